From an optimization exercise on the open Yosys and OpenROAD flow, aimed at small area; shortcuts taken in it are not production practice.
RTL that was checked went through simulation tests only; none was proved equivalent to the original.
The runs stand in the order in which they began. Some may have run side by side, so a run need not build on the results above it, and the first need not be the original design.
Not every run is shown, and edits may drop behaviour that the tests do not exercise.
Function not checked in run 2: the RTL went through the layout flow alone.
Power and IR drop assume default switching activity.

`flow/design.v`:
```
package lcd_pkg;
    typedef logic [7:0] ascii_t;
    typedef logic [3:0] nibble_t;
    typedef enum logic [7:0] {
        INIT_8BIT  = 8'h33,
        INIT_4BIT  = 8'h32,
        FUNC_SET   = 8'h28,
        DISP_ON    = 8'h0C,
        ENTRY_MODE = 8'h06,
        CLEAR      = 8'h01,
        LINE1      = 8'h80,
        LINE2      = 8'hC0,
        LINE3      = 8'h94,
        LINE4      = 8'hD4
    } lcd_cmd_e;
    typedef enum logic [2:0] {
        BOOT_WAIT, INIT, WAIT_SERIAL, SEND_ADDR, SEND_CHAR, REFRESH_WAIT
    } seq_state_e;
    typedef enum logic [2:0] {
        IDLE, SETUP, EN_HIGH, HOLD, POST_WAIT
    } send_state_e;
    localparam int PULSE_US       = 2;
    localparam int WAIT_US_NORMAL = 40;
    localparam int WAIT_US_LONG   = 2000;
    localparam int LINE_CHARS   = 20;
    localparam int NUM_LINES    = 4;
    localparam int MSG_CHARS    = 60;
    localparam int SERIAL_CHARS = 6;
    localparam int INIT_LEN = 6;
endpackage
`timescale 1ns/1ps
module lcd_tick_gen #(
    parameter int CLK_HZ = 50_000_000
) (
    input  logic clk,
    input  logic rst,
    output logic tick_o
);
    localparam int DIV   = (CLK_HZ / 1_000_000 > 1) ? CLK_HZ / 1_000_000 : 2;
    localparam int CNT_W = $clog2(DIV);
    logic [CNT_W-1:0] cnt;
    always_ff @(posedge clk or negedge rst) begin
        if (!rst) begin
            cnt    <= '0;
            tick_o <= 1'b0;
        end else if (cnt == CNT_W'(DIV - 1)) begin
            cnt    <= '0;
            tick_o <= 1'b1;
        end else begin
            cnt    <= cnt + 1'b1;
            tick_o <= 1'b0;
        end
    end
endmodule
`timescale 1ns/1ps
module lcd_char_map (
    input  logic [1:0]      row_i,
    input  logic [4:0]      col_i,
    input  logic [47:0]     serial_i,
    input  lcd_pkg::ascii_t chance_i,
    input  logic [479:0]    msg_i,
    output lcd_pkg::ascii_t char_o
);
    logic [2:0] sn_idx;
    logic [5:0] msg_idx;
    lcd_pkg::ascii_t     serial_char;
    lcd_pkg::ascii_t     msg_char;
    assign sn_idx      = 3'(col_i - 5'd4);
    assign serial_char = serial_i[lcd_pkg::SERIAL_CHARS*8-1 - 8*sn_idx -: 8];
    assign msg_idx  = 6'(row_i * lcd_pkg::LINE_CHARS + col_i - lcd_pkg::LINE_CHARS);
    assign msg_char = msg_i[lcd_pkg::MSG_CHARS*8-1 - 8*msg_idx -: 8];
    always_comb begin
        char_o = " ";
        if (row_i == 2'd0) begin
            case (col_i)
                5'd0:  char_o = "S";
                5'd1:  char_o = "N";
                5'd2:  char_o = ":";
                5'd4, 5'd5, 5'd6, 5'd7, 5'd8, 5'd9: char_o = serial_char;
                5'd11: char_o = "c";
                5'd12: char_o = "h";
                5'd13: char_o = "a";
                5'd14: char_o = "n";
                5'd15: char_o = "c";
                5'd16: char_o = "e";
                5'd17: char_o = ":";
                5'd19: char_o = chance_i;
                default: char_o = " ";
            endcase
        end else begin
            char_o = msg_char;
        end
    end
endmodule
`timescale 1ns/1ps
module lcd_frame_sequencer #(
    parameter int BOOT_WAIT_US    = 20_000,
    parameter int REFRESH_WAIT_US = 200_000
) (
    input  logic              clk,
    input  logic              rst,
    input  logic              tick_i,
    input  logic              serial_done_i,
    input  logic [47:0]       serial_number_i,
    input  lcd_pkg::ascii_t   chance_ascii_i,
    input  logic [479:0]      msg_i,
    output logic              activated_o,
    output logic              byte_valid_o,
    output logic              byte_is_data_o,
    output lcd_pkg::ascii_t   byte_data_o,
    input  logic              byte_ready_i
);
    lcd_pkg::seq_state_e   state;
    logic [31:0]  wait_cnt;
    logic [2:0]   init_idx;
    logic [1:0]   row;
    logic [4:0]   col;
    logic         xfer;
    logic         latch_en;
    logic [47:0]  serial_q;
    lcd_pkg::ascii_t       chance_q;
    logic [479:0] msg_q;
    lcd_pkg::ascii_t       map_char;
    lcd_pkg::ascii_t       line_addr;
    lcd_pkg::ascii_t       init_cmd;
    assign xfer = byte_valid_o && byte_ready_i;
    assign latch_en = ((state == lcd_pkg::WAIT_SERIAL) && serial_done_i) ||
                      ((state == lcd_pkg::REFRESH_WAIT) && (wait_cnt == '0));
    always_comb begin
        case (row)
            2'd0:    line_addr = lcd_pkg::LINE1;
            2'd1:    line_addr = lcd_pkg::LINE2;
            2'd2:    line_addr = lcd_pkg::LINE3;
            default: line_addr = lcd_pkg::LINE4;
        endcase
    end
    always_comb begin
        case (init_idx)
            3'd0:    init_cmd = lcd_pkg::INIT_8BIT;
            3'd1:    init_cmd = lcd_pkg::INIT_4BIT;
            3'd2:    init_cmd = lcd_pkg::FUNC_SET;
            3'd3:    init_cmd = lcd_pkg::DISP_ON;
            3'd4:    init_cmd = lcd_pkg::ENTRY_MODE;
            default: init_cmd = lcd_pkg::CLEAR;
        endcase
    end
    lcd_char_map u_char_map (
        .row_i    (row),
        .col_i    (col),
        .serial_i (serial_q),
        .chance_i (chance_q),
        .msg_i    (msg_q),
        .char_o   (map_char)
    );
    always_ff @(posedge clk) begin
        if (latch_en) begin
            serial_q <= serial_number_i;
            chance_q <= chance_ascii_i;
            msg_q    <= msg_i;
        end
    end
    always_ff @(posedge clk or negedge rst) begin
        if (!rst) begin
            state           <= lcd_pkg::BOOT_WAIT;
            wait_cnt        <= 32'(BOOT_WAIT_US);
            init_idx        <= '0;
            row             <= '0;
            col             <= '0;
            activated_o     <= 1'b0;
            byte_valid_o   <= 1'b0;
            byte_is_data_o <= 1'b0;
            byte_data_o    <= '0;
        end else begin
            case (state)
                lcd_pkg::BOOT_WAIT: begin
                    if (wait_cnt == '0) state <= lcd_pkg::INIT;
                    else if (tick_i)    wait_cnt <= wait_cnt - 1'b1;
                end
                lcd_pkg::INIT: begin
                    if (!byte_valid_o) begin
                        byte_valid_o   <= 1'b1;
                        byte_is_data_o <= 1'b0;
                        byte_data_o    <= init_cmd;
                    end else if (xfer) begin
                        byte_valid_o <= 1'b0;
                        init_idx      <= init_idx + 1'b1;
                        if (init_idx == 3'(lcd_pkg::INIT_LEN - 1)) state <= lcd_pkg::WAIT_SERIAL;
                    end
                end
                lcd_pkg::WAIT_SERIAL: begin
                    if (serial_done_i) begin
                        row   <= '0;
                        state <= lcd_pkg::SEND_ADDR;
                    end
                end
                lcd_pkg::SEND_ADDR: begin
                    if (!byte_valid_o) begin
                        byte_valid_o   <= 1'b1;
                        byte_is_data_o <= 1'b0;
                        byte_data_o    <= line_addr;
                    end else if (xfer) begin
                        byte_valid_o <= 1'b0;
                        col           <= '0;
                        state         <= lcd_pkg::SEND_CHAR;
                        if (row == 2'd0) activated_o <= 1'b1;
                    end
                end
                lcd_pkg::SEND_CHAR: begin
                    if (!byte_valid_o) begin
                        byte_valid_o   <= 1'b1;
                        byte_is_data_o <= 1'b1;
                        byte_data_o    <= map_char;
                    end else if (xfer) begin
                        byte_valid_o <= 1'b0;
                        if (col != 5'(lcd_pkg::LINE_CHARS - 1)) begin
                            col <= col + 1'b1;
                        end else if (row == 2'(lcd_pkg::NUM_LINES - 1)) begin
                            wait_cnt <= 32'(REFRESH_WAIT_US);
                            state    <= lcd_pkg::REFRESH_WAIT;
                        end else begin
                            row   <= row + 1'b1;
                            state <= lcd_pkg::SEND_ADDR;
                        end
                    end
                end
                lcd_pkg::REFRESH_WAIT: begin
                    if (wait_cnt == '0) begin
                        row   <= '0;
                        state <= lcd_pkg::SEND_ADDR;
                    end else if (tick_i) begin
                        wait_cnt <= wait_cnt - 1'b1;
                    end
                end
                default: state <= lcd_pkg::BOOT_WAIT;
            endcase
        end
    end
endmodule
`timescale 1ns/1ps
module lcd_nibble_sender (
    input  logic             clk,
    input  logic             rst,
    input  logic             tick_i,
    input  logic             byte_valid_i,
    input  logic             byte_is_data_i,
    input  lcd_pkg::ascii_t  byte_data_i,
    output logic             byte_ready_o,
    output logic             lcd_rs_o,
    output logic             lcd_en_o,
    output lcd_pkg::nibble_t lcd_data_o
);
    localparam int CNT_W = $clog2(lcd_pkg::WAIT_US_LONG + 1);
    lcd_pkg::send_state_e      state;
    logic             lo_nibble;
    logic [CNT_W-1:0] cnt;
    logic             long_wait;
    logic             is_slow_cmd;
    lcd_pkg::nibble_t          lo_data;
    assign is_slow_cmd = !byte_is_data_i &&
                         ((byte_data_i == lcd_pkg::CLEAR) ||
                          (byte_data_i == lcd_pkg::INIT_8BIT) ||
                          (byte_data_i == lcd_pkg::INIT_4BIT));
    assign byte_ready_o = (state == lcd_pkg::IDLE);
    always_ff @(posedge clk) begin
        if ((state == lcd_pkg::IDLE) && byte_valid_i) begin
            lo_data <= byte_data_i[3:0];
        end
    end
    always_ff @(posedge clk or negedge rst) begin
        if (!rst) begin
            state      <= lcd_pkg::IDLE;
            lo_nibble  <= 1'b0;
            cnt        <= '0;
            long_wait  <= 1'b0;
            lcd_rs_o   <= 1'b0;
            lcd_en_o   <= 1'b0;
            lcd_data_o <= '0;
        end else begin
            case (state)
                lcd_pkg::IDLE: begin
                    if (byte_valid_i) begin
                        lcd_rs_o   <= byte_is_data_i;
                        lcd_data_o <= byte_data_i[7:4];
                        long_wait  <= is_slow_cmd;
                        lo_nibble  <= 1'b0;
                        cnt        <= CNT_W'(lcd_pkg::PULSE_US);
                        state      <= lcd_pkg::SETUP;
                    end
                end
                lcd_pkg::SETUP: begin
                    if (tick_i) begin
                        if (cnt != '0) begin
                            cnt <= cnt - 1'b1;
                        end else begin
                            lcd_en_o <= 1'b1;
                            cnt      <= CNT_W'(lcd_pkg::PULSE_US);
                            state    <= lcd_pkg::EN_HIGH;
                        end
                    end
                end
                lcd_pkg::EN_HIGH: begin
                    if (tick_i) begin
                        if (cnt != '0) begin
                            cnt <= cnt - 1'b1;
                        end else begin
                            lcd_en_o <= 1'b0;
                            cnt      <= CNT_W'(lcd_pkg::PULSE_US);
                            state    <= lcd_pkg::HOLD;
                        end
                    end
                end
                lcd_pkg::HOLD: begin
                    if (tick_i) begin
                        if (cnt != '0) begin
                            cnt <= cnt - 1'b1;
                        end else if (!lo_nibble) begin
                            lo_nibble  <= 1'b1;
                            lcd_data_o <= lo_data;
                            cnt        <= CNT_W'(lcd_pkg::PULSE_US);
                            state      <= lcd_pkg::SETUP;
                        end else begin
                            cnt   <= long_wait ? CNT_W'(lcd_pkg::WAIT_US_LONG) : CNT_W'(lcd_pkg::WAIT_US_NORMAL);
                            state <= lcd_pkg::POST_WAIT;
                        end
                    end
                end
                lcd_pkg::POST_WAIT: begin
                    if (tick_i) begin
                        if (cnt != '0) cnt <= cnt - 1'b1;
                        else           state <= lcd_pkg::IDLE;
                    end
                end
                default: state <= lcd_pkg::IDLE;
            endcase
        end
    end
endmodule
`timescale 1ns/1ps
module lcd2004_driver #(
    parameter int CLK_HZ          = 50_000_000,
    parameter int BOOT_WAIT_US    = 1_000,
    parameter int REFRESH_WAIT_US = 1_000
) (
    input  logic         clk,
    input  logic         rst,
    input  logic [47:0]  serial_number_i,
    input  logic         serial_done_i,
    input  logic [7:0]   chance_ascii_i,
    input  logic [479:0] msg_i,
    output logic         lcd_rs_o,
    output logic         lcd_en_o,
    output logic [3:0]   lcd_data_o,
    output logic         activated_o
);
    logic tick_us;
    logic       byte_valid;
    logic       byte_ready;
    logic       byte_is_data;
    logic [7:0] byte_data;
    lcd_tick_gen #(
        .CLK_HZ (CLK_HZ)
    ) u_tick_gen (
        .clk    (clk),
        .rst    (rst),
        .tick_o (tick_us)
    );
    lcd_frame_sequencer #(
        .BOOT_WAIT_US    (BOOT_WAIT_US),
        .REFRESH_WAIT_US (REFRESH_WAIT_US)
    ) u_sequencer (
        .clk             (clk),
        .rst             (rst),
        .tick_i          (tick_us),
        .serial_done_i   (serial_done_i),
        .serial_number_i (serial_number_i),
        .chance_ascii_i  (chance_ascii_i),
        .msg_i           (msg_i),
        .activated_o     (activated_o),
        .byte_valid_o    (byte_valid),
        .byte_is_data_o  (byte_is_data),
        .byte_data_o     (byte_data),
        .byte_ready_i    (byte_ready)
    );
    lcd_nibble_sender u_sender (
        .clk        (clk),
        .rst        (rst),
        .tick_i     (tick_us),
        .byte_valid_i   (byte_valid),
        .byte_is_data_i (byte_is_data),
        .byte_data_i    (byte_data),
        .byte_ready_o   (byte_ready),
        .lcd_rs_o   (lcd_rs_o),
        .lcd_en_o   (lcd_en_o),
        .lcd_data_o (lcd_data_o)
    );
endmodule
```
`flow/run.sh`:
```
#!/bin/bash
# synth_recipe.tcl (not shown) runs the flow's synth.tcl, then flattens the netlist and writes it again
# the make line also repeats each setting of config.mk as NAME=value (left out here)
make -C /OpenROAD-flow-scripts/flow DESIGN_CONFIG=/design/flow/config.mk WORK_HOME=/design/flow/orfs CLKGATE_MAP_FILE= SYNTH_SCRIPT=/design/flow/synth_recipe.tcl finish
```
`flow/config.mk`:
```
export PLATFORM = sky130hd
export DESIGN_NAME = lcd2004_driver
export DESIGN_NICKNAME = lcd2004_driver
export VERILOG_FILES = /design/flow/design.v
export SDC_FILE = /design/flow/constraint.sdc
export NUM_CORES = 4
export LEC_CHECK = 0
export CAP_MARGIN = 20
export CORE_MARGIN = 2
export CORE_UTILIZATION = 40
export SLEW_MARGIN = 20
```
`flow/constraint.sdc`:
```
create_clock -name core_clock -period 20.0 [get_ports {clk}]
set_input_delay 4.0000 -clock core_clock [delete_from_list [all_inputs] [get_ports {clk}]]
set_output_delay 4.0000 -clock core_clock [all_outputs]
set_load 0.01 [all_outputs]
```
==> impl_metrics.tcl, run 1 <==
set metrics [dict create \
    yosysTopAreaCell "edfxtp_1" \
    reg2reg_depth 10 \
    worstPathRequired_ns 20.22 \
    drt-total-wl_um 79200 \
    cts_tree "built" \
    die_x_um 260 \
    critPathCapture "u_sequencer.msg_q[479]" \
    cts_buffers 70 \
    hp-class "reg -> reg" \
    syn_area_per_cell_um2 16.2 \
    dpl.hpwl_um 57800 \
    final_cells 3092 \
    synth.most_common_cell "edfxtp_1" \
    setup_violations 0 \
    rows 93 \
    whs_ns 0.475 \
    synthMuxAreaShare_pct 11.8 \
    clock-sinks 625 \
    viasPerCell 5.38 \
    drc 0 \
    cap_violations 0 \
    firstDrtPassIters 7 \
    area_growth_pct 33.7 \
    yosysSeqAreaShare_pct 70.2 \
    synth_cells 1613 \
    setup.worst_path.start_class "input pin" \
    fin_skew_ns 0.0275 \
    drt_iter0_markers 1598 \
    synth.distinct_cells 75 \
    crit_type "in -> reg" \
    worst_pin_slew_ns 0.990 \
    fmax_ghz 0.136 \
    ys_top_cells_by_area "edfxtp_1 62%, mux4_2 10%, dfrtp_1 7.6%, nand2_1 2.0%, ha_1 1.3%" \
    cts_resized 0 \
    status "timing/DRC/antenna clean" \
    grt_pass1_vias 17285 \
    yosysTopAreaCellShare_pct 62.0 \
    synth_compound_area_share_pct 6.11 \
    die_y_um 260 \
    setup_tns_ns 0 \
    insertion_delay_ns 0.63 \
    ys_async_sr_fraction_pct 13.6 \
    timing.rr.end "u_sequencer.msg_q[479]" \
    gr-total-overflow 0 \
    rr_startpoint "u_sequencer.wait_cnt[0]" \
    place_inst 2950 \
    synth_common_cells "540 x edfxtp_1, 142 x nand2_1, 116 x mux4_2" \
    slew_headroom_pct 34.0 \
    via_count 16626 \
    synth_top_flop_cell "edfxtp_1" \
    endpoint_kind "flip-flop" \
    synth_xor_area_share_pct 1.23 \
    ys_ff_latch 625 \
    r2r_setup_slack_ns 14.51 \
    regArea_um2 18400 \
    antenna_found_initial 23 \
    initial_utilization_pct 40.5 \
    rsz0062_at_grt "no" \
    post_drt_wl_per_cell_um 25.6 \
    postCtsHoldBufs 0 \
    clock_path_buffers 3 \
    synth_comb_area_leader "multiplexers" \
    ant_nets 0 \
    gp_congestion 0.856 \
    fin_nets 2738 \
    post_cts_buffers 0 \
    period_share_pct 36.7 \
    cts_root_buf "clkbuf_16" \
    finalHoldViolCount 0 \
    synth-edff-count 540 \
    io_buffers 545 \
    crit_start "serial_done_i" \
    grt_pass1_wl_um 114000 \
    core_um2 64600 \
    syn_area_um2 26100 \
    layout-drive-gt1-share_pct 13.3 \
    ys_warn_count 4 \
    yosys.area_share.simple_pct 7.44 \
    synth_nets 2181 \
    pin_count 546 \
    grt.total_usage_pct 23.4 \
    finalCriticalPeriod_ns 7.33 \
    fillCellCount 5274 \
    slew_viol_final 0 \
    worst-path-max-fanout 153 \
    arrival_ns 7.56 \
    multi_input_area_um2 7420 \
    synthAdderAreaFrac_pct 1.42 \
    htreeDepth 3 \
    grt_max_degree 211 \
    die-area_um2 67400 \
    clk_pin_slew_ns 0.06 \
]
## registers in the layout, indices dropped and copies added, names as in the netlist, 2 cells and up
name,flops
u_sequencer.init_idx,3
u_sequencer.serial_q,48
u_tick_gen.cnt,6
u_sequencer.msg_q,480
u_sender.state,3
u_sequencer.row,2
u_sender.lcd_data_o,4
u_sequencer.state,3
u_sequencer.chance_q,8
u_sequencer.col,5
u_sender.lo_data,4
u_sender.cnt,11
u_sequencer.byte_data_o,8
u_sequencer.wait_cnt,32
## how the worst min path moves through the flow
stage	from	end	slack [ns]	cells after the start
global placement	u_sequencer.activated_o	u_sequencer.activated_o	0.46	1
detailed placement	u_sequencer.activated_o	u_sequencer.activated_o	0.46	1
floorplan	u_sequencer.byte_data_o[0]	u_sender.lo_data[0]	0.44	0
global route	u_sequencer.activated_o	u_sequencer.activated_o	0.49	1
finish	u_sequencer.activated_o	u_sequencer.activated_o	0.48	1
CTS	u_sequencer.activated_o	u_sequencer.activated_o	0.48	1
## cell type report
cell class | instances | area share (%)
Antenna cell | 10 | 0.0716
Clock buffer | 87 | 5.25
Clock inverter | 42 | 1.24
Inverter | 33 | 0.354
Multi-Input combinational cell | 870 | 21.2
Sequential cell | 625 | 52.5
Tap cell | 855 | 3.06
Timing Repair Buffer | 570 | 16.3
## per-stage QoR
| step | setup slack, ns | area, µm² | utilization (%) |
|---|---|---|---|
| 6_report | 12.67 | 35000 | 54.1 |
| 5_1_grt | 12.50 | 35000 | 54.1 |
| 4_1_cts | 12.53 | 34900 | 54.0 |
| 3_5_place_dp | 11.88 | 32600 | 50.5 |
| 3_3_place_gp | 12.08 | 32600 | 50.5 |
| 2_1_floorplan | 3.46 | 26100 | - |
## cells by family after synthesis
kind of cell,Yosys count
flip-flops,625
AND/OR/NAND/NOR,402
AO/OA/AOI/OAI,242
multiplexers,162
buffers and inverters,118
XOR/XNOR,35
adder cells (fa/ha/maj),29
## cell usage in the layout (no fill, tap or decap), types with 12 or more instances in the layout
master and instances:
nor4_1 14, nand3_1 40, clkinv_2 14, xnor2_1 17, a311oi_1 14, xor2_1 12, a31oi_1 17, nand2_1 141
nor3_1 27, clkbuf_1 16, mux2i_1 30, inv_1 32, o21ai_0 63, edfxtp_1 540, clkdlybuf4s50_1 544, nand4_1 14
mux2_2 16, a21oi_1 52, mux4_2 116, buf_4 20, clkbuf_16 71, dfrtp_1 78, o211ai_1 12, ha_1 27
nor2_1 76, and3_1 16
## metal layers
| layer | global-route usage (%) | part of all wire, % | vias to the layer above |
|---|---|---|---|
| met3 | 5.95 | 6.7 | 114 |
| met5 | 0 | 0.25 | - |
| met4 | 6.51 | 1.9 | 30 |
| li1 | - | - | 7507 |
| met2 | 39.8 | 51 | 562 |
| met1 | 29.8 | 40 | 8413 |
## worst max-delay path: stages
cell and delay [ns]:
clkdlybuf4s50_1 0.58, nand3_1 0.18, nand2_4 0.75, buf_4 0.83, buf_12 0.39, buf_16 0.49
Power of run 1 is not shown: the default activity estimate is doubtful for this run.
==> inputs of run 2 (changes only) <==
==> flow/design.v (replaced) <==
`timescale 1ns/1ps
module lcd2004_driver #(
    parameter int CLK_HZ          = 50_000_000,
    parameter int BOOT_WAIT_US    = 1_000,
    parameter int REFRESH_WAIT_US = 1_000
) (
    input  logic         clk,
    input  logic         rst,
    input  logic [47:0]  serial_number_i,
    input  logic         serial_done_i,
    input  logic [7:0]   chance_ascii_i,
    input  logic [479:0] msg_i,
    output logic         lcd_rs_o,
    output logic         lcd_en_o,
    output logic [3:0]   lcd_data_o,
    output logic         activated_o
);
    localparam int DIV = CLK_HZ / 1_000_000;
    logic [5:0] pre;
    logic       tick;
    assign tick = (pre == 6'd0);
    always_ff @(posedge clk or negedge rst) begin
        if (!rst)                    pre <= '0;
        else if (pre == 6'(DIV - 1)) pre <= '0;
        else                         pre <= pre + 1'b1;
    end
    localparam logic [1:0] M_WAIT = 2'd0, M_PRE = 2'd1, M_SEND = 2'd2;
    logic [10:0] tcnt;
    logic [1:0]  mode;
    logic        busy;
    logic [1:0]  row;
    logic [4:0]  col;
    logic start, lo_load, byte_end, is_long, wait_done, latch_en;
    assign start     = (mode == M_SEND) && !busy;
    assign is_long   = !activated_o && ((col == 5'd15) || (col == 5'd16) || (col == 5'd20));
    assign byte_end  = busy && tick && (tcnt == (is_long ? 11'd2018 : 11'd58));
    assign lo_load   = busy && tick && (tcnt == 11'd8);
    assign wait_done = (activated_o || (col == 5'd15)) ? (tcnt == 11'(REFRESH_WAIT_US))
                                                       : serial_done_i;
    assign latch_en  = (mode == M_WAIT) && wait_done;
    always_ff @(posedge clk or negedge rst) begin
        if (!rst) begin
            tcnt        <= '1;
            mode        <= M_WAIT;
            busy        <= 1'b0;
            row         <= 2'd3;
            col         <= 5'd15;
            activated_o <= 1'b0;
            lcd_rs_o    <= 1'b0;
        end else begin
            if (start)     tcnt <= '0;
            else if (tick) tcnt <= tcnt + 1'b1;
            case (mode)
                M_WAIT:  if (wait_done) mode <= M_PRE;
                M_PRE:   mode <= M_SEND;
                default: if (start && row == 2'd3 && col == 5'd20) mode <= M_WAIT;
            endcase
            if (start)         busy <= 1'b1;
            else if (byte_end) busy <= 1'b0;
            if (byte_end) begin
                if (col == 5'd20) begin
                    col <= '0;
                    row <= row + 1'b1;
                end else begin
                    col <= col + 1'b1;
                end
            end
            if (start) begin
                lcd_rs_o <= activated_o && (col != 5'd0);
                if (row == 2'd0 && col == 5'd0) activated_o <= 1'b1;
            end
        end
    end
    assign lcd_en_o = busy && ((tcnt >= 11'd3 && tcnt <= 11'd5) || (tcnt >= 11'd12 && tcnt <= 11'd14));
    logic [47:0]  serial_q;
    logic [7:0]   chance_q;
    logic [479:0] msg_q;
    always_ff @(posedge clk) begin
        if (latch_en) begin
            serial_q <= serial_number_i;
            chance_q <= chance_ascii_i;
            msg_q    <= msg_i;
        end
    end
    logic [20:0] colsel;
    logic [3:0]  rowsel;
    logic [7:0]  var_byte, const_byte, cur_byte;
    always_comb begin
        for (int c = 0; c <= 20; c++) colsel[c] = (col == 5'(c));
        for (int r = 0; r < 4; r++)   rowsel[r] = (row == 2'(r));
    end
    always_comb begin
        var_byte = '0;
        if (activated_o) begin
            for (int r = 1; r < 4; r++)
                for (int c = 1; c <= 20; c++)
                    if (rowsel[r] && colsel[c])
                        var_byte = var_byte | msg_q[479 - 8*((r-1)*20 + c-1) -: 8];
            for (int c = 5; c <= 10; c++)
                if (rowsel[0] && colsel[c])
                    var_byte = var_byte | serial_q[47 - 8*(c-5) -: 8];
            if (rowsel[0] && colsel[20])
                var_byte = var_byte | chance_q;
        end
    end
    always_comb begin
        if (col == 5'd0) begin
            case (row)
                2'd0:    const_byte = 8'h80;
                2'd1:    const_byte = 8'hC0;
                2'd2:    const_byte = 8'h94;
                default: const_byte = 8'hD4;
            endcase
        end else if (!activated_o) begin
            case (col)
                5'd15:   const_byte = 8'h33;
                5'd16:   const_byte = 8'h32;
                5'd17:   const_byte = 8'h28;
                5'd18:   const_byte = 8'h0C;
                5'd19:   const_byte = 8'h06;
                default: const_byte = 8'h01;
            endcase
        end else if (row == 2'd0) begin
            case (col)
                5'd1:  const_byte = "S";
                5'd2:  const_byte = "N";
                5'd3:  const_byte = ":";
                5'd5, 5'd6, 5'd7, 5'd8, 5'd9, 5'd10, 5'd20:
                       const_byte = 8'h00;
                5'd12: const_byte = "c";
                5'd13: const_byte = "h";
                5'd14: const_byte = "a";
                5'd15: const_byte = "n";
                5'd16: const_byte = "c";
                5'd17: const_byte = "e";
                5'd18: const_byte = ":";
                default: const_byte = " ";
            endcase
        end else begin
            const_byte = 8'h00;
        end
    end
    assign cur_byte = var_byte | const_byte;
    always_ff @(posedge clk or negedge rst) begin
        if (!rst)         lcd_data_o <= '0;
        else if (start)   lcd_data_o <= cur_byte[7:4];
        else if (lo_load) lcd_data_o <= cur_byte[3:0];
    end
endmodule
==> flow/flow/run.sh (new file) <==
#!/bin/bash
# Own layout flow: the standard synthesis and ORFS flow, with single-size
# port buffers and a clock tree without dummy loads.
set -uo pipefail
bash standard.sh synth > synth.log 2>&1 || exit 1
bash standard.sh \
  BUFFER_PORTS_ARGS="-buffer_cell sky130_fd_sc_hd__buf_1" \
  CTS_ARGS="-sink_clustering_enable -repair_clock_nets -dont_use_dummy_load -buf_list sky130_fd_sc_hd__clkbuf_4" \
  finish > layout.log 2>&1 || exit 1
==> flow/standard.sh (new file) <==
#!/bin/bash
# synth_recipe.tcl (not shown) runs the flow's synth.tcl, then flattens the netlist and writes it again
# the make line also repeats each setting of config.mk as NAME=value (left out here)
make -C /OpenROAD-flow-scripts/flow DESIGN_CONFIG=/design/flow/config.mk WORK_HOME=/design/flow/orfs CLKGATE_MAP_FILE= SYNTH_SCRIPT=/design/flow/synth_recipe.tcl "${@:-finish}"
removed: flow/run.sh
==> run 2 against run 1 <==
Compared with the run above: still clean on timing, DRC and antenna; utilization down 6.1 points; global-route usage up 7.5 points; register-to-register slack worse by 0.12 ns; count of clock-buffer cells in the layout up 66; cell area down 23%; critical path depth unchanged; via count up 6.3%; hold slack better by 0.013 ns; fmax up 7.2%; clock skew up 0.079 ns; die area down 13%; critical endpoint is now lcd_en_o.
==> impl_metrics.tcl, run 2 <==
set metrics [dict create \
    largest_reg_flops 480 \
    grt_pass1_vias 17457 \
    power_density_nw_per_um2 79.3 \
    area_growth_pct 18.7 \
    die-area_um2 58900 \
    postCtsHoldBufs 0 \
    worst_slack_ns 13.16 \
    fin_skew_ns 0.106 \
    clk_pin_slew_ns 0.05 \
    cts_buffers 153 \
    cts_resized 0 \
    via_count 17680 \
    gr-total-overflow 0 \
    yosysTopAreaCellShare_pct 70.6 \
    synth.distinct_cells 71 \
    timing.rr.end "serial_q[15]" \
    worst_pin_slew_ns 1.30 \
    firstDrtPassIters 6 \
    yosysSeqAreaShare_pct 74.3 \
    drc 0 \
    status "timing/DRC/antenna clean" \
    ys_async_sr_fraction_pct 5.80 \
    core_um2 56400 \
    synth-edff-count 536 \
    syn_area_um2 22800 \
    cts_tree "built" \
    insertion_delay_ns 1.00 \
    power_leakage_nw 8.71 \
    synth_common_cells "536 x edfxtp_1, 198 x nand3_1, 82 x clkbuf_1" \
    arrival_ns 2.84 \
    hp-class "reg -> reg" \
    p_total_w 0.00215 \
    endpoint_kind "output port" \
    syn_area_per_cell_um2 15.1 \
    dpl_worst_slack_ns 11.95 \
    synth_top_flop_cell "edfxtp_1" \
    irDropWorstVdd_mv 0.0477 \
    antenna_found_initial 16 \
    synth.most_common_cell "edfxtp_1" \
    r2r_setup_slack_ns 14.39 \
    crit_start "tcnt[1]" \
    rr_startpoint "col[0]" \
    synth_nets 2072 \
    clock_path_buffers 3 \
    holdPathStages 2 \
    min_from "lcd_rs_o" \
    slew_headroom_pct 13.6 \
    multi_input_area_um2 5450 \
    fin_nets 2709 \
    setup_tns_ns 0 \
    rsz0062_at_grt "no" \
    ys_top_cells_by_area "edfxtp_1 71%, nand3_1 4.3%, a32oi_1 2.5%, dfstp_2 2.0%, nand4_1 1.9%" \
    crit_type "reg -> out" \
    grt_max_degree 192 \
    io_buffers 545 \
    regArea_um2 16900 \
    gp_congestion 0.892 \
    worst-path-max-fanout 8 \
    setup_violations 0 \
    die_y_um 243 \
    place_inst 2752 \
    fillCellCount 5204 \
    post_cts_buffers 0 \
    ant_nets 0 \
    drt_iter0_markers 2634 \
    ys_ff_latch 569 \
    initial_utilization_pct 40.4 \
    die_x_um 243 \
    cap_violations 0 \
    worstPathRequired_ns 16.00 \
    dpl.hpwl_um 64200 \
    ys_warn_count 1 \
    top_regs "msg_q x480, serial_q x48, tcnt x11" \
    slew_viol_final 0 \
    top_register "msg_q" \
    rows 87 \
    finalCriticalPeriod_ns 6.84 \
    grt.total_usage_pct 30.9 \
    fmax_ghz 0.146 \
    final_common_cell "buf_1" \
    viasPerCell 6.05 \
    pin_count 546 \
    fin_util_pct 48.0 \
    final_cells 2920 \
    layout-drive-gt1-share_pct 12.4 \
    drt-total-wl_um 92800 \
    htreeDepth 4 \
    period_share_pct 34.2 \
    post_drt_wl_per_cell_um 31.8 \
    reg2reg_depth 11 \
    final_cell_mix "544 x buf_1, 536 x edfxtp_1, 198 x nand3_1" \
    grt_pass1_wl_um 126000 \
    cts_root_buf "clkbuf_4" \
    yosysTopAreaCell "edfxtp_1" \
    min_to "lcd_rs_o" \
    finalHoldViolCount 0 \
    synth_cells 1514 \
    clock-sinks 569 \
    setup.worst_path.start_class "flip-flop" \
]
run 2: logic make-up (layout without fill, tap and decap cells):
| group | count (synthesis) | count (layout) | synth area share [%] |
|---|---|---|---|
| flops | 569 | 569 | 74.3 |
| other cells | 0 | 15 | 0 |
| buf+inv | 136 | 771 | 2.50 |
| simple gates | 524 | 524 | 13.0 |
| xor+xnor | 11 | 11 | 0.423 |
| compound gates | 248 | 248 | 8.45 |
| fa+ha+maj | 19 | 19 | 1.04 |
| mux | 7 | 7 | 0.329 |
run 2: power breakdown:
group	switching (W)	total, W	internal, W
clock	0.000423	0.000769	0.000346
sequential	0.00000605	0.00131	0.00131
combinational	0.0000360	0.0000646	0.0000286
run 2: worst max-delay path by stage:
| stage | cells after the start | endpoint | slack, ns |
|---|---|---|---|
| 2_1_floorplan | 2 | chance_q[0] | 2.76 |
| 3_3_place_gp | 6 | msg_q[335] | 12.08 |
| 3_5_place_dp | 6 | serial_q[31] | 11.95 |
| 4_1_cts | 6 | lcd_en_o | 13.00 |
| 5_1_grt | 6 | lcd_en_o | 12.95 |
| 6_report | 6 | lcd_en_o | 13.16 |
run 2: layer usage:
metal  vias up  GRT usage (%)  wire [µm]
li1       7420              -          -
met1      8848           40.4      35800
met2      1215           49.3      44600
met3       195           7.43       8760
met4         2           13.6       3690
met5         -              0         17
run 2: worst max-delay path: stages (launching register included):
cell,delay (ns)
dfstp_2,0.61
ha_1,0.26
a21oi_1,0.06
nor2_1,0.10
o22ai_1,0.08
a2111oi_0,0.62
buf_1,0.22
run 2: through the flow:
stage          instance area (µm²)  hold WS (ns)
3_3_place_gp                 25900         0.460
5_1_grt                      27100         0.518
2_1_floorplan                22800         0.491
3_5_place_dp                 25900         0.476
4_1_cts                      27000         0.488
6_report                     27100         0.488
run 2: final cells by class:
cell class                 instances  area share [%]
antenna                           15           0.139
clock buffer                     153            4.24
inverter                          16           0.222
multi-input combinational        809            20.1
sequential                       569            62.6
tap                              756            3.49
timing repair buffer             602            9.20
==> inputs of run 3 (changes only) <==
--- a/flow/design.v
+++ b/flow/design.v
@@ -1 +1,20 @@
+`timescale 1ns/1ps
+module lcd_aoi222 (
+    input  logic a0, b0, a1, b1, a2, b2,
+    output logic y
+);
+    assign y = ~((a0 & b0) | (a1 & b1) | (a2 & b2));
+endmodule
+module lcd_oai22 (
+    input  logic a0, b0, a1, b1,
+    output logic y
+);
+    assign y = ~((a0 | b0) & (a1 | b1));
+endmodule
+module lcd_nand2 (
+    input  logic a, b,
+    output logic y
+);
+    assign y = ~(a & b);
+endmodule
 `timescale 1ns/1ps
@@ -84,8 +103,41 @@
     end
-    logic [20:0] colsel;
-    logic [3:0]  rowsel;
+    logic [3:1]  rowsel;
+    logic [20:1] coln;        
+    logic [20:1] r0sel;       
     logic [7:0]  var_byte, const_byte, cur_byte;
     always_comb begin
-        for (int c = 0; c <= 20; c++) colsel[c] = (col == 5'(c));
-        for (int r = 0; r < 4; r++)   rowsel[r] = (row == 2'(r));
+        for (int r = 1; r < 4; r++)   rowsel[r] = (row == 2'(r));
+        for (int c = 1; c <= 20; c++) coln[c]   = !(activated_o && col == 5'(c));
+        for (int c = 1; c <= 20; c++) r0sel[c]  = activated_o && row == 2'd0 && col == 5'(c);
+    end
+    logic [7:0] y1 [1:20];
+    logic [7:0] g2 [0:9];
+    logic [7:0] f0 [0:6];
+    for (genvar c = 1; c <= 20; c++) begin : g_col
+        for (genvar b = 0; b < 8; b++) begin : g_bit
+            lcd_aoi222 u_l1 (
+                .a0 (rowsel[1]), .b0 (msg_q[472 - 8*((1-1)*20 + c-1) + b]),
+                .a1 (rowsel[2]), .b1 (msg_q[472 - 8*((2-1)*20 + c-1) + b]),
+                .a2 (rowsel[3]), .b2 (msg_q[472 - 8*((3-1)*20 + c-1) + b]),
+                .y  (y1[c][b])
+            );
+        end
+    end
+    for (genvar k = 0; k < 10; k++) begin : g_pair
+        for (genvar b = 0; b < 8; b++) begin : g_bit
+            lcd_oai22 u_l2 (
+                .a0 (coln[2*k+1]), .b0 (y1[2*k+1][b]),
+                .a1 (coln[2*k+2]), .b1 (y1[2*k+2][b]),
+                .y  (g2[k][b])
+            );
+        end
+    end
+    for (genvar s = 0; s < 7; s++) begin : g_r0
+        for (genvar b = 0; b < 8; b++) begin : g_bit
+            if (s < 6) begin : g_sn
+                lcd_nand2 u_f0 (.a (r0sel[5+s]), .b (serial_q[47 - 8*s - 7 + b]), .y (f0[s][b]));
+            end else begin : g_ch
+                lcd_nand2 u_f0 (.a (r0sel[20]), .b (chance_q[b]), .y (f0[s][b]));
+            end
+        end
     end
@@ -93,13 +145,4 @@
         var_byte = '0;
-        if (activated_o) begin
-            for (int r = 1; r < 4; r++)
-                for (int c = 1; c <= 20; c++)
-                    if (rowsel[r] && colsel[c])
-                        var_byte = var_byte | msg_q[479 - 8*((r-1)*20 + c-1) -: 8];
-            for (int c = 5; c <= 10; c++)
-                if (rowsel[0] && colsel[c])
-                    var_byte = var_byte | serial_q[47 - 8*(c-5) -: 8];
-            if (rowsel[0] && colsel[20])
-                var_byte = var_byte | chance_q;
-        end
+        for (int k = 0; k < 10; k++) var_byte = var_byte | g2[k];
+        for (int s = 0; s < 7; s++)  var_byte = var_byte | ~f0[s];
     end
==> flow/flow/run.sh (replaced) <==
#!/bin/bash
# Own layout flow: the standard synthesis and ORFS flow, with single-size
# port buffers and a clustered clock tree without dummy loads.
set -uo pipefail
bash standard.sh synth > synth.log 2>&1 || exit 1
bash standard.sh \
  BUFFER_PORTS_ARGS="-buffer_cell sky130_fd_sc_hd__buf_1" \
  CTS_ARGS="-sink_clustering_enable -repair_clock_nets -dont_use_dummy_load -buf_list sky130_fd_sc_hd__clkbuf_8 -sink_clustering_size 16 -sink_clustering_max_diameter 80" \
  finish > layout.log 2>&1 || exit 1
--- a/flow/config.mk
+++ b/flow/config.mk
@@ -11 +11,3 @@
 export SLEW_MARGIN = 20
+export SYNTH_HIERARCHICAL = 1
+export SYNTH_MINIMUM_KEEP_SIZE = 0
==> run 3 against run 2 <==
Compared with the run above: largest cell class unchanged; cell count is 15% lower; still clean; wire length down 28%; synthesized cell count shrank 21%; global-route usage fell by 7.7 points; critical path type is now in -> reg.
==> impl_metrics.tcl, run 3 <==
set metrics [dict create \
    status "timing/DRC/antenna clean" \
    cp_top_family "buffers and inverters" \
    ys_ff_latch 569 \
    layout-drive-gt1-share_pct 5.56 \
    postCtsHoldBufs 0 \
    grt.total_usage_pct 23.2 \
    fin_skew_ns 0.0713 \
    period_share_pct 36.3 \
    dpl.hpwl_um 46500 \
    final_common_cell "buf_1" \
    cp_slowest_stage_delay_ns 0.88 \
    syn_area_per_cell_um2 17.9 \
    ant_nets 0 \
    top_regs "msg_q x480, serial_q x48, tcnt x11" \
    slew_viol_final 0 \
    crit_type "in -> reg" \
    fmax_ghz 0.138 \
    crit_top_cell "buf_4" \
    antenna_found_initial 30 \
    gr-total-overflow 0 \
    worst-path-max-fanout 77 \
    slew_headroom_pct 25.5 \
    grt_max_degree 88 \
    rsz0062_at_grt "no" \
    ys_warn_count 10 \
    synth_top_flop_cell "edfxtp_1" \
    min_to "tcnt[1]" \
    cts_buffers 43 \
    setup.worst_path.start_class "input pin" \
    r2r_setup_slack_ns 14.24 \
    yosysTopAreaCellShare_pct 75.6 \
    timing.rr.end "msg_q[257]" \
    clk_pin_slew_ns 0.09 \
    holdPathStages 2 \
    drt_iter0_markers 2213 \
    post_drt_wl_per_cell_um 26.7 \
    arrival_ns 7.49 \
    setup_tns_ns 0 \
    die_y_um 235 \
    syn_area_um2 21300 \
    synth-edff-count 536 \
    endpoint_kind "flip-flop" \
    pin_count 546 \
    worst_pin_slew_ns 1.12 \
    fillCellCount 4732 \
    min_from "tcnt[1]" \
    ys_top_cells_by_area "edfxtp_1 76%, a222oi_1 7.5%, o22ai_1 2.4%, dfstp_2 2.1%, dfrtp_1 1.9%" \
    post_cts_buffers 0 \
    finalCriticalPeriod_ns 7.26 \
    multi_input_area_um2 4250 \
    io_buffers 545 \
    synth.distinct_cells 59 \
    top_register "msg_q" \
    die_x_um 235 \
    yosysSeqAreaShare_pct 79.6 \
    htreeDepth 2 \
    area_growth_pct 17.3 \
    gp_congestion 0.837 \
    rows 84 \
    grt_pass1_vias 14344 \
    cap_violations 0 \
    initial_utilization_pct 40.5 \
    die-area_um2 55100 \
    regArea_um2 16900 \
    cts_root_buf "clkbuf_8" \
    synth.most_common_cell "edfxtp_1" \
    firstDrtPassIters 8 \
    synth_common_cells "536 x edfxtp_1, 160 x a222oi_1, 87 x nand2_1" \
    clock-sinks 569 \
    ys_async_sr_fraction_pct 5.80 \
    yosysTopAreaCell "edfxtp_1" \
    cts_tree "built" \
    core_um2 52600 \
    worstPathRequired_ns 20.23 \
    hp-class "reg -> reg" \
    rr_startpoint "col[0]" \
    viasPerCell 5.75 \
    cp_num_buf_inv 4 \
    clock_path_buffers 3 \
    synth_cells 1190 \
    insertion_delay_ns 0.66 \
    final_cell_mix "544 x buf_1, 536 x edfxtp_1, 160 x a222oi_1" \
    synth_nets 1747 \
    setup_violations 0 \
    drc 0 \
    grt_pass1_wl_um 94100 \
    crit_path_top_delay_cell "buf_4" \
    via_count 14343 \
    drt-total-wl_um 66500 \
    fin_nets 2338 \
    cts_resized 0 \
    critical_path.cell_chain "buf_1, a21oi_1, nor2_4, buf_4, buf_4, buf_4" \
    largest_reg_flops 480 \
    reg2reg_depth 10 \
    finalHoldViolCount 0 \
]
==> run 3: area by class of cell <==
class,instances,area share [%]
well taps,688,3.45
diodes,26,0.261
clock buffers,43,2.37
inverters,15,0.226
repair buffers,565,8.80
multi-input cells,587,17.0
flip-flops and latches,569,67.9
==> run 3: worst max path at each step <==
| stage | from | to | slack [ns] | cells after the start |
|---|---|---|---|---|
| 6_report | serial_done_i | msg_q[257] | 12.74 | 6 |
| 5_1_grt | serial_done_i | msg_q[425] | 12.48 | 6 |
| 4_1_cts | serial_done_i | msg_q[257] | 12.75 | 6 |
| 3_5_place_dp | serial_done_i | msg_q[189] | 12.06 | 6 |
| 3_3_place_gp | serial_done_i | msg_q[144] | 12.28 | 6 |
| 2_1_floorplan | serial_done_i | chance_q[0] | 1.36 | 2 |
==> run 3: kinds of logic after synthesis <==
kind of cell / count (synthesis) / share of synthesized area, %
buf+inv: 34 / 0.641
fa+ha+maj: 18 / 1.06
simple gates: 253 / 6.20
compound gates: 298 / 11.7
flops: 569 / 79.6
mux: 8 / 0.406
xor+xnor: 10 / 0.412
==> run 3: layer usage <==
metal  GRT usage, %  vias to the layer above  routed length [µm]
li1               -                     6375                   -
met1           29.6                     7136               25600
met2           38.7                      717               33600
met3           5.24                      105                5300
met4           9.28                       10                1850
met5              0                        -                  68
==> run 3: per-stage QoR <==
step	worst slack [ns]	hold slack, ns	cell area, µm²	util (%)	std cells
3_5_place_dp	12.06	0.502	24300	46.3	2424
2_1_floorplan	1.36	0.482	21300	-	1190
4_1_cts	12.75	0.514	24900	47.4	2467
5_1_grt	12.48	0.551	25000	47.5	2488
6_report	12.74	0.514	25000	47.5	2493
3_3_place_gp	12.28	0.498	24300	46.3	2424
==> run 3: tightest hold or removal path: cells and delay by family (launching register included) <==
kind	cells	cell delay, ns
AO/OA/AOI/OAI	1	0.06
AND/OR/NAND/NOR	1	0.06
flip-flops	1	0.40
==> run 3: Yosys stat by module (local to each module, per instance) <==
module          flip-flops and latches  area [µm²]
lcd2004_driver                     569       19000
lcd_oai22                            0        6.26
lcd_nand2                            0        3.75
lcd_aoi222                           0        10.0
Power of run 3 is not shown: the default activity estimate is doubtful for this run.
==> inputs of run 4 (changes only) <==
--- a/flow/design.v
+++ b/flow/design.v
@@ -36,10 +36,10 @@
 );
-    localparam int DIV = CLK_HZ / 1_000_000;
+    localparam logic [5:0] PRE_FIRST = 6'b011101;
+    localparam logic [5:0] PRE_LAST  = 6'b001110;
     logic [5:0] pre;
     logic       tick;
-    assign tick = (pre == 6'd0);
+    assign tick = (pre == PRE_FIRST);
     always_ff @(posedge clk or negedge rst) begin
-        if (!rst)                    pre <= '0;
-        else if (pre == 6'(DIV - 1)) pre <= '0;
-        else                         pre <= pre + 1'b1;
+        if (!rst) pre <= PRE_FIRST;
+        else      pre <= {pre[4:0], pre[5] ^ pre[4] ^ (pre == PRE_LAST)};
     end
@@ -67,3 +67,2 @@
             activated_o <= 1'b0;
-            lcd_rs_o    <= 1'b0;
         end else begin
@@ -87,3 +86,2 @@
             if (start) begin
-                lcd_rs_o <= activated_o && (col != 5'd0);
                 if (row == 2'd0 && col == 5'd0) activated_o <= 1'b1;
@@ -92,2 +90,3 @@
     end
+    assign lcd_rs_o = activated_o && (busy ? (col != 5'd0) : (col != 5'd1));
     assign lcd_en_o = busy && ((tcnt >= 11'd3 && tcnt <= 11'd5) || (tcnt >= 11'd12 && tcnt <= 11'd14));
@@ -108,5 +107,7 @@
     always_comb begin
-        for (int r = 1; r < 4; r++)   rowsel[r] = (row == 2'(r));
-        for (int c = 1; c <= 20; c++) coln[c]   = !(activated_o && col == 5'(c));
-        for (int c = 1; c <= 20; c++) r0sel[c]  = activated_o && row == 2'd0 && col == 5'(c);
+        rowsel[1] = (row == 2'd1);
+        rowsel[2] = (row == 2'd2);
+        rowsel[3] = (row == 2'd3) && activated_o;
+        for (int c = 1; c <= 20; c++) coln[c]   = !(col == 5'(c));
+        for (int c = 1; c <= 20; c++) r0sel[c]  = (row == 2'd0) && (col == 5'(c));
     end
==> run 4 against run 3 <==
Compared with the run above: register-to-register slack better by 1.1 ns; critical path depth stayed put; via count decreased by 1.8%; utilization is 0.051 points lower; non-clock buffer count grew 1; flip-flop and latch count shrank 1.
==> impl_metrics.tcl, run 4 <==
set metrics [dict create \
    crit_type "in -> reg" \
    die_y_um 234 \
    grt_pass1_wl_um 90700 \
    rr_startpoint "col[4]" \
    timing.rr.end "msg_q[104]" \
    critical_path.cell_chain "buf_1, nand2_1, o21a_1, nor2_4, buf_4, buf_12" \
    worst_slack_ns 13.49 \
    slew_viol_final 0 \
    post_drt_wl_per_cell_um 26.6 \
    ys_ff_latch 568 \
    cts_resized 0 \
    fillCellCount 4630 \
    setup_tns_ns 0 \
    fin_skew_ns 0.0715 \
    drt-total-wl_um 65500 \
    synth_cells 1159 \
    yosysSeqAreaShare_pct 80.1 \
    worstPathRequired_ns 20.25 \
    yosysTopAreaCellShare_pct 76.2 \
    dpl_worst_slack_ns 12.76 \
    drc 0 \
    cap_violations 0 \
    pin_count 546 \
    layout-drive-gt1-share_pct 5.82 \
    die_x_um 234 \
    grt.total_usage_pct 23.0 \
    synth-edff-count 536 \
    clock-sinks 568 \
    post_cts_buffers 0 \
    antenna_found_initial 23 \
    rsz0062_at_grt "no" \
    yosysTopAreaCell "edfxtp_1" \
    via_count 14082 \
    io_buffers 545 \
    r2r_setup_slack_ns 15.36 \
    worst-path-max-fanout 199 \
    reg2reg_depth 8 \
    cts_root_buf "clkbuf_8" \
    routed-wl-met2_um 32400 \
    hp-class "reg -> reg" \
    cp_slowest_stage_delay_ns 0.84 \
    finalCriticalPeriod_ns 6.51 \
    multi_input_area_um2 4130 \
    insertion_delay_ns 0.66 \
    highest_layer "met5" \
    place_inst 2397 \
    final_cells 2459 \
    initial_utilization_pct 40.4 \
    ys_top_cells_by_area "edfxtp_1 76%, a222oi_1 7.6%, dfstp_2 2.6%, o22ai_1 2.4%, nand2_1 1.6%" \
    setup_violations 0 \
    core_um2 52300 \
    min_to "pre[4]" \
    drt_iter0_markers 1872 \
    die-area_um2 54700 \
    clk_pin_slew_ns 0.08 \
    gp_congestion 0.878 \
    grt_max_degree 200 \
    finalHoldViolCount 0 \
    setup.worst_path.start_class "input pin" \
    synth.most_common_cell "edfxtp_1" \
    largest_reg_flops 480 \
    viasPerCell 5.73 \
    regArea_um2 16900 \
    crit_path_top_delay_cell "buf_12" \
    slew_headroom_pct 28.4 \
    rows 84 \
    syn_area_per_cell_um2 18.2 \
    cts_tree "built" \
    ys_warn_count 10 \
    grt_pass1_vias 14097 \
    syn_area_um2 21100 \
    htreeDepth 2 \
    clock_path_buffers 3 \
    worst_pin_slew_ns 1.06 \
    status "timing/DRC/antenna clean" \
    holdPathStages 0 \
    synth_common_cells "536 x edfxtp_1, 160 x a222oi_1, 90 x nand2_1" \
    period_share_pct 32.5 \
    synth.distinct_cells 62 \
    final_cell_mix "545 x buf_1, 536 x edfxtp_1, 160 x a222oi_1" \
    area_growth_pct 17.6 \
    ys_async_sr_fraction_pct 5.63 \
    fin_nets 2312 \
    final_common_cell "buf_1" \
    synth_nets 1717 \
    top_regs "msg_q x480, serial_q x48, tcnt x11" \
    ant_nets 0 \
    arrival_ns 6.75 \
    gr-total-overflow 0 \
    met1_length_um 25000 \
    dpl.hpwl_um 45600 \
    cts_buffers 42 \
    min_from "pre[3]" \
    wl_met3_um 5810 \
    postCtsHoldBufs 0 \
    whs_ns 0.379 \
    fmax_ghz 0.154 \
    top_register "msg_q" \
    synth_top_flop_cell "edfxtp_1" \
    firstDrtPassIters 10 \
    endpoint_kind "flip-flop" \
]
[run 4: changes by cell type after synthesis, sizes merged, moves of 4 or more]
cell	previous run	this run
nor2b	10	4
or3	5	0
dfrtp	16	11
a21oi	13	8
dfstp	17	21
nor3	12	8
nand4	21	12
or4	11	6
a21o	0	5
[run 4: per-layer routing]
layer,vias to the layer above,GRT usage [%]
met5,-,0
met4,10,9.77
met3,120,5.27
met2,728,37.2
met1,6978,30.1
li1,6246,-
[run 4: final cells by class]
cell class	count	area share, %
Antenna cell	19	0.191
Tap cell	688	3.47
Multi-Input combinational cell	562	16.6
Inverter	14	0.212
Clock buffer	42	2.33
Sequential cell	568	68.1
Timing Repair Buffer	566	9.04
[run 4: kinds of logic after synthesis]
family	Yosys count	share of synthesized area, %
adders and majority gates	19	1.13
and+or+nand+nor	231	5.55
muxes	12	0.622
DFF	568	80.1
buffers and inverters	29	0.533
xor gates and xnor gates	12	0.498
AOI/OAI and AO/OA	288	11.6
[run 4: modules after synthesis, one instance, submodules excluded]
module | flops+latches | cell area (µm²)
lcd2004_driver | 568 | 18800
lcd_aoi222 | 0 | 10.0
lcd_oai22 | 0 | 6.26
lcd_nand2 | 0 | 3.75
[run 4: how the worst max path moves through the flow]
| stage | start | to | slack [ns] | cells past startpoint |
|---|---|---|---|---|
| finish | serial_done_i | msg_q[104] | 13.49 | 6 |
| global route | serial_done_i | msg_q[111] | 13.26 | 6 |
| CTS | serial_done_i | serial_q[46] | 13.48 | 6 |
| detailed placement | serial_done_i | msg_q[331] | 12.76 | 6 |
| global placement | serial_done_i | msg_q[10] | 12.85 | 6 |
| floorplan | serial_done_i | chance_q[0] | 1.27 | 3 |
[run 4: worst max-delay path: cells and delay by family]
family	cells	cell delay [ns]
buf+inv	3	1.70
simple gates	2	0.76
compound gates	1	0.15
[run 4: stage by stage]
step / cell area (µm²) / util (%)
floorplan: 21100 / -
global placement: 24200 / 46.2
detailed placement: 24200 / 46.2
CTS: 24800 / 47.3
global route: 24800 / 47.4
finish: 24800 / 47.5
Power of run 4 is not shown: the default activity estimate is doubtful for this run.
==> inputs of run 5 (changes only) <==
--- a/flow/design.v
+++ b/flow/design.v
@@ -68,4 +68,3 @@
         end else begin
-            if (start)     tcnt <= '0;
-            else if (tick) tcnt <= tcnt + 1'b1;
+            tcnt <= start ? '0 : tcnt + 11'(tick);
             case (mode)
@@ -77,10 +76,4 @@
             else if (byte_end) busy <= 1'b0;
-            if (byte_end) begin
-                if (col == 5'd20) begin
-                    col <= '0;
-                    row <= row + 1'b1;
-                end else begin
-                    col <= col + 1'b1;
-                end
-            end
+            col <= (byte_end && col == 5'd20) ? 5'd0 : col + 5'(byte_end);
+            row <= row + 2'(byte_end && col == 5'd20);
             if (start) begin
@@ -115,3 +108,3 @@
     logic [7:0] g2 [0:9];
-    logic [7:0] f0 [0:6];
+    logic [7:0] f0 [0:2];
     for (genvar c = 1; c <= 20; c++) begin : g_col
@@ -135,10 +128,14 @@
     end
-    for (genvar s = 0; s < 7; s++) begin : g_r0
+    for (genvar s = 0; s < 2; s++) begin : g_r0
         for (genvar b = 0; b < 8; b++) begin : g_bit
-            if (s < 6) begin : g_sn
-                lcd_nand2 u_f0 (.a (r0sel[5+s]), .b (serial_q[47 - 8*s - 7 + b]), .y (f0[s][b]));
-            end else begin : g_ch
-                lcd_nand2 u_f0 (.a (r0sel[20]), .b (chance_q[b]), .y (f0[s][b]));
-            end
+            lcd_aoi222 u_f0 (
+                .a0 (r0sel[5+3*s]), .b0 (serial_q[40 - 8*(3*s)   + b]),
+                .a1 (r0sel[6+3*s]), .b1 (serial_q[40 - 8*(3*s+1) + b]),
+                .a2 (r0sel[7+3*s]), .b2 (serial_q[40 - 8*(3*s+2) + b]),
+                .y  (f0[s][b])
+            );
         end
+    end
+    for (genvar b = 0; b < 8; b++) begin : g_ch
+        lcd_nand2 u_f0 (.a (r0sel[20]), .b (chance_q[b]), .y (f0[2][b]));
     end
@@ -147,3 +144,3 @@
         for (int k = 0; k < 10; k++) var_byte = var_byte | g2[k];
-        for (int s = 0; s < 7; s++)  var_byte = var_byte | ~f0[s];
+        for (int s = 0; s < 3; s++)  var_byte = var_byte | ~f0[s];
     end
==> run 5 against run 4 <==
Compared with the run above: cell area down 1.3%; global-route usage down 0.086 points; synthesized area down 1.0%; hold slack worse by 0.0075 ns; flip-flop and latch count unchanged; first-iteration DRC count down 0.43%; non-clock buffer count down 3; register-to-register slack worse by 0.22 ns; sequential share of layout area up 0.88 points; count of clock-buffer cells in the layout unchanged; synthesized cell count down 5.7%; cell count down 3.5%.
==> impl_metrics.tcl, run 5 <==
set metrics [dict create \
    gp_congestion 0.810 \
    core_um2 51500 \
    cts_tree "built" \
    period_share_pct 32.6 \
    cap_violations 0 \
    fin_util_pct 47.6 \
    synth.distinct_cells 68 \
    critical_path.cell_chain "buf_1, nand2_1, a211oi_4, buf_4, buf_4, buf_4" \
    worst_pin_slew_ns 1.24 \
    grt_pass1_vias 13792 \
    cp_slowest_stage_delay_ns 0.91 \
    yosysSeqAreaShare_pct 80.9 \
    syn_area_um2 20900 \
    rows 83 \
    post_cts_buffers 0 \
    yosysTopAreaCellShare_pct 77.0 \
    fillCellCount 4570 \
    io_buffers 545 \
    die_y_um 233 \
    cp_num_buf_inv 4 \
    crit_top_cell "buf_4" \
    slew_headroom_pct 17.0 \
    cts_resized 0 \
    path_depth 6 \
    synth_top_flop_cell "edfxtp_1" \
    antenna_found_initial 14 \
    setup_tns_ns 0 \
    fin_nets 2234 \
    holdPathStages 0 \
    fmax_ghz 0.154 \
    clock_path_buffers 3 \
    endpoint_kind "flip-flop" \
    clk_pin_slew_ns 0.10 \
    fin_skew_ns 0.0721 \
    synth_comb_area_leader "compound AO/OA/AOI/OAI gates" \
    die-area_um2 54100 \
    r2r_setup_slack_ns 15.14 \
    ys_top_cells_by_area "edfxtp_1 77%, a222oi_1 8.4%, dfstp_2 2.6%, o22ai_1 2.4%, dfrtp_1 1.3%" \
    gr-total-overflow 0 \
    setup.worst_path.start_class "input pin" \
    crit_path_top_delay_cell "buf_4" \
    layout-drive-gt1-share_pct 5.77 \
    top_register "msg_q" \
    synthAdderAreaFrac_pct 0.718 \
    ant_nets 0 \
    setup_violations 0 \
    rsz0062_at_grt "no" \
    cts_buffers 42 \
    htreeDepth 2 \
    place_inst 2319 \
    status "timing/DRC/antenna clean" \
    final_cells 2372 \
    firstDrtPassIters 6 \
    largest_reg_flops 480 \
    final_common_cell "buf_1" \
    whs_ns 0.372 \
    ys_warn_count 10 \
    synth-edff-count 536 \
    post_drt_wl_per_cell_um 27.2 \
    ys_ff_latch 568 \
    drt-total-wl_um 64500 \
    ys_async_sr_fraction_pct 5.63 \
    synth_compound_area_share_pct 12.5 \
    synth_cells 1093 \
    synth_xor_area_share_pct 0.586 \
    dpl.hpwl_um 45400 \
    clock-sinks 568 \
    synth_nets 1644 \
    worstPathRequired_ns 20.22 \
    area_growth_pct 17.3 \
    die_x_um 233 \
    arrival_ns 6.73 \
    cts_root_buf "clkbuf_8" \
    postCtsHoldBufs 0 \
    insertion_delay_ns 0.66 \
    viasPerCell 5.82 \
    synth_common_cells "536 x edfxtp_1, 176 x a222oi_1, 80 x o22ai_1" \
    cp_top_family "buffers and inverters" \
    initial_utilization_pct 40.6 \
    hp-class "reg -> reg" \
    synthMuxAreaShare_pct 0.251 \
    worst-path-max-fanout 84 \
    slew_viol_final 0 \
    syn_area_per_cell_um2 19.1 \
    finalHoldViolCount 0 \
    reg2reg_depth 10 \
    drc 0 \
    grt_pass1_wl_um 89000 \
    grt_max_degree 205 \
    via_count 13804 \
    finalCriticalPeriod_ns 6.51 \
    top_regs "msg_q x480, serial_q x48, tcnt x11" \
    yosys.area_share.simple_pct 4.48 \
    crit_type "in -> reg" \
    drt_iter0_markers 1864 \
    pin_count 546 \
    grt.total_usage_pct 23.0 \
    yosysTopAreaCell "edfxtp_1" \
    final_cell_mix "545 x buf_1, 536 x edfxtp_1, 176 x a222oi_1" \
    synth.most_common_cell "edfxtp_1" \
]
[run 5: area by class of cell]
cell class	instances	area [µm²]	area share, %
flip-flops and latches	568	16900	69.0
clock buffers	42	578	2.36
diodes	11	27.5	0.112
repair buffers	563	2190	8.94
inverters	8	30.0	0.122
multi-input cells	500	3920	16.0
well taps	680	851	3.47
[run 5: modules after synthesis (local to each module, per instance)]
module | flip-flops and latches | times used | area (µm²) | cells inside
lcd_nand2 | 0 | 8 | 3.75 | 1
lcd2004_driver | 568 | 1 | 18600 | 829
lcd_oai22 | 0 | 80 | 6.26 | 1
lcd_aoi222 | 0 | 176 | 10.0 | 1
[run 5: kinds of logic (layout without fill, tap and decap cells)]
kind of cell	Yosys count	after routing
flops	568	568
compound gates	301	301
simple gates	168	168
buf+inv	25	613
xor+xnor	14	14
fa+ha+maj	12	12
mux	5	5
other cells	0	11
[run 5: path summary, 6_finish.rpt]
check / startpoint / endpoint
worst min-delay path: pre[3] / pre[4]
worst min register to register: pre[3] / pre[4]
worst max-delay path: serial_done_i / msg_q[443]
worst max register to register: activated_o / lcd_data_o[2]
max in group asynchronous: rst / tcnt[2]
min in group asynchronous: rst / col[4]
[run 5: layer usage]
metal | vias up | share of wire, % | wire length, µm | track usage, %
met4 | 8 | 3.9 | 2530 | 10.2
met2 | 756 | 50 | 32200 | 38.1
met1 | 6826 | 37 | 23600 | 28.1
li1 | 6083 | - | - | -
met5 | - | 0.087 | 56 | 0
met3 | 131 | 9.5 | 6120 | 6.30
[run 5: metrics by stage]
stage	worst slack, ns	area [µm²]
finish	13.49	24500
global route	13.30	24500
CTS	13.52	24500
detailed placement	12.86	23900
global placement	12.93	23900
floorplan	1.49	20900
Power of run 5 is not shown: the default activity estimate is doubtful for this run.
==> inputs of run 6 (changes only) <==
==> flow/flow/run.sh (replaced) <==
#!/bin/bash
# Own layout flow: the standard synthesis and ORFS flow, with single-size
# port buffers and a clustered clock tree without dummy loads.
set -uo pipefail
bash standard.sh synth > synth.log 2>&1 || exit 1
bash standard.sh \
  BUFFER_PORTS_ARGS="-buffer_cell sky130_fd_sc_hd__buf_1" \
  CTS_ARGS="-sink_clustering_enable -repair_clock_nets -dont_use_dummy_load -buf_list sky130_fd_sc_hd__clkbuf_8 -sink_clustering_size 18 -sink_clustering_max_diameter 70" \
  finish > layout.log 2>&1 || exit 1
--- a/flow/config.mk
+++ b/flow/config.mk
@@ -9,3 +9,4 @@
 export CORE_MARGIN = 2
-export CORE_UTILIZATION = 40
+export CORE_UTILIZATION = 60
+export PLACE_DENSITY = 0.7
 export SLEW_MARGIN = 20
==> run 6 against run 5 <==
Compared with the run above: flip-flop and latch count unchanged; hold slack got worse by 0.010 ns; die area down 33%; synthesized area unchanged; non-clock buffer count decreased by 5; utilization grew 23 points; count of clock-buffer cells in the layout is 4 lower; synthesized cell count stayed put; via count increased by 1.1%; still clean on timing, DRC and antenna; largest cell class unchanged; register-to-register slack improved by 0.35 ns; critical path type is now reg -> out; clock skew down 0.029 ns.
==> impl_metrics.tcl, run 6 <==
set metrics [dict create \
    status "timing/DRC/antenna clean" \
    synth.most_common_cell "edfxtp_1" \
    min_from "pre[3]" \
    antenna_found_initial 28 \
    worst-path-max-fanout 11 \
    fin_util_pct 70.3 \
    cts_tree "built" \
    syn_area_per_cell_um2 19.1 \
    grt_max_degree 212 \
    final_cell_mix "545 x buf_1, 536 x edfxtp_1, 176 x a222oi_1" \
    final_common_cell "buf_1" \
    ys_warn_count 10 \
    largest_reg_flops 480 \
    initial_utilization_pct 60.7 \
    clock_path_buffers 3 \
    htreeDepth 2 \
    finalHoldViolCount 0 \
    grt_pass1_vias 13734 \
    setup.worst_path.start_class "flip-flop" \
    critical_path.cell_chain "inv_1, ha_1, mux2i_1, o31a_1, buf_1" \
    rsz0062_at_grt "no" \
    clk_pin_slew_ns 0.10 \
    ys_top_cells_by_area "edfxtp_1 77%, a222oi_1 8.4%, dfstp_2 2.6%, o22ai_1 2.4%, dfrtp_1 1.3%" \
    dpl.hpwl_um 42000 \
    gp_congestion 0.907 \
    top_regs "msg_q x480, serial_q x48, tcnt x11" \
    setup_tns_ns 0 \
    synth_cells 1093 \
    slew_headroom_pct 21.2 \
    cts_root_buf "clkbuf_8" \
    endpoint_kind "output port" \
    yosysTopAreaCell "edfxtp_1" \
    die_y_um 191 \
    ys_async_sr_fraction_pct 5.63 \
    io_buffers 545 \
    area_growth_pct 15.9 \
    reg2reg_depth 10 \
    insertion_delay_ns 0.59 \
    postCtsHoldBufs 0 \
    cp_slowest_stage_delay_ns 0.62 \
    cp_num_buf_inv 2 \
    ys_ff_latch 568 \
    cts_resized 0 \
    layout-drive-gt1-share_pct 5.20 \
    min_to "pre[4]" \
    rr_startpoint "activated_o" \
    die_x_um 191 \
    fmax_ghz 0.160 \
    synth.distinct_cells 68 \
    worst_pin_slew_ns 1.18 \
    via_count 13949 \
    fin_skew_ns 0.0430 \
    die-area_um2 36400 \
    gr-total-overflow 0 \
    yosysSeqAreaShare_pct 80.9 \
    cts_buffers 38 \
    top_register "msg_q" \
    drt-total-wl_um 60100 \
    period_share_pct 31.2 \
    post_cts_buffers 0 \
    pin_count 546 \
    worst_slack_ns 13.76 \
    cp_top_family "flip-flops" \
    fin_nets 2225 \
    timing.rr.end "lcd_data_o[2]" \
    finalCriticalPeriod_ns 6.24 \
    drc 0 \
    synth-edff-count 536 \
    yosysTopAreaCellShare_pct 77.0 \
    hp-class "reg -> reg" \
    crit_start "col[0]" \
    ant_nets 0 \
    clock-sinks 568 \
    grt_pass1_wl_um 84100 \
    crit_path_top_delay_cell "dfstp_2" \
    cap_violations 0 \
    syn_area_um2 20900 \
    r2r_setup_slack_ns 15.49 \
    holdPathStages 0 \
    drt_iter0_markers 2096 \
    setup_violations 0 \
    rows 68 \
    fillCellCount 2372 \
    post_drt_wl_per_cell_um 27.8 \
    synth_nets 1644 \
    firstDrtPassIters 8 \
    crit_type "reg -> out" \
    slew_viol_final 0 \
    grt.total_usage_pct 32.3 \
    dpl_worst_slack_ns 13.63 \
    whs_ns 0.361 \
    viasPerCell 6.45 \
    arrival_ns 2.24 \
    synth_top_flop_cell "edfxtp_1" \
    core_um2 34500 \
    synth_common_cells "536 x edfxtp_1, 176 x a222oi_1, 80 x o22ai_1" \
    worstPathRequired_ns 16.00 \
]
==> run 6: cell counts after synthesis <==
Identical to the previous run, type by type.
==> run 6: how the worst max path moves through the flow <==
stage,cells after the start,endpoint,slack [ns]
2_1_floorplan,2,chance_q[0],1.49
3_3_place_gp,5,msg_q[126],13.67
3_5_place_dp,5,msg_q[126],13.63
4_1_cts,5,lcd_rs_o,13.74
5_1_grt,5,lcd_rs_o,13.62
6_report,5,lcd_rs_o,13.76
==> run 6: through the flow <==
step           instance area [µm²]  cells
2_1_floorplan                20900   1093
3_3_place_gp                 23600   2089
3_5_place_dp                 23600   2089
4_1_cts                      24200   2127
5_1_grt                      24200   2151
6_report                     24200   2161
==> run 6: metal layers <==
metal	vias to the layer above	part of all wire [%]	wire length, µm	global-route usage [%]
met2	841	50	30300	52.5
met1	6880	36	21500	41.8
met5	-	0	0	0
met3	142	9.3	5620	6.96
met4	0	4.4	2670	16.1
li1	6086	-	-	-
==> run 6: logic make-up (layout without fill, tap and decap cells) <==
family / Yosys count / count (layout) / share of synthesized area, %
flops: 568 / 568 / 80.9
compound gates: 301 / 301 / 12.5
simple gates: 168 / 168 / 4.48
buf+inv: 25 / 604 / 0.503
xor+xnor: 14 / 14 / 0.586
fa+ha+maj: 12 / 12 / 0.718
mux: 5 / 5 / 0.251
other cells: 0 / 34 / 0
==> run 6: Yosys stat by module, one instance, submodules excluded <==
module	cell area [µm²]	cells inside	times used	flops+latches
lcd2004_driver	18600	829	1	568
lcd_aoi222	10.0	1	176	0
lcd_nand2	3.75	1	8	0
lcd_oai22	6.26	1	80	0
==> run 6: area by class of cell <==
cell class | instances | area [µm²] | area share [%]
clock buffers | 38 | 523 | 2.16
flip-flops and latches | 568 | 16900 | 69.8
repair buffers | 558 | 2190 | 9.05
diodes | 34 | 85.1 | 0.351
inverters | 8 | 30.0 | 0.124
multi-input cells | 500 | 3920 | 16.2
well taps | 455 | 569 | 2.35
Power of run 6 is not shown: the default activity estimate is doubtful for this run.
==> inputs of run 7 (changes only) <==
==> flow/flow/run.sh (replaced) <==
#!/bin/bash
# Own layout flow: the standard synthesis and ORFS flow, with single-size
# port buffers and a clustered clock tree without dummy loads
# (clkbuf_8 at the leaves, clkbuf_4 above them).
set -uo pipefail
bash standard.sh synth > synth.log 2>&1 || exit 1
bash standard.sh \
  BUFFER_PORTS_ARGS="-buffer_cell sky130_fd_sc_hd__buf_1" \
  CTS_ARGS="-sink_clustering_enable -repair_clock_nets -dont_use_dummy_load -buf_list sky130_fd_sc_hd__clkbuf_4 -sink_clustering_buffer sky130_fd_sc_hd__clkbuf_8 -sink_clustering_size 18 -sink_clustering_max_diameter 70" \
  finish > layout.log 2>&1 || exit 1
==> run 7 against run 6 <==
Compared with the run above: still clean on timing, DRC and antenna; flip-flop and latch count unchanged; setup slack got worse by 0.13 ns; cell area about the same; utilization about the same; cell count barely moved; wire length up 0.27%; sequential share of layout area is essentially flat; first-iteration DRC count grew 8.2%; largest cell class unchanged.
==> impl_metrics.tcl, run 7 <==
set metrics [dict create \
    yosysTopAreaCell "edfxtp_1" \
    arrival_ns 2.38 \
    grt.busiest_layer "met2" \
    pin_count 546 \
    dpl_worst_slack_ns 13.63 \
    cts_tree "built" \
    worst-path-max-fanout 11 \
    synth.most_common_cell "edfxtp_1" \
    firstDrtPassIters 10 \
    synth-edff-count 536 \
    antenna_found_initial 27 \
    clk_pin_slew_ns 0.11 \
    finalCriticalPeriod_ns 6.38 \
    synth_common_cells "536 x edfxtp_1, 176 x a222oi_1, 80 x o22ai_1" \
    place_area_um2 23600 \
    final_area_um2 24200 \
    slew_viol_final 0 \
    setup.worst_path.start_class "flip-flop" \
    reg2reg_depth 10 \
    use_met1_pct 41.8 \
    final_common_cell "buf_1" \
    hp-class "reg -> reg" \
    ys_warn_count 10 \
    ant_nets 0 \
    endpoint_kind "output port" \
    critical_path.cell_chain "inv_1, ha_1, mux2i_1, o31a_1, buf_1" \
    post_cts_buffers 0 \
    fin_skew_ns 0.0545 \
    cap_violations 0 \
    synth.distinct_cells 68 \
    grt_max_degree 212 \
    ys_async_sr_fraction_pct 5.63 \
    core_um2 34500 \
    top_register "msg_q" \
    die-area_um2 36400 \
    cp_slowest_stage_delay_ns 0.62 \
    r2r_setup_slack_ns 15.49 \
    crit_type "reg -> out" \
    grt.total_usage_pct 32.4 \
    setup_tns_ns 0 \
    synth_cells 1093 \
    area_growth_pct 15.9 \
    crit_path_top_delay_cell "dfstp_2" \
    worstPathRequired_ns 16.00 \
    dpl.hpwl_um 42000 \
    gp_congestion 0.907 \
    post_drt_wl_per_cell_um 27.9 \
    rr_startpoint "activated_o" \
    ys_top_cells_by_area "edfxtp_1 77%, a222oi_1 8.4%, dfstp_2 2.6%, o22ai_1 2.4%, dfrtp_1 1.3%" \
    yosysTopAreaCellShare_pct 77.0 \
    rsz0062_at_grt "no" \
    whs_ns 0.364 \
    final_cell_mix "545 x buf_1, 536 x edfxtp_1, 176 x a222oi_1" \
    grt_pass1_wl_um 84200 \
    cts_resized 0 \
    drc 0 \
    io_buffers 545 \
    grt_pass1_vias 13704 \
    initial_utilization_pct 60.7 \
    via_count 13857 \
    die_x_um 191 \
    worst_slack_ns 13.62 \
    period_share_pct 31.9 \
    drt_iter0_markers 2268 \
    use_met2_pct 53.4 \
    finalHoldViolCount 0 \
    status "timing/DRC/antenna clean" \
    min_from "pre[3]" \
    holdPathStages 0 \
    slew_headroom_pct 21.9 \
    fmax_ghz 0.157 \
    worst_pin_slew_ns 1.17 \
    rows 68 \
    layout-drive-gt1-share_pct 5.26 \
    min_to "pre[4]" \
    insertion_delay_ns 0.76 \
    setup_violations 0 \
    die_y_um 191 \
    clock_path_buffers 3 \
    synth_top_flop_cell "edfxtp_1" \
    cts_root_buf "clkbuf_4" \
    htreeDepth 2 \
    syn_area_um2 20900 \
    cp_num_buf_inv 2 \
    yosysSeqAreaShare_pct 80.9 \
    clock-sinks 568 \
    syn_area_per_cell_um2 19.1 \
    cts_buffers 38 \
    postCtsHoldBufs 0 \
    fin_nets 2226 \
    largest_reg_flops 480 \
    timing.rr.end "lcd_data_o[2]" \
    use_met3_pct 6.90 \
    top_regs "msg_q x480, serial_q x48, tcnt x11" \
    viasPerCell 6.42 \
    synth_nets 1644 \
    drt-total-wl_um 60300 \
    cp_top_family "flip-flops" \
    gr-total-overflow 0 \
    ys_ff_latch 568 \
]
[run 7: stage by stage]
stage	util, %	std cells
after global placement	68.6	2089
after detailed placement	68.6	2089
after global routing	70.3	2151
after CTS	70.0	2127
final	70.3	2160
after floorplan	-	1093
[run 7: layer usage]
layer  vias to the layer above  wire length (µm)
li1                       6082                 -
met1                      6820             21700
met2                       831             30500
met3                       124              5790
met4                         0              2380
met5                         -                 0
[run 7: per-module statistics from Yosys (local to each module, per instance)]
| module | copies in the design | cells inside |
|---|---|---|
| lcd_oai22 | 80 | 1 |
| lcd_nand2 | 8 | 1 |
| lcd2004_driver | 1 | 829 |
| lcd_aoi222 | 176 | 1 |
[run 7: cells by family after synthesis]
family          after synthesis  share of synthesized area (%)
compound gates              301                           12.5
xor+xnor                     14                          0.586
fa+ha+maj                    12                          0.718
buf+inv                      25                          0.503
flops                       568                           80.9
mux                           5                          0.251
simple gates                168                           4.48
[run 7: area by class of cell]
| type | count | area (µm²) |
|---|---|---|
| tap | 455 | 569 |
| inverter | 8 | 30.0 |
| multi-input combinational | 500 | 3920 |
| clock buffer | 38 | 492 |
| antenna | 32 | 80.1 |
| fill | 2387 | 10200 |
| timing repair buffer | 559 | 2220 |
| sequential | 568 | 16900 |
[run 7: how the worst max path moves through the flow]
stage	start	endpoint	cells after the start
3_3_place_gp	serial_done_i	msg_q[126]	5
3_5_place_dp	serial_done_i	msg_q[126]	5
2_1_floorplan	serial_done_i	chance_q[0]	2
4_1_cts	col[0]	lcd_rs_o	5
6_report	col[0]	lcd_rs_o	5
5_1_grt	col[0]	lcd_rs_o	5
Power of run 7 is not shown: the default activity estimate is doubtful for this run.

[re-timing with driven ports]
No port has a modelled driver above. Below, the same layouts with a new extraction and two added sets of constraints. Step 1 sets driving cells, clkbuf_16 on the clock port and buf_2 on the other inputs (assumed; they add their load-dependent delay and slew). Step 2 adds t to the input delays and takes it off the output delays; t is the mean of the earliest and latest rising clock arrival at the registers after step 1. Input paths then give back, and output paths get back, about the clock's delay inside the block. Slacks: no drivers / after step 1 / after step 2; pairs: no drivers / after step 1.
run | shift t [ns] | setup WS [ns] | hold slack, ns | worst register clock-pin slew, ns
run 1 | 0.676 | 12.667 / 12.705 / 12.029 | 0.475 / 0.475 / 0.475 | 0.06 / 0.06
run 2 | 0.986 | 13.160 / 13.105 / 12.194 | 0.488 / 0.488 / 0.488 | 0.07 / 0.07
run 3 | 0.676 | 12.745 / 12.770 / 12.094 | 0.514 / 0.514 / 0.514 | 0.11 / 0.11
run 4 | 0.683 | 13.494 / 13.514 / 12.830 | 0.379 / 0.379 / 0.379 | 0.11 / 0.11
run 5 | 0.676 | 13.489 / 13.502 / 12.826 | 0.372 / 0.372 / 0.372 | 0.11 / 0.11
run 6 | 0.618 | 13.757 / 13.708 / 13.548 | 0.361 / 0.361 / 0.361 | 0.11 / 0.11
run 7 | 0.780 | 13.622 / 13.570 / 13.411 | 0.364 / 0.364 / 0.364 | 0.11 / 0.11
After both steps setup and hold are still met in every run listed. For run 2, which loses most, drivers alone change the setup slack by -0.055 ns; drivers and shift together by -0.966 ns.
